Background: an optimization exercise with open tools, aiming at small area, a short achievable clock period and few clock cycles per item. Do not read the settings as production practice. The RTL was checked by simulation tests, not by an equivalence proof against the original design. The runs stand in the order in which they began. Some may have run side by side, so a run need not build on the results above it, and the first need not be the original design. Some runs may be left out. An edit can pass the tests and still lose a function that they never use. Power and IR drop assume default switching activity.

==> flow/design.v <==
`default_nettype none
package srtfo_pkg;
   localparam int MaxSections = 16;
   localparam int IndexWidth  = 4;
   localparam int CountWidth  = 5;
   localparam int DataWidth   = 32;
   localparam int CsrIdxWidth = 4;
   typedef enum logic {
      OP_WRITE     = 1'b0,
      OP_TRANSLATE = 1'b1
   } op_type;
   typedef enum logic [CsrIdxWidth-1:0] {
      CSR_ENTRY_COUNT = 4'd0,
      CSR_IMAGE_BASE  = 4'd1
   } csr_index_type;
endpackage
`default_nettype wire
`default_nettype none
import srtfo_pkg::*;
module section_rva_to_file_offset (
   input  wire logic                                 clock,
   input  wire logic                                 reset,
   input  wire logic                                 start,
   output logic                                      busy,
   input  wire logic                                 req_op,
   input  wire logic [srtfo_pkg::IndexWidth-1:0]     req_entry_index,
   input  wire logic [srtfo_pkg::DataWidth-1:0]      req_entry_start,
   input  wire logic [srtfo_pkg::DataWidth-1:0]      req_entry_raw_size,
   input  wire logic [srtfo_pkg::DataWidth-1:0]      req_entry_raw_offset,
   input  wire logic [srtfo_pkg::DataWidth-1:0]      req_rel_address,
   output logic                                      rsp_strobe,
   output logic                                      rsp_found,
   output logic [srtfo_pkg::DataWidth-1:0]           rsp_file_offset,
   output logic [srtfo_pkg::DataWidth-1:0]           rsp_virtual_address,
   input  wire logic                                 csr_valid,
   output logic                                      csr_ready,
   input  wire logic [srtfo_pkg::CsrIdxWidth-1:0]    csr_index,
   input  wire logic [srtfo_pkg::DataWidth-1:0]      csr_data
);
   logic                    accept;
   logic                    tbl_we;
   logic [CountWidth-1:0]   count_ff, count_in;
   logic [DataWidth-1:0]    base_ff, base_in;
   logic [DataWidth-1:0]    start_ff [MaxSections];
   logic [DataWidth-1:0]    end_ff   [MaxSections];
   logic [DataWidth-1:0]    bias_ff  [MaxSections];
   logic [DataWidth-1:0]    start_in, end_in, bias_in;
   logic                    bw_valid_ff, bw_valid_in;
   logic [IndexWidth-1:0]   bw_slot_ff, bw_slot_in;
   logic [DataWidth-1:0]    bw_bias_ff, bw_bias_in;
   logic                    a_valid_ff, a_valid_in;
   logic [DataWidth-1:0]    a_addr_ff, a_addr_in;
   logic                    b_valid_ff, b_valid_in;
   logic [DataWidth-1:0]    b_addr_ff, b_addr_in;
   logic [MaxSections-1:0]  b_hit_ff, b_hit_in;
   logic                    c_valid_ff, c_valid_in;
   logic [DataWidth-1:0]    c_addr_ff, c_addr_in;
   logic                    c_found_ff, c_found_in;
   logic [DataWidth-1:0]    c_bias_ff, c_bias_in;
   logic [MaxSections-1:0]  c_sel_ff, c_sel_in;
   logic                    out_strobe_ff, out_strobe_in;
   logic                    out_found_ff, out_found_in;
   logic [DataWidth-1:0]    out_offset_ff, out_offset_in;
   logic [DataWidth-1:0]    out_va_ff, out_va_in;
   assign busy      = 1'b0;
   assign csr_ready = 1'b1;
   assign accept    = start && !busy;
   always_comb begin
      count_in = count_ff;
      base_in  = base_ff;
      if (csr_valid && csr_ready) begin
         unique case (csr_index)
            CSR_ENTRY_COUNT: count_in = csr_data[CountWidth-1:0];
            CSR_IMAGE_BASE:  base_in  = csr_data;
            default:         ;
         endcase
      end
   end
   always_ff @(posedge clock) begin
      if (reset) begin
         count_ff <= '0;
         base_ff  <= '0;
      end else begin
         count_ff <= count_in;
         base_ff  <= base_in;
      end
   end
   assign start_in = req_entry_start;
   assign end_in   = req_entry_start + req_entry_raw_size;
   assign bias_in  = req_entry_raw_offset - req_entry_start;
   assign tbl_we   = accept && (req_op == OP_WRITE)
                     && ({1'b0, req_entry_index} < CountWidth'(MaxSections));
   assign bw_valid_in = tbl_we;
   assign bw_slot_in  = req_entry_index;
   assign bw_bias_in  = bias_in;
   always_ff @(posedge clock) begin
      if (tbl_we) begin
         start_ff[req_entry_index] <= start_in;
         end_ff[req_entry_index]   <= end_in;
      end
      if (bw_valid_ff) begin
         bias_ff[bw_slot_ff] <= bw_bias_ff;
      end
   end
   assign a_valid_in = accept && (req_op == OP_TRANSLATE);
   assign a_addr_in  = req_rel_address;
   always_comb begin
      for (int i = 0; i < MaxSections; i++) begin
         b_hit_in[i] = (CountWidth'(i) < count_ff)
                       && (a_addr_ff != '0)
                       && (start_ff[i] <= a_addr_ff)
                       && (a_addr_ff <= end_ff[i]);
      end
   end
   assign b_valid_in = a_valid_ff;
   assign b_addr_in  = a_addr_ff;
   always_comb begin
      c_sel_in  = b_hit_ff & (~b_hit_ff + MaxSections'(1));
      c_bias_in = '0;
      for (int i = 0; i < MaxSections; i++) begin
         c_bias_in = c_bias_in | ({DataWidth{c_sel_in[i]}} & bias_ff[i]);
      end
   end
   assign c_found_in = |b_hit_ff;
   assign c_valid_in = b_valid_ff;
   assign c_addr_in  = b_addr_ff;
   assign out_strobe_in = c_valid_ff;
   assign out_found_in  = c_found_ff;
   assign out_offset_in = c_found_ff ? (c_addr_ff + c_bias_ff) : '0;
   assign out_va_in     = base_ff + c_addr_ff;
   always_ff @(posedge clock) begin
      if (reset) begin
         bw_valid_ff   <= 1'b0;
         a_valid_ff    <= 1'b0;
         b_valid_ff    <= 1'b0;
         c_valid_ff    <= 1'b0;
         out_strobe_ff <= 1'b0;
      end else begin
         bw_valid_ff   <= bw_valid_in;
         a_valid_ff    <= a_valid_in;
         b_valid_ff    <= b_valid_in;
         c_valid_ff    <= c_valid_in;
         out_strobe_ff <= out_strobe_in;
      end
   end
   always_ff @(posedge clock) begin
      bw_slot_ff    <= bw_slot_in;
      bw_bias_ff    <= bw_bias_in;
      a_addr_ff     <= a_addr_in;
      b_addr_ff     <= b_addr_in;
      b_hit_ff      <= b_hit_in;
      c_addr_ff     <= c_addr_in;
      c_found_ff    <= c_found_in;
      c_bias_ff     <= c_bias_in;
      c_sel_ff      <= c_sel_in;
      out_found_ff  <= out_found_in;
      out_offset_ff <= out_offset_in;
      out_va_ff     <= out_va_in;
   end
   assign rsp_strobe          = out_strobe_ff;
   assign rsp_found           = out_found_ff;
   assign rsp_file_offset     = out_offset_ff;
   assign rsp_virtual_address = out_va_ff;
endmodule
`default_nettype wire
==> flow/run.sh <==
#!/bin/bash
# synth_recipe.tcl (not shown) runs the flow's synth.tcl, then flattens the netlist and writes it again
# the make line also repeats each setting of config.mk as NAME=value (left out here)
make -C /OpenROAD-flow-scripts/flow DESIGN_CONFIG=/design/flow/config.mk WORK_HOME=/design/flow/orfs CLKGATE_MAP_FILE= SYNTH_SCRIPT=/design/flow/synth_recipe.tcl finish
==> flow/config.mk <==
export PLATFORM = sky130hd
export DESIGN_NAME = section_rva_to_file_offset
export DESIGN_NICKNAME = section_rva_to_file_offset
export VERILOG_FILES = /design/flow/design.v
export SDC_FILE = /design/flow/constraint.sdc
export NUM_CORES = 4
export LEC_CHECK = 0
export CAP_MARGIN = 20
export CORE_MARGIN = 2
export CORE_UTILIZATION = 40
export SLEW_MARGIN = 20
==> flow/constraint.sdc <==
create_clock -name core_clock -period 5.0 [get_ports {clock}]
set_input_delay 1.0000 -clock core_clock [delete_from_list [all_inputs] [get_ports {clock}]]
set_output_delay 1.0000 -clock core_clock [all_outputs]
set_load 0.01 [all_outputs]
==> results of run 1 <==
## metal layers
| metal | GRT usage | vias to the layer above | share of wire |
|---|---|---|---|
| met5 | 0 | - | 0.00020 |
| met4 | 0.1119 | 8 | 0.051 |
| met3 | 0.03428 | 463 | 0.067 |
| met2 | 0.3760 | 2130 | 0.45 |
| met1 | 0.3361 | 28490 | 0.44 |
| li1 | - | 26280 | - |
## metrics by stage
stage,TNS (ps),cell area [µm²],setup WS [ps],power (mW),hold slack (ps)
after floorplan,0,86490,261.7,19.56,309.6
after detailed placement,-1240,94570,-80.71,21.57,313.5
after CTS,0,101000,764.8,35.94,325.0
after global routing,0,101100,888.8,36.89,331.2
after global placement,-1909,94540,-81.76,21.47,313.1
final,0,101100,986.8,35.74,327.8
## placed cells by master, fill, tap and decap left out, drive strengths merged, types with 27 or more instances in the layout
cell,netlist,final
a211oi,29,29
a21o,317,317
a21oi,400,400
a221o,38,38
a221oi,81,81
a222oi,32,32
a22oi,34,34
buf,6,258
clkbuf,78,235
clkdlybuf4s50,0,237
clkinv,1,84
dfxtp,288,288
edfxtp,1536,1536
ha,1148,1148
inv,658,673
nand2,399,399
nand2b,45,45
nand3,77,77
nand4,280,280
nor2,260,260
nor2b,109,109
nor3,73,73
nor4,38,38
o211ai,31,31
o21a,83,83
o21ai,224,224
xnor2,78,78
xor2,27,27
## final cells by class
class,count,area (µm²)
well taps,2838,3551
repair buffers,495,4606
flip-flops and latches,1824,51890
inverters,659,2474
clock buffers,235,5162
clock inverters,119,1271
fillers,18870,113700
multi-input cells,4057,32150
diodes,5,12.51
## Yosys cell counts (8+ instances only)
| library cell | instances |
|---|---|
| a211oi_1 | 29 |
| o211ai_1 | 31 |
| a211o_1 | 15 |
| and2_1 | 14 |
| a31oi_1 | 19 |
| dfxtp_1 | 288 |
| o21ai_0 | 224 |
| xnor2_1 | 78 |
| a21boi_0 | 11 |
| ha_1 | 1148 |
| a2111oi_0 | 10 |
| or4_1 | 10 |
| clkbuf_1 | 78 |
| nand2_1 | 399 |
| a21o_1 | 317 |
| or2_2 | 10 |
| a22oi_1 | 34 |
| nor3_1 | 73 |
| or3_1 | 16 |
| o31a_1 | 8 |
| a221oi_1 | 81 |
| a222oi_1 | 32 |
| a21oi_1 | 400 |
| nand3_1 | 77 |
| and3_1 | 16 |
| edfxtp_1 | 1536 |
| nor2_1 | 260 |
| inv_1 | 658 |
| nand4_1 | 280 |
| a221o_1 | 38 |
| o21bai_1 | 18 |
| o31ai_1 | 10 |
| nor2b_1 | 109 |
| o21a_1 | 83 |
| nand2b_1 | 45 |
| xor2_1 | 27 |
| nor4_1 | 38 |
## critical path: cells and delay by family, from the launching register on
family | cells | cell delay (ps)
AOI/OAI and AO/OA | 7 | 1950
DFF | 1 | 820
buffers and inverters | 2 | 510
adders and majority gates | 1 | 380
and+or+nand+nor | 1 | 160
## cells by family after synthesis
logic type / synth area share
compound gates: 0.1092
xor+xnor: 0.01064
fa+ha+maj: 0.1670
buf+inv: 0.03269
flops: 0.6001
mux: 0.0006946
other cells: 0.00008685
simple gates: 0.07951
## worst paths after layout
kind                    startpoint  cells after the start                    end  slack, ps
max reg2reg  a_addr_ff[15]$_DFF_P_                     11   b_hit_ff[12]$_DFF_P_        990
min reg2reg  b_addr_ff[11]$_DFF_P_                      0  c_addr_ff[11]$_DFF_P_        330
max          a_addr_ff[15]$_DFF_P_                     11   b_hit_ff[12]$_DFF_P_        990
min          b_addr_ff[11]$_DFF_P_                      0  c_addr_ff[11]$_DFF_P_        330
## where the power goes
part / internal (mW) / leakage (nW) / total (mW) / switching, mW
registers: 17.2 / 16.3 / 17.7 / 0.451
logic: 1.30 / 21.5 / 3.58 / 2.29
clock network: 8.15 / 3.13 / 14.5 / 6.31
total: 26.7 / 40.9 / 35.7 / 9.04
==> impl_metrics.tcl, run 1 <==
set metrics [dict create \
    synth_edf_count 1536 \
    timing.fmax_ghz 0.2492 \
    cap_violations 0 \
    yosysSeqAreaShare 0.6001 \
    io_buffers 238 \
    synth.distinct_cells 70 \
    die_y_um 468.9 \
    slew_violations 0 \
    ys_seq_elements 1824 \
    hold_class "register to register" \
    numCtsBuffers 192 \
    dieArea_mm2 0.2199 \
    gr-total-overflow 0 \
    reg.largest.list "bias_ff (512), end_ff (512), start_ff (512)" \
    ys_warn_count 1 \
    post-route-min-period_ps 4013 \
    fin_nets 8554 \
    dp.cells 9868 \
    grt_first_pass_wirelength_mm 384.3 \
    synthFlopType "edfxtp_1" \
    grt_max_degree 66 \
    drc 0 \
    drive_gt1_frac 0.08594 \
    track_usage 0.2423 \
    post-route-period-util 0.8026 \
    area_delta_synth_final_pct 16.94 \
    clockRootBuffer "clkbuf_16" \
    post-cts-setup-buffer-count 0 \
    end_kind "register" \
    finalHoldViolCount 0 \
    maxSlewHeadroom 0.2116 \
    drt_iter0_drc 5765 \
    cpMostUsedCell "a21oi_1" \
    worstMarginPinSlew_ps 1183 \
    synth_fp_nets 7949 \
    routed_wirelength_mm 269.6 \
    crit_fanout 16 \
    clock_sinks 1824 \
    finalSetupViolCount 0 \
    crit_type "register to register" \
    grt_pass1_vias 55890 \
    cp_slowest_cell "dfxtp_1" \
    clockBufferDepth 3 \
    hpwl_mm 193.4 \
    critPathLaunchType "register" \
    ys_async_sr_fraction 0 \
    synth.top_cell.area_share 0.5334 \
    start_util 0.4025 \
    cts_hold_buf 0 \
    cp_data_arrival_time_ps 4730 \
    wl_per_cell_um 26.35 \
    synth_area_per_cell_um2 13.05 \
    yosys-top-cells-area "edfxtp_1, ha_1, dfxtp_1" \
    yosysTopAreaCell "edfxtp_1" \
    cp_cell_sequence "inv_1 -> buf_4 -> ha_1 -> a211o_1 -> a21oi_1 -> o21ai_0 -> o211ai_1 -> nand3_1 -> a21oi_1 -> a21oi_1 -> a2111oi_0" \
    num_vias 57370 \
    ios 241 \
    gp_congestion 0.9467 \
    skew_ps 63.15 \
    htree_levels 4 \
    drtPass1Iterations 6 \
    via_per_inst 5.607 \
    clock_latency_ps 870 \
    clkTransAtPathRegs_ps 60 \
    grt_setup_unrepaired "false" \
    p_per_area_mw_per_mm2 353.4 \
    synthesis.area_mm2 0.08647 \
    core_area_mm2 0.2148 \
    p_leak_nw 40.93 \
    required_ps 5720 \
    status "timing/DRC/antenna clean" \
    fin_cells 10230 \
    cts_resized 0 \
    postSynthCellCount 6624 \
    finish.utilization 0.4707 \
    drtAntennaViolNets 0 \
    cpPeakStageDelay_ps 820 \
    max-vdd-ir-drop_mv 0.3845 \
    antenna_found_initial 25 \
    row_count 170 \
    cts_tree "done" \
    die_w_um 468.9 \
]
Testbench counts, summed over its fixed seeds: cycles 14,552, items 6,717.
==> run 2: changes to the inputs <==
==> flow/design.v (replaced) <==
`default_nettype none
package srtfo_pkg;
   localparam int MaxSections = 16;
   localparam int IndexWidth  = 4;
   localparam int CountWidth  = 5;
   localparam int DataWidth   = 32;
   localparam int CsrIdxWidth = 4;
   typedef enum logic {
      OP_WRITE     = 1'b0,
      OP_TRANSLATE = 1'b1
   } op_type;
   typedef enum logic [CsrIdxWidth-1:0] {
      CSR_ENTRY_COUNT = 4'd0,
      CSR_IMAGE_BASE  = 4'd1
   } csr_index_type;
endpackage
`default_nettype wire
`default_nettype none
import srtfo_pkg::*;
module section_rva_to_file_offset (
   input  wire logic                                 clock,
   input  wire logic                                 reset,
   input  wire logic                                 start,
   output logic                                      busy,
   input  wire logic                                 req_op,
   input  wire logic [srtfo_pkg::IndexWidth-1:0]     req_entry_index,
   input  wire logic [srtfo_pkg::DataWidth-1:0]      req_entry_start,
   input  wire logic [srtfo_pkg::DataWidth-1:0]      req_entry_raw_size,
   input  wire logic [srtfo_pkg::DataWidth-1:0]      req_entry_raw_offset,
   input  wire logic [srtfo_pkg::DataWidth-1:0]      req_rel_address,
   output logic                                      rsp_strobe,
   output logic                                      rsp_found,
   output logic [srtfo_pkg::DataWidth-1:0]           rsp_file_offset,
   output logic [srtfo_pkg::DataWidth-1:0]           rsp_virtual_address,
   input  wire logic                                 csr_valid,
   output logic                                      csr_ready,
   input  wire logic [srtfo_pkg::CsrIdxWidth-1:0]    csr_index,
   input  wire logic [srtfo_pkg::DataWidth-1:0]      csr_data
);
   function automatic logic geq(input logic [DataWidth-1:0] a, input logic [DataWidth-1:0] b);
      logic [DataWidth-1:0] gt, ge;
      gt = a & ~b;
      ge = a | ~b;
      for (int w = 1; w < DataWidth; w = w * 2) begin
         for (int k = 0; k < DataWidth; k = k + 2 * w) begin
            gt[k] = gt[k+w] | (ge[k+w] & gt[k]);
            ge[k] = gt[k+w] | (ge[k+w] & ge[k]);
         end
      end
      geq = ge[0];
   endfunction
   function automatic logic [DataWidth-1:0] pg_sum(input logic [DataWidth-1:0] g,
                                                   input logic [DataWidth-1:0] p);
      logic [DataWidth-1:0] gg, pp;
      gg = g;
      pp = p;
      for (int d = 1; d < DataWidth; d = d * 2) begin
         for (int i = 0; i < DataWidth; i++) begin
            if ((i & d) != 0) begin
               gg[i] = gg[i] | (pp[i] & gg[(i & ~(2*d-1)) + d - 1]);
               pp[i] = pp[i] & pp[(i & ~(2*d-1)) + d - 1];
            end
         end
      end
      pg_sum = p ^ {gg[DataWidth-2:0], 1'b0};
   endfunction
   function automatic logic [DataWidth-1:0] add(input logic [DataWidth-1:0] a,
                                                input logic [DataWidth-1:0] b,
                                                input logic                 ci);
      logic [DataWidth-1:0] g, p, gg, pp;
      g  = a & b;
      p  = a ^ b;
      gg = g;
      gg[0] = g[0] | (p[0] & ci);
      pp = p;
      for (int d = 1; d < DataWidth; d = d * 2) begin
         for (int i = 0; i < DataWidth; i++) begin
            if ((i & d) != 0) begin
               gg[i] = gg[i] | (pp[i] & gg[(i & ~(2*d-1)) + d - 1]);
               pp[i] = pp[i] & pp[(i & ~(2*d-1)) + d - 1];
            end
         end
      end
      add = p ^ {gg[DataWidth-2:0], ci};
   endfunction
   logic                    accept;
   logic [CountWidth-1:0]   count_ff;
   logic [DataWidth-1:0]    base_ff;
   logic [DataWidth-1:0]    startn_ff [MaxSections];
   logic [DataWidth-1:0]    end_ff    [MaxSections];
   logic [DataWidth-1:0]    bias_ff   [MaxSections];
   logic [DataWidth-1:0]    startn_in, end_in, bias_in;
   logic [MaxSections-1:0]  tbl_we;
   logic [DataWidth-1:0]    addr;
   logic [MaxSections-1:0]  active;
   logic [MaxSections-1:0]  hit;
   logic [MaxSections-1:0]  below;
   logic [MaxSections-1:0]  first;
   logic                    found;
   logic [DataWidth-1:0]    sel_bias;
   logic                    out_strobe_ff;
   logic                    out_found_ff;
   logic [DataWidth-1:0]    out_g_ff;
   logic [DataWidth-1:0]    out_p_ff;
   logic [DataWidth-1:0]    out_va_ff;
   assign busy      = 1'b0;
   assign csr_ready = 1'b1;
   assign accept    = start;
   always_ff @(posedge clock) begin
      if (reset) begin
         count_ff <= '0;
         base_ff  <= '0;
      end else if (csr_valid) begin
         if (csr_index == CSR_ENTRY_COUNT) count_ff <= csr_data[CountWidth-1:0];
         if (csr_index == CSR_IMAGE_BASE)  base_ff  <= csr_data;
      end
   end
   assign startn_in = ~{req_entry_start[DataWidth-1:1],
                        req_entry_start[0] | (req_entry_start == '0)};
   assign end_in    = add(req_entry_start, req_entry_raw_size, 1'b0);
   assign bias_in   = add(req_entry_raw_offset, ~req_entry_start, 1'b1);
   always_comb begin
      for (int i = 0; i < MaxSections; i++)
         tbl_we[i] = accept && (req_op == 1'b0) && (req_entry_index == IndexWidth'(i));
   end
   always_ff @(posedge clock) begin
      for (int i = 0; i < MaxSections; i++) begin
         if (tbl_we[i]) begin
            startn_ff[i] <= startn_in;
            end_ff[i]    <= end_in;
            bias_ff[i]   <= bias_in;
         end
      end
   end
   assign addr = req_rel_address;
   always_comb begin
      for (int i = 0; i < MaxSections; i++) begin
         active[i] = (CountWidth'(i) < count_ff);
         hit[i]    = active[i] && geq(addr, ~startn_ff[i]) && geq(end_ff[i], addr);
      end
      below = '0;
      for (int i = 1; i < MaxSections; i++)
         below[i] = below[i-1] | hit[i-1];
      first = hit & ~below;
      found    = |hit;
      sel_bias = '0;
      for (int i = 0; i < MaxSections; i++)
         sel_bias = sel_bias | ({DataWidth{first[i]}} & bias_ff[i]);
   end
   always_ff @(posedge clock) begin
      if (reset) out_strobe_ff <= 1'b0;
      else       out_strobe_ff <= accept && (req_op == 1'b1);
   end
   always_ff @(posedge clock) begin
      out_found_ff  <= found;
      out_g_ff      <= addr & sel_bias;
      out_p_ff      <= addr ^ sel_bias;
      out_va_ff     <= add(base_ff, addr, 1'b0);
   end
   assign rsp_strobe          = out_strobe_ff;
   assign rsp_found           = out_found_ff;
   assign rsp_file_offset     = pg_sum(out_g_ff, out_p_ff) & {DataWidth{out_found_ff}};
   assign rsp_virtual_address = out_va_ff;
endmodule
`default_nettype wire
--- a/flow/config.mk
+++ b/flow/config.mk
@@ -5,6 +5,7 @@
 export SDC_FILE = /design/flow/constraint.sdc
 export NUM_CORES = 4
 export LEC_CHECK = 0
+export ABC_AREA = 1
 export CAP_MARGIN = 20
 export CORE_MARGIN = 2
 export CORE_UTILIZATION = 40
==> run 2 against run 1 <==
Compared with the run above:
- critical path depth rose by 12
- worst hold slack improved by 140 ps
- final cell count increased by 15%
- area after synthesis down 7.4%
- sequential cell count fell by 154
- first-iteration DRC count increased by 18%
- clock-buffer cell count shrank 13
- critical endpoint is now rsp_file_offset[27]
- largest power group unchanged
- clock skew fell by 29 ps
- largest cell class unchanged
- core utilization grew 0.89 points
- critical path type is now register to output pin
==> impl_metrics.tcl, run 2 <==
set metrics [dict create \
    status "timing/DRC/antenna clean" \
    clkTransAtPathRegs_ps 60 \
    via_per_inst 5.305 \
    numCtsBuffers 177 \
    synth_fp_nets 8671 \
    post-route-min-period_ps 4782 \
    worstMarginPinSlew_ps 1110 \
    fin_cells 11810 \
    crit_fanout 3 \
    crit_type "register to output pin" \
    grt_setup_unrepaired "true" \
    dp_slack_ps -905.1 \
    antenna_found_initial 9 \
    drtPass1Iterations 6 \
    finalSetupViolCount 0 \
    hold_end "base_ff[6]$_SDFFE_PP0P_" \
    required_ps 4000 \
    ys_async_sr_fraction 0 \
    ys_warn_count 4 \
    stdcell_area_mm2 0.09556 \
    worstHoldPathCells 2 \
    ios 241 \
    fin_nets 9323 \
    reg2reg_to "out_p_ff[24]$_DFF_P_" \
    clock_latency_ps 840 \
    gr-total-overflow 0 \
    place_area_mm2 0.08965 \
    synth_edf_count 1536 \
    cts_tree "done" \
    gp_congestion 0.8947 \
    hpwl_mm 179.5 \
    final_cell_mix "nand2_1, edfxtp_1, nor2_1" \
    hold_class "register to register" \
    dp.cells 11490 \
    grt.met3_usage 0.03365 \
    layout_commonest_cell "nand2_1" \
    drtAntennaViolNets 0 \
    tns_ps 0 \
    track_usage 0.2432 \
    grt_first_pass_wirelength_mm 368.2 \
    area_delta_synth_final_pct 19.40 \
    drt_iter0_drc 6810 \
    cp_data_arrival_time_ps 3780 \
    ys_top_cells_by_count "nand2_1, edfxtp_1, nor2_1" \
    drc 0 \
    drive_gt1_frac 0.1059 \
    p_leak_nw 38.96 \
    start_util 0.4017 \
    row_count 164 \
    cap_violations 0 \
    core_area_mm2 0.1992 \
    yosysSeqAreaShare 0.6098 \
    synthFlopType "edfxtp_1" \
    regToRegStartpoint "end_ff[0][27]$_DFFE_PP_" \
    htree_levels 4 \
    reg.largest.list "bias_ff (512), end_ff (512), startn_ff (512)" \
    reg2reg_depth 21 \
    clock_sinks 1670 \
    grt_pass1_vias 58840 \
    post-route-period-util 0.9564 \
    hold_slack_ps 468.9 \
    wl_per_cell_um 21.42 \
    clockRootBuffer "clkbuf_16" \
    skew_ps 34.47 \
    slew_violations 0 \
    ys_seq_elements 1670 \
    postSynthCellCount 8357 \
    num_vias 62670 \
    p_per_area_mw_per_mm2 355.2 \
    timing.fmax_ghz 0.2091 \
    dieArea_mm2 0.2037 \
    max-vdd-ir-drop_mv 0.2710 \
    grt_use_met1 0.3270 \
    synth.distinct_cells 61 \
    yosys-top-cells-area "edfxtp_1, nand2_1, nor2_1" \
    synth.top_cell.area_share 0.5763 \
    grt_max_degree 97 \
    yosysTopAreaCell "edfxtp_1" \
    die_y_um 451.3 \
    hp-start "base_ff[6]$_SDFFE_PP0P_" \
    routed_wirelength_mm 253.0 \
    top_usage_layer "met2" \
    clockBufferDepth 3 \
    finalHoldViolCount 0 \
    grt.met2_usage 0.3955 \
    rrSetupSlack_ps 950 \
    end_kind "output pin" \
    io_buffers 238 \
    maxSlewHeadroom 0.2582 \
    synthesis.area_mm2 0.08003 \
    critPathLaunchType "register" \
    synth_area_per_cell_um2 9.577 \
    synth_most_common_cell "nand2_1" \
    die_w_um 451.3 \
    finalWorstSetupSlack_ps 218.1 \
]
run 2: final cells by class:
| type | count | area, µm² |
|---|---|---|
| multi-input combinational | 5542 | 26860 |
| clock inverter | 105 | 1072 |
| timing repair buffer | 757 | 7624 |
| inverter | 861 | 3232 |
| fill | 17850 | 103700 |
| sequential | 1670 | 48810 |
| antenna | 1 | 2.502 |
| clock buffer | 222 | 4639 |
| tap | 2656 | 3323 |
run 2: routing by layer:
metal | share of wire | vias to the layer above
met5 | 0.000087 | -
li1 | - | 29700
met4 | 0.044 | 4
met1 | 0.42 | 30170
met2 | 0.46 | 2363
met3 | 0.073 | 443
run 2: worst max path at each step:
| stage | from | to | cells after the start | slack (ps) |
|---|---|---|---|---|
| global route | req_entry_start[0] | end_ff[2][18]$_DFFE_PP_ | 25 | -90 |
| finish | out_g_ff[0]$_DFF_P_ | rsp_file_offset[27] | 23 | 220 |
| floorplan | start | bias_ff[0][0]$_DFFE_PP_ | 4 | -910 |
| detailed placement | req_entry_start[0] | end_ff[3][18]$_DFFE_PP_ | 25 | -910 |
| global placement | req_entry_start[0] | end_ff[1][20]$_DFFE_PP_ | 26 | -800 |
| CTS | out_g_ff[0]$_DFF_P_ | rsp_file_offset[29] | 25 | -30 |
run 2: report_power, final:
part,internal (mW),switching (mW)
logic,1.68,3.08
clock network,7.39,5.66
registers,16.0,0.150
run 2: logic make-up after synthesis:
logic type	share of synthesized area
AO/OA/AOI/OAI	0.1018
buffers and inverters	0.05997
XOR/XNOR	0.007442
adder cells (fa/ha/maj)	0.02345
other	0.00009384
flip-flops	0.6098
AND/OR/NAND/NOR	0.1974
run 2: metrics by stage:
| stage | power [mW] | utilization |
|---|---|---|
| after floorplan | 18.72 | - |
| after global placement | 21.04 | 0.4498 |
| after detailed placement | 21.14 | 0.4500 |
| after CTS | 34.11 | 0.4791 |
| after global routing | 35.12 | 0.4796 |
| final | 33.94 | 0.4796 |
run 2: critical path: stages, from the launching register on:
cell and delay [ps]:
dfxtp_1 300, ha_2 170, or2_4 250, a21oi_2 130, o21bai_2 90, nand2_1 70, nand2_1 60, nand2_1 60
inv_1 40, or2_4 250, nand2_2 80, nand2_2 70, a21oi_4 180, o21ai_4 90, nand2_2 100, nand2_4 70
nand2_2 60, nand2_2 60, buf_12 170, inv_2 70, nor3_2 60, o21a_1 180, nor3_2 160, buf_2 180
run 2: timing repair:
action / in CTS / in global routing
hold buffers: 0 / 0
setup buffers: 3 / 0
gates cloned: 0 / 0
endpoints found under the setup margin: 34 / 114
pin swaps: 11 / 12
resized for setup: 67 / 27
Testbench counts for the RTL of run 2, summed over its fixed seeds: cycles 7,352, items 6,717.
==> run 3: changes to the inputs <==
==> flow/design.v (replaced) <==
`default_nettype none
package srtfo_pkg;
   localparam int MaxSections = 16;
   localparam int IndexWidth  = 4;
   localparam int CountWidth  = 5;
   localparam int DataWidth   = 32;
   localparam int CsrIdxWidth = 4;
   typedef enum logic {
      OP_WRITE     = 1'b0,
      OP_TRANSLATE = 1'b1
   } op_type;
   typedef enum logic [CsrIdxWidth-1:0] {
      CSR_ENTRY_COUNT = 4'd0,
      CSR_IMAGE_BASE  = 4'd1
   } csr_index_type;
endpackage
`default_nettype wire
`default_nettype none
import srtfo_pkg::*;
module srtfo_lookup (
   input  wire logic [srtfo_pkg::DataWidth-1:0]                            addr,
   input  wire logic [srtfo_pkg::MaxSections-1:0]                          active,
   input  wire logic [srtfo_pkg::MaxSections-1:0][srtfo_pkg::DataWidth-1:0] startn,
   input  wire logic [srtfo_pkg::MaxSections-1:0][srtfo_pkg::DataWidth-1:0] lastn,
   input  wire logic [srtfo_pkg::MaxSections-1:0][srtfo_pkg::DataWidth-1:0] bias,
   output logic                                                            found,
   output logic [srtfo_pkg::DataWidth-1:0]                                 sel
);
   function automatic logic geq(input logic [DataWidth-1:0] a, input logic [DataWidth-1:0] b);
      logic [DataWidth-1:0] gt, ge;
      gt = a & ~b;
      ge = a | ~b;
      for (int w = 1; w < DataWidth; w = w * 2) begin
         for (int k = 0; k < DataWidth; k = k + 2 * w) begin
            gt[k] = gt[k+w] | (ge[k+w] & gt[k]);
            ge[k] = gt[k+w] | (ge[k+w] & ge[k]);
         end
      end
      geq = ge[0];
   endfunction
   logic [MaxSections-1:0] hit, below, first;
   always_comb begin
      for (int i = 0; i < MaxSections; i++)
         hit[i] = active[i] && geq(addr, ~startn[i]) && geq(~lastn[i], addr);
      below = '0;
      for (int i = 1; i < MaxSections; i++)
         below[i] = below[i-1] | hit[i-1];
      first = hit & ~below;
      found = |hit;
      sel   = '0;
      for (int i = 0; i < MaxSections; i++)
         sel = sel | ({DataWidth{first[i]}} & bias[i]);
   end
endmodule
module srtfo_out_add (
   input  wire logic [srtfo_pkg::DataWidth-1:0] a,
   input  wire logic [srtfo_pkg::DataWidth-1:0] b,
   input  wire logic                            en,
   output logic [srtfo_pkg::DataWidth-1:0]      sum
);
   logic [DataWidth-1:0] g, p, gg, pp, gn, pn;
   always_comb begin
      g  = a & b;
      p  = a ^ b;
      gg = g;
      pp = p;
      for (int d = 1; d < DataWidth; d = d * 2) begin
         gn = gg;
         pn = pp;
         for (int i = d; i < DataWidth; i++) begin
            gn[i] = gg[i] | (pp[i] & gg[i-d]);
            pn[i] = pp[i] & pp[i-d];
         end
         gg = gn;
         pp = pn;
      end
      sum = (p ^ {gg[DataWidth-2:0], 1'b0}) & {DataWidth{en}};
   end
endmodule
module section_rva_to_file_offset (
   input  wire logic                                 clock,
   input  wire logic                                 reset,
   input  wire logic                                 start,
   output logic                                      busy,
   input  wire logic                                 req_op,
   input  wire logic [srtfo_pkg::IndexWidth-1:0]     req_entry_index,
   input  wire logic [srtfo_pkg::DataWidth-1:0]      req_entry_start,
   input  wire logic [srtfo_pkg::DataWidth-1:0]      req_entry_raw_size,
   input  wire logic [srtfo_pkg::DataWidth-1:0]      req_entry_raw_offset,
   input  wire logic [srtfo_pkg::DataWidth-1:0]      req_rel_address,
   output logic                                      rsp_strobe,
   output logic                                      rsp_found,
   output logic [srtfo_pkg::DataWidth-1:0]           rsp_file_offset,
   output logic [srtfo_pkg::DataWidth-1:0]           rsp_virtual_address,
   input  wire logic                                 csr_valid,
   output logic                                      csr_ready,
   input  wire logic [srtfo_pkg::CsrIdxWidth-1:0]    csr_index,
   input  wire logic [srtfo_pkg::DataWidth-1:0]      csr_data
);
   logic                    accept;
   logic [CountWidth-1:0]   count_ff;
   logic [DataWidth-1:0]    base_ff;
   logic [MaxSections-1:0][DataWidth-1:0] startn_ff;
   logic [MaxSections-1:0][DataWidth-1:0] endn_ff;
   logic [MaxSections-1:0][DataWidth-1:0] bias_ff;
   logic [DataWidth-1:0]    startn_in, endn_in, bias_in;
   logic [MaxSections-1:0]  tbl_we;
   logic [MaxSections-1:0]  active;
   logic                    found;
   logic [DataWidth-1:0]    lk_sel;
   logic                    out_strobe_ff;
   logic                    out_found_ff;
   logic [DataWidth-1:0]    out_addr_ff;
   logic [DataWidth-1:0]    out_bias_ff;
   logic [DataWidth-1:0]    out_va_ff;
   assign busy      = 1'b0;
   assign csr_ready = 1'b1;
   assign accept    = start;
   always_ff @(posedge clock) begin
      if (reset) begin
         count_ff <= '0;
         base_ff  <= '0;
      end else if (csr_valid) begin
         if (csr_index == CSR_ENTRY_COUNT) count_ff <= csr_data[CountWidth-1:0];
         if (csr_index == CSR_IMAGE_BASE)  base_ff  <= csr_data;
      end
   end
   assign startn_in = ~{req_entry_start[DataWidth-1:1],
                        req_entry_start[0] | (req_entry_start == '0)};
   assign endn_in   = ~(req_entry_start + req_entry_raw_size);
   assign bias_in   = req_entry_raw_offset - req_entry_start;
   always_comb begin
      for (int i = 0; i < MaxSections; i++)
         tbl_we[i] = accept && (req_op == 1'b0) && (req_entry_index == IndexWidth'(i));
   end
   always_ff @(posedge clock) begin
      for (int i = 0; i < MaxSections; i++) begin
         if (tbl_we[i]) begin
            startn_ff[i] <= startn_in;
            endn_ff[i]   <= endn_in;
            bias_ff[i]   <= bias_in;
         end
      end
   end
   always_comb begin
      for (int i = 0; i < MaxSections; i++)
         active[i] = (CountWidth'(i) < count_ff);
   end
   srtfo_lookup u_lookup (
      .addr   (req_rel_address),
      .active (active),
      .startn (startn_ff),
      .lastn  (endn_ff),
      .bias   (bias_ff),
      .found  (found),
      .sel    (lk_sel)
   );
   always_ff @(posedge clock) begin
      if (reset) out_strobe_ff <= 1'b0;
      else       out_strobe_ff <= accept && (req_op == 1'b1);
   end
   always_ff @(posedge clock) begin
      out_found_ff <= found;
      out_addr_ff  <= req_rel_address;
      out_bias_ff  <= lk_sel;
      out_va_ff    <= base_ff + req_rel_address;
   end
   srtfo_out_add u_sum (
      .a   (out_addr_ff),
      .b   (out_bias_ff),
      .en  (out_found_ff),
      .sum (rsp_file_offset)
   );
   assign rsp_strobe          = out_strobe_ff;
   assign rsp_found           = out_found_ff;
   assign rsp_virtual_address = out_va_ff;
endmodule
`default_nettype wire
--- a/flow/config.mk
+++ b/flow/config.mk
@@ -8,5 +8,9 @@
 export ABC_AREA = 1
 export CAP_MARGIN = 20
 export CORE_MARGIN = 2
-export CORE_UTILIZATION = 40
+export CORE_UTILIZATION = 60
+export CTS_CLUSTER_DIAMETER = 100
+export CTS_CLUSTER_SIZE = 30
+export SETUP_SLACK_MARGIN = 1.5
 export SLEW_MARGIN = 20
+export SYNTH_HIERARCHICAL = 1
==> run 3 against run 2 <==
Compared with the run above:
- maximum frequency is 29% higher
- cell area is 3.1% higher
- combinational power is 41% higher
- largest cell class unchanged
- core utilization is 21 points higher
- global-route usage is 14 points higher
- via count is 16% higher
- sequential cell count is 1 higher
- sequential power hardly changed
==> impl_metrics.tcl, run 3 <==
set metrics [dict create \
    numCtsBuffers 68 \
    hpwl_mm 193.7 \
    synth_fp_nets 10050 \
    max-vdd-ir-drop_mv 0.3079 \
    grt_max_degree 97 \
    drive_gt1_frac 0.1173 \
    io_buffers 238 \
    clockRootBuffer "clkbuf_16" \
    cpPeakStageDelay_ps 420 \
    ys_top_cells_by_count "nand2_1, edfxtp_1, inv_1" \
    yosysTopAreaCell "edfxtp_1" \
    skew_ps 48.61 \
    die_w_um 382.4 \
    hold_class "register to register" \
    clock_latency_ps 740 \
    seqPwrFrac 0.540 \
    via_per_inst 5.994 \
    p_comb_frac 0.223 \
    yosys-top-cells-area "edfxtp_1, nand2_1, inv_1" \
    clockBufferDepth 3 \
    core_area_mm2 0.1419 \
    crit_type "register to output pin" \
    drc 0 \
    grt_first_pass_wirelength_mm 412.3 \
    maxSlewHeadroom 0.2322 \
    p_leak_nw 41.78 \
    antenna_found_initial 6 \
    row_count 138 \
    synthFlopType "edfxtp_1" \
    area_delta_synth_final_pct 14.64 \
    regToRegStartpoint "count_ff[4]$_SDFFE_PP0P_" \
    clkTransAtPathRegs_ps 110 \
    htree_levels 3 \
    status "timing/DRC/antenna clean" \
    post-route-min-period_ps 3710 \
    routed_wirelength_mm 289.0 \
    wl_per_cell_um 23.86 \
    die_y_um 382.4 \
    postSynthCellCount 9750 \
    hp-start "base_ff[0]$_SDFFE_PP0P_" \
    worstMarginPinSlew_ps 1151 \
    track_usage 0.3806 \
    num_vias 72610 \
    synthesis.area_mm2 0.08592 \
    start_util 0.6054 \
    cp-startpoint "out_bias_ff[0]$_DFF_P_" \
    cts_tree "done" \
    clockPowerShare 0.237 \
    crit_fanout 4 \
    ys_seq_elements 1671 \
    ys_async_sr_fraction 0 \
    finalHoldViolCount 0 \
    synth.top_cell.area_share 0.5368 \
    fin_nets 10480 \
    p_sw_mw 9.181 \
    synth_edf_count 1536 \
    clock_sinks 1671 \
    reg.largest.list "bias_ff (512), endn_ff (512), startn_ff (512)" \
    drtAntennaViolNets 0 \
    cp_cell_sequence "ha_4 -> inv_2 -> fa_2 -> inv_4 -> nand3_4 -> nand3_4 -> nand3_4 -> nand3_4 -> nand2_2 -> nand2_2 -> nor2_2 -> nor2_2 -> buf_2" \
    cpMostUsedCell "nand3_4" \
    internal_power_mw 20.91 \
    synth_area_per_cell_um2 8.812 \
    gr-total-overflow 0 \
    yosysSeqAreaShare 0.5683 \
    hold_slack_ps 476.4 \
    end_kind "output pin" \
    drt_iter0_drc 8967 \
    cap_violations 0 \
    drtPass1Iterations 10 \
    gp_congestion 0.9594 \
    cp_data_arrival_time_ps 2710 \
    finalSetupViolCount 0 \
    synth_most_common_cell "nand2_1" \
    post-route-period-util 0.7420 \
    p_per_area_mw_per_mm2 305.5 \
    ios 241 \
    final_cell_mix "nand2_1, edfxtp_1, inv_1" \
    required_ps 4000 \
    ys_warn_count 9 \
    swShare 0.3051 \
    critPathLaunchType "register" \
    grt_pass1_vias 66900 \
    grt_setup_unrepaired "true" \
    slew_violations 0 \
    tns_ps 0 \
    dieArea_mm2 0.1462 \
    cp_slowest_cell "dfxtp_4" \
    layout_commonest_cell "nand2_1" \
    synth.distinct_cells 63 \
    timing.fmax_ghz 0.2696 \
]
==> run 3: changes by cell type in the layout (fill, tap and decap cells not counted), sizes merged, moves of 21 or more <==
cell	previous run	this run
inv	867	1079
clkbuf	223	116
nand2	2440	3123
clkinv	80	9
a21oi	491	400
o21ai	486	424
nand4	110	222
buf	550	490
nand3b	7	55
clkdlybuf4s50	194	173
o211ai	72	46
nand3	334	563
or2	59	119
nor2	860	1048
==> run 3: through the flow <==
stage | cell area (µm²) | cells | total power, mW | util | setup slack [ps]
6_report | 98500 | 12110 | 30.09 | 0.6940 | 1290
5_1_grt | 98490 | 12110 | 30.92 | 0.6939 | 1228
4_1_cts | 95840 | 12010 | 29.32 | 0.6753 | 1263
3_5_place_dp | 91520 | 11830 | 21.81 | 0.6448 | 5.549
3_3_place_gp | 91510 | 11830 | 21.71 | 0.6448 | 121.5
2_1_floorplan | 85960 | 9750 | 19.43 | - | 638.6
==> run 3: per-layer routing <==
layer / global-route usage / vias to the layer above / wire [µm]
met4: 0.1697 / 4 / 13640
met2: 0.5805 / 4258 / 127000
met5: 0 / - / 29
met1: 0.5263 / 34320 / 111700
li1: - / 33410 / -
met3: 0.08193 / 612 / 36670
==> run 3: power groups by stage <==
stage               combinational, mW  clock (mW)  sequential, mW
global placement                 5.23           0            16.5
floorplan                        3.11           0            16.3
CTS                              5.97        7.13            16.2
global route                     7.13        7.53            16.3
detailed placement               5.33           0            16.5
finish                           6.72        7.12            16.2
==> run 3: cell families (layout without fill, tap and decap cells) <==
kind of cell | count (synthesis) | after routing | share of synthesized area
simple gates | 5222 | 5225 | 0.2545
fa+ha+maj | 128 | 128 | 0.01899
other cells | 2 | 5 | 0.00008741
xor+xnor | 51 | 51 | 0.005199
flops | 1671 | 1671 | 0.5683
buf+inv | 1419 | 1886 | 0.06917
compound gates | 1257 | 1257 | 0.08382
==> run 3: final timing paths <==
path                            slack (ps)  cells after the start                 endpoint
worst max-delay path                  1290                     13      rsp_file_offset[20]
worst min-delay path                   480                      2  base_ff[0]$_SDFFE_PP0P_
worst max register to register        1620                     21  out_bias_ff[29]$_DFF_P_
worst min register to register         480                      2  base_ff[0]$_SDFFE_PP0P_
==> run 3: critical path: cells and delay by family (launching register included) <==
| kind | cells | cell delay [ps] |
|---|---|---|
| fa+ha+maj | 2 | 520 |
| buf+inv | 3 | 320 |
| flops | 1 | 420 |
| simple gates | 8 | 730 |
==> run 3: layout make-up <==
| cell class | count | area (µm²) |
|---|---|---|
| flip-flops and latches | 1671 | 48950 |
| clock inverters | 16 | 249.0 |
| well taps | 1890 | 2365 |
| fillers | 10760 | 43430 |
| clock buffers | 91 | 1788 |
| repair buffers | 695 | 7873 |
| inverters | 1084 | 4139 |
| multi-input cells | 6663 | 33130 |
| diodes | 3 | 7.507 |
==> run 3: repair_timing <==
action                                  CTS  global route
gates cloned                             12            19
endpoints found under the setup margin  220           350
gates resized for setup                 532           401
hold buffers                              0             0
pin swaps                                77           114
setup buffers                            60            83
==> run 3: per-module statistics from Yosys (local to each module, per instance) <==
module                      times used  cell area [µm²]  cells inside
srtfo_lookup                         1            26380          5805
section_rva_to_file_offset           1            56930          3404
srtfo_out_add                        1             2609           541
Testbench counts for the RTL of run 3, summed over its fixed seeds: cycles 7,352, items 6,717.
==> run 4: changes to the inputs <==
--- a/flow/design.v
+++ b/flow/design.v
@@ -17,14 +17,12 @@
 `default_nettype wire
 `default_nettype none
 import srtfo_pkg::*;
-module srtfo_lookup (
+module srtfo_compare (
    input  wire logic [srtfo_pkg::DataWidth-1:0]                            addr,
    input  wire logic [srtfo_pkg::MaxSections-1:0]                          active,
    input  wire logic [srtfo_pkg::MaxSections-1:0][srtfo_pkg::DataWidth-1:0] startn,
    input  wire logic [srtfo_pkg::MaxSections-1:0][srtfo_pkg::DataWidth-1:0] lastn,
-   input  wire logic [srtfo_pkg::MaxSections-1:0][srtfo_pkg::DataWidth-1:0] bias,
-   output logic                                                            found,
-   output logic [srtfo_pkg::DataWidth-1:0]                                 sel
+   output logic [srtfo_pkg::MaxSections-1:0]                               hit
 );
    function automatic logic geq(input logic [DataWidth-1:0] a, input logic [DataWidth-1:0] b);
       logic [DataWidth-1:0] gt, ge;
@@ -38,24 +36,32 @@
       end
       geq = ge[0];
    endfunction
-   logic [MaxSections-1:0] hit, below, first;
    always_comb begin
       for (int i = 0; i < MaxSections; i++)
          hit[i] = active[i] && geq(addr, ~startn[i]) && geq(~lastn[i], addr);
+   end
+endmodule
+module srtfo_select #(
+   parameter int Width = 8
+) (
+   input  wire logic [srtfo_pkg::MaxSections-1:0]            hit,
+   input  wire logic [srtfo_pkg::MaxSections-1:0][Width-1:0] bias,
+   output logic [Width-1:0]                                  sel
+);
+   logic [MaxSections-1:0] below, first;
+   always_comb begin
       below = '0;
       for (int i = 1; i < MaxSections; i++)
          below[i] = below[i-1] | hit[i-1];
       first = hit & ~below;
-      found = |hit;
       sel   = '0;
       for (int i = 0; i < MaxSections; i++)
-         sel = sel | ({DataWidth{first[i]}} & bias[i]);
+         sel = sel | ({Width{first[i]}} & bias[i]);
    end
 endmodule
 module srtfo_out_add (
    input  wire logic [srtfo_pkg::DataWidth-1:0] a,
    input  wire logic [srtfo_pkg::DataWidth-1:0] b,
-   input  wire logic                            en,
    output logic [srtfo_pkg::DataWidth-1:0]      sum
 );
    logic [DataWidth-1:0] g, p, gg, pp, gn, pn;
@@ -74,7 +80,7 @@
          gg = gn;
          pp = pn;
       end
-      sum = (p ^ {gg[DataWidth-2:0], 1'b0}) & {DataWidth{en}};
+      sum = p ^ {gg[DataWidth-2:0], 1'b0};
    end
 endmodule
 module section_rva_to_file_offset (
@@ -106,7 +112,10 @@
    logic [DataWidth-1:0]    startn_in, endn_in, bias_in;
    logic [MaxSections-1:0]  tbl_we;
    logic [MaxSections-1:0]  active;
+   localparam int SliceWidth = 8;
+   logic [MaxSections-1:0]  hit;
    logic                    found;
+   logic [DataWidth/SliceWidth-1:0][MaxSections-1:0][SliceWidth-1:0] bias_slice;
    logic [DataWidth-1:0]    lk_sel;
    logic                    out_strobe_ff;
    logic                    out_found_ff;
@@ -146,29 +155,39 @@
       for (int i = 0; i < MaxSections; i++)
          active[i] = (CountWidth'(i) < count_ff);
    end
-   srtfo_lookup u_lookup (
+   srtfo_compare u_compare (
       .addr   (req_rel_address),
       .active (active),
       .startn (startn_ff),
       .lastn  (endn_ff),
-      .bias   (bias_ff),
-      .found  (found),
-      .sel    (lk_sel)
+      .hit    (hit)
    );
+   assign found = |hit;
+   for (genvar j = 0; j < DataWidth / SliceWidth; j++) begin : g_slice
+      for (genvar i = 0; i < MaxSections; i++) begin : g_slot
+         assign bias_slice[j][i] = bias_ff[i][j*SliceWidth +: SliceWidth];
+      end
+   end
+   for (genvar j = 0; j < DataWidth / SliceWidth; j++) begin : g_sel
+      srtfo_select #(.Width(SliceWidth)) u_select (
+         .hit  (hit),
+         .bias (bias_slice[j]),
+         .sel  (lk_sel[j*SliceWidth +: SliceWidth])
+      );
+   end
    always_ff @(posedge clock) begin
       if (reset) out_strobe_ff <= 1'b0;
       else       out_strobe_ff <= accept && (req_op == 1'b1);
    end
    always_ff @(posedge clock) begin
       out_found_ff <= found;
-      out_addr_ff  <= req_rel_address;
+      out_addr_ff  <= found ? req_rel_address : '0;
       out_bias_ff  <= lk_sel;
       out_va_ff    <= base_ff + req_rel_address;
    end
    srtfo_out_add u_sum (
       .a   (out_addr_ff),
       .b   (out_bias_ff),
-      .en  (out_found_ff),
       .sum (rsp_file_offset)
    );
    assign rsp_strobe          = out_strobe_ff;
==> run 4 against run 3 <==
Compared with the run above:
- still clean on timing, DRC and antenna
- sequential power about the same
- die area increased by 2.0%
- sequential cell count unchanged
- worst hold slack got worse by 6.0 ps
- critical path depth decreased by 4
- clock skew about the same
- clock power increased by 4.4%
- synthesized cell count increased by 7.2%
- critical endpoint is now rsp_file_offset[10]
- highest routed layer unchanged
==> impl_metrics.tcl, run 4 <==
set metrics [dict create \
    status "timing/DRC/antenna clean" \
    synth_compound_area_frac 0.05355 \
    yosysSeqAreaShare 0.5570 \
    cap_violations 0 \
    cp_data_arrival_time_ps 2680 \
    io_buffers 238 \
    fin_cells 12950 \
    wl_per_cell_um 22.14 \
    critPathLaunchType "register" \
    grt_setup_unrepaired "true" \
    hold_class "register to register" \
    num_vias 74120 \
    place_area_mm2 0.09387 \
    yosys-top-cells-area "edfxtp_1, nand2_1, inv_1" \
    grt_first_pass_wirelength_mm 409.9 \
    end_kind "output pin" \
    synth-simple-area-share 0.2970 \
    gr-total-overflow 0 \
    ys_warn_count 10 \
    crit_type "register to output pin" \
    ys_async_sr_fraction 0 \
    worstMarginPinSlew_ps 1124 \
    numCtsBuffers 70 \
    drt_iter0_drc 8384 \
    ios 241 \
    fin_nets 11280 \
    skew_ps 48.50 \
    yosysTopAreaCell "edfxtp_1" \
    finalHoldViolCount 0 \
    die_y_um 386.2 \
    hpwl_mm 202.0 \
    synth.top_cell.area_share 0.5262 \
    drtPass1Iterations 6 \
    synth_most_common_cell "nand2_1" \
    finish.utilization 0.6942 \
    track_usage 0.3742 \
    reg.largest.list "bias_ff (512), endn_ff (512), startn_ff (512)" \
    clockBufferDepth 3 \
    postSynthCellCount 10450 \
    seqCellArea_mm2 0.04889 \
    max-vdd-ir-drop_mv 0.3141 \
    multi_input_area_mm2 0.03504 \
    core_area_mm2 0.1454 \
    drc 0 \
    post-route-min-period_ps 3685 \
    maxSlewHeadroom 0.2490 \
    row_count 140 \
    yosys.area_share.adder 0.01861 \
    dp.cells 12640 \
    p_per_area_mw_per_mm2 298.8 \
    finalSetupViolCount 0 \
    synth_edf_count 1536 \
    gp_congestion 1.041 \
    synth.distinct_cells 55 \
    drive_gt1_frac 0.1233 \
    ys_seq_elements 1671 \
    clock_latency_ps 740 \
    synthXorXnorAreaFrac 0.006194 \
    area_delta_synth_final_pct 15.14 \
    p_leak_nw 44.75 \
    cpPeakStageDelay_ps 450 \
    synth_fp_nets 10750 \
    synth_area_per_cell_um2 8.388 \
    post-route-period-util 0.7369 \
    required_ps 4000 \
    clkTransAtPathRegs_ps 110 \
    grt_pass1_vias 68010 \
    start_util 0.6030 \
    hold_slack_ps 470.4 \
    timing.fmax_ghz 0.2714 \
    stdcell_area_mm2 0.1009 \
    htree_levels 3 \
    final_cell_mix "nand2_1, edfxtp_1, inv_1" \
    via_per_inst 5.723 \
    antenna_found_initial 9 \
    layout_commonest_cell "nand2_1" \
    synthesis.area_mm2 0.08766 \
    synth_mux_area_frac 0 \
    crit_family "buffers and inverters" \
    drtAntennaViolNets 0 \
    ys_top_cells_by_count "nand2_1, edfxtp_1, inv_1" \
    routed_wirelength_mm 286.8 \
    path_buf_inv 5 \
    clock_sinks 1671 \
    dieArea_mm2 0.1492 \
    crit_fanout 4 \
    synthFlopType "edfxtp_1" \
    cp_cell_sequence "buf_6 -> fa_2 -> buf_4 -> buf_6 -> nand3_4 -> nand3_4 -> buf_4 -> xor2_2 -> buf_2" \
    cp_slowest_cell "fa_2" \
    clockRootBuffer "clkbuf_16" \
    cts_tree "done" \
    synth_comb_area_leader "simple AND/OR/NAND/NOR gates" \
    grt_max_degree 97 \
    slew_violations 0 \
    n_fill_cell 11250 \
    die_w_um 386.2 \
]
==> run 4: cell types whose count changed after synthesis, sizes merged, moves of 23 or more <==
cell	change
or2	+40
o21ai	-133
inv	+76
nand2	+1016
clkbuf	-28
a31oi	-90
buf	-36
nor3	-42
o211ai	-43
o22ai	-70
nand4	-85
nand3	+23
nor2	+103
==> run 4: area by class of cell <==
class                   count  area share
diodes                      4  0.00009917
clock buffers              99     0.01864
clock inverters            21    0.003607
inverters                1175     0.04449
multi-input cells        7336      0.3471
flip-flops and latches   1671      0.4844
well taps                1917     0.02376
repair buffers            728     0.07792
==> run 4: worst reg2reg max path: stages (launching register included) <==
cell and delay, ps:
edfxtp_1 410, or2_2 300, nand2_1 120, nor2_1 50, nor2_1 180, nand2_2 100
a21oi_2 180, nand2_2 70, nand2_2 70, nor2_4 50, buf_12 150, buf_4 140
buf_6 120, nor2_8 140, nand4_4 150, nor2_4 240, nand3_4 120, nor2_4 220
nand3_4 190, nor2_2 140, nor2_1 50, nand3_1 90, nor2_1 50, nand3_1 80
==> run 4: logic make-up (layout without fill, tap and decap cells) <==
kind of cell / Yosys count / in the layout
simple gates: 6285 / 6287
flops: 1671 / 1671
buf+inv: 1446 / 2023
compound gates: 857 / 857
fa+ha+maj: 128 / 128
xor+xnor: 62 / 62
other cells: 2 / 6
==> run 4: routing by layer <==
metal / up-vias / GRT usage / wire length [µm]
met5: - / 0 / 49
met4: 8 / 0.2003 / 17890
met3: 641 / 0.07578 / 34520
met2: 3895 / 0.5664 / 124200
met1: 34770 / 0.5104 / 110100
li1: 34800 / - / -
==> run 4: what timing repair did <==
action | 4_1_cts | 5_1_grt
endpoints found under the setup margin | 96 | 350
setup buffers | 89 | 72
cloned | 12 | 10
hold buffers | 0 | 0
endpoints found under the hold margin | 0 | 0
pin swaps | 90 | 199
gates resized for setup | 486 | 463
==> run 4: report_power, final <==
part | leakage, nW | switching [mW] | internal [mW]
combinational | 28.9 | 4.25 | 2.25
sequential | 14.8 | 0.276 | 16.0
clock | 1.07 | 4.49 | 2.94
==> run 4: stage by stage <==
stage | setup WS (ps) | setup TNS (ps) | total power, mW
2_1_floorplan | 638.6 | 0 | 19.46
3_3_place_gp | 87.42 | 0 | 21.85
3_5_place_dp | -37.13 | -201.2 | 21.94
4_1_cts | 1310 | 0 | 29.45
5_1_grt | 1150 | 0 | 31.14
6_report | 1315 | 0 | 30.16
==> run 4: modules after synthesis, one instance, submodules excluded, a selection <==
module / cells inside / times used / flops+latches
section_rva_to_file_offset: 3482 / 1 / 1671
srtfo_compare: 5322 / 1 / 0
srtfo_out_add: 495 / 1 / 0
==> run 4: worst paths after layout <==
kind / end / cells past startpoint / slack [ps] / start
min: out_bias_ff[0]$_DFF_P_ / 2 / 470 / bias_ff[448]$_DFFE_PP_
max: rsp_file_offset[10] / 9 / 1320 / out_bias_ff[1]$_DFF_P_
max reg2reg: out_bias_ff[9]$_DFF_P_ / 23 / 1510 / startn_ff[31]$_DFFE_PP_
min reg2reg: out_bias_ff[0]$_DFF_P_ / 2 / 470 / bias_ff[448]$_DFFE_PP_
Testbench counts for the RTL of run 4, summed over its fixed seeds: cycles 7,352, items 6,717.
==> run 5: changes to the inputs <==
--- a/flow/design.v
+++ b/flow/design.v
@@ -46,28 +46,35 @@
 ) (
    input  wire logic [srtfo_pkg::MaxSections-1:0]            hit,
    input  wire logic [srtfo_pkg::MaxSections-1:0][Width-1:0] bias,
-   output logic [Width-1:0]                                  sel
-);
-   logic [MaxSections-1:0] below, first;
-   always_comb begin
-      below = '0;
-      for (int i = 1; i < MaxSections; i++)
-         below[i] = below[i-1] | hit[i-1];
-      first = hit & ~below;
-      sel   = '0;
-      for (int i = 0; i < MaxSections; i++)
-         sel = sel | ({Width{first[i]}} & bias[i]);
-   end
-endmodule
-module srtfo_out_add (
-   input  wire logic [srtfo_pkg::DataWidth-1:0] a,
-   input  wire logic [srtfo_pkg::DataWidth-1:0] b,
+   input  wire logic [Width-1:0]                             addr,
+   output logic                                              found,
+   output logic [Width-1:0]                                  sel,
+   output logic [Width-1:0]                                  p
+);
+   logic [MaxSections-1:0]            f;
+   logic [MaxSections-1:0][Width-1:0] v;
+   always_comb begin
+      f = hit;
+      for (int i = 0; i < MaxSections; i++)
+         v[i] = bias[i] & {Width{hit[i]}};
+      for (int d = 1; d < MaxSections; d = d * 2) begin
+         for (int k = 0; k < MaxSections; k = k + 2 * d) begin
+            v[k] = f[k] ? v[k] : v[k+d];
+            f[k] = f[k] | f[k+d];
+         end
+      end
+      sel   = v[0];
+      found = f[0];
+      p     = (addr ^ v[0]) & {Width{f[0]}};
+   end
+endmodule
+module srtfo_pg_sum (
+   input  wire logic [srtfo_pkg::DataWidth-1:0] g,
+   input  wire logic [srtfo_pkg::DataWidth-1:0] p,
    output logic [srtfo_pkg::DataWidth-1:0]      sum
 );
-   logic [DataWidth-1:0] g, p, gg, pp, gn, pn;
-   always_comb begin
-      g  = a & b;
-      p  = a ^ b;
+   logic [DataWidth-1:0] gg, pp, gn, pn;
+   always_comb begin
       gg = g;
       pp = p;
       for (int d = 1; d < DataWidth; d = d * 2) begin
@@ -114,13 +121,14 @@
    logic [MaxSections-1:0]  active;
    localparam int SliceWidth = 8;
    logic [MaxSections-1:0]  hit;
-   logic                    found;
+   logic [DataWidth/SliceWidth-1:0] slice_found;
+   logic [DataWidth-1:0]    lk_p;
    logic [DataWidth/SliceWidth-1:0][MaxSections-1:0][SliceWidth-1:0] bias_slice;
    logic [DataWidth-1:0]    lk_sel;
    logic                    out_strobe_ff;
    logic                    out_found_ff;
-   logic [DataWidth-1:0]    out_addr_ff;
-   logic [DataWidth-1:0]    out_bias_ff;
+   logic [DataWidth-1:0]    out_g_ff;
+   logic [DataWidth-1:0]    out_p_ff;
    logic [DataWidth-1:0]    out_va_ff;
    assign busy      = 1'b0;
    assign csr_ready = 1'b1;
@@ -162,7 +170,6 @@
       .lastn  (endn_ff),
       .hit    (hit)
    );
-   assign found = |hit;
    for (genvar j = 0; j < DataWidth / SliceWidth; j++) begin : g_slice
       for (genvar i = 0; i < MaxSections; i++) begin : g_slot
          assign bias_slice[j][i] = bias_ff[i][j*SliceWidth +: SliceWidth];
@@ -171,8 +178,11 @@
    for (genvar j = 0; j < DataWidth / SliceWidth; j++) begin : g_sel
       srtfo_select #(.Width(SliceWidth)) u_select (
          .hit  (hit),
-         .bias (bias_slice[j]),
-         .sel  (lk_sel[j*SliceWidth +: SliceWidth])
+         .bias  (bias_slice[j]),
+         .addr  (req_rel_address[j*SliceWidth +: SliceWidth]),
+         .found (slice_found[j]),
+         .sel   (lk_sel[j*SliceWidth +: SliceWidth]),
+         .p     (lk_p[j*SliceWidth +: SliceWidth])
       );
    end
    always_ff @(posedge clock) begin
@@ -180,14 +190,14 @@
       else       out_strobe_ff <= accept && (req_op == 1'b1);
    end
    always_ff @(posedge clock) begin
-      out_found_ff <= found;
-      out_addr_ff  <= found ? req_rel_address : '0;
-      out_bias_ff  <= lk_sel;
+      out_found_ff <= slice_found[0];
+      out_g_ff     <= req_rel_address & lk_sel;
+      out_p_ff     <= lk_p;
       out_va_ff    <= base_ff + req_rel_address;
    end
-   srtfo_out_add u_sum (
-      .a   (out_addr_ff),
-      .b   (out_bias_ff),
+   srtfo_pg_sum u_sum (
+      .g   (out_g_ff),
+      .p   (out_p_ff),
       .sum (rsp_file_offset)
    );
    assign rsp_strobe          = out_strobe_ff;
==> run 5 against run 4 <==
Compared with the run above:
- die area up 2.3%
- critical path depth is 1 higher
- area after synthesis grew 2.3%
- largest power group unchanged
==> impl_metrics.tcl, run 5 <==
set metrics [dict create \
    cp_cell_sequence "nand2_1 -> inv_1 -> nand2_1 -> inv_2 -> a21oi_4 -> nand2_8 -> nand2_2 -> nand3_1 -> nand2_1 -> clkdlybuf4s15_1" \
    num_vias 78760 \
    fin_nets 11880 \
    wl_met3_mm 42.68 \
    crit_type "register to output pin" \
    clockRootBuffer "clkbuf_16" \
    drt_iter0_drc 10200 \
    die_w_um 390.6 \
    finalWorstSetupSlack_ps 1516 \
    worstMarginPinSlew_ps 1195 \
    clock_latency_ps 730 \
    crit_family "simple AND/OR/NAND/NOR gates" \
    cp_data_arrival_time_ps 2480 \
    dp_slack_ps -307.2 \
    dp.cells 13300 \
    dieArea_mm2 0.1526 \
    multi_input_area_mm2 0.03602 \
    p_per_area_mw_per_mm2 295.0 \
    timing.fmax_ghz 0.2871 \
    drtAntennaViolNets 0 \
    status "timing/DRC/antenna clean" \
    drc 0 \
    cpMostUsedCell "nand2_1" \
    top_layer "met5" \
    layout_commonest_cell "nand2_1" \
    post-route-min-period_ps 3484 \
    synth_area_per_cell_um2 8.120 \
    slew_violations 0 \
    critPathLaunchType "register" \
    grt_pass1_vias 72330 \
    synth_fp_nets 11320 \
    numCtsBuffers 68 \
    finish.utilization 0.6952 \
    grt_max_degree 97 \
    cts_tree "done" \
    drive_gt1_frac 0.1141 \
    reg.largest.list "bias_ff (512), endn_ff (512), startn_ff (512)" \
    ys_warn_count 10 \
    seqCellArea_mm2 0.04887 \
    cpPeakStageDelay_ps 400 \
    via_per_inst 5.798 \
    fin_cells 13590 \
    postSynthCellCount 11050 \
    htree_levels 3 \
    clkTransAtPathRegs_ps 120 \
    io_buffers 238 \
    cp_slowest_cell "dfxtp_4" \
    power.total_mw 30.35 \
    die_y_um 390.6 \
    gp_congestion 0.9896 \
    max-vdd-ir-drop_mv 0.4220 \
    antenna_found_initial 17 \
    grt_first_pass_wirelength_mm 445.5 \
    gr-total-overflow 0 \
    finalHoldViolCount 0 \
    maxSlewHeadroom 0.2015 \
    required_ps 4000 \
    row_count 141 \
    clock_sinks 1670 \
    core_area_mm2 0.1480 \
    post-route-period-util 0.6967 \
    p_leak_nw 46.91 \
    synthesis.area_mm2 0.08969 \
    n_fill_cell 11530 \
    routed_wirelength_mm 317.3 \
    area_delta_synth_final_pct 14.73 \
    track_usage 0.3979 \
    path_buf_inv 3 \
    wl_met1_mm 116.8 \
    wl_per_cell_um 23.35 \
    drtPass1Iterations 8 \
    start_util 0.6060 \
    ios 241 \
    hold_class "register to register" \
    end_kind "output pin" \
    route.met2.wl_mm 138.5 \
    final_cell_mix "nand2_1, edfxtp_1, inv_1" \
    clockBufferDepth 3 \
    grt_setup_unrepaired "true" \
    hpwl_mm 220.1 \
    finalSetupViolCount 0 \
    skew_ps 46.49 \
    cap_violations 0 \
    cts_hold_buf 0 \
    crit_fanout 4 \
]
run 5: final timing paths:
check                          start                       to  slack (ps)  depth (start not counted)
max             out_p_ff[12]$_DFF_P_      rsp_file_offset[30]        1520                         10
max reg2reg   endn_ff[141]$_DFFE_PP_     out_p_ff[20]$_DFF_P_        1810                         25
min          base_ff[0]$_SDFFE_PP0P_  base_ff[0]$_SDFFE_PP0P_         480                          2
min reg2reg  base_ff[0]$_SDFFE_PP0P_  base_ff[0]$_SDFFE_PP0P_         480                          2
run 5: power by group:
group / switching (mW) / internal, mW / total (mW)
clock network: 4.46 / 2.68 / 7.13
logic: 4.67 / 2.28 / 6.94
registers: 0.295 / 16.0 / 16.3
total: 9.42 / 20.9 / 30.4
run 5: tightest hold or removal path: stages, from the launching register on:
cell     delay (ps)
dfxtp_1         330
nand2_1          60
a21oi_1          60
run 5: metrics by stage:
step	hold slack [ps]	instance area (µm²)	setup TNS (ps)
after floorplan	443.1	89730	0
after global placement	457.9	96570	-9028
after detailed placement	464.2	96580	-11360
after CTS	480.3	100200	0
after global routing	500.2	102900	0
final	480.5	102900	0
run 5: area by class of cell:
class,instances,share of cell area
inverter,1300,0.04877
sequential,1670,0.4749
antenna,1,0.00002432
timing repair inverter,1,0.00007295
clock inverter,15,0.001666
multi-input combinational,7797,0.3500
tap,1930,0.02347
clock buffer,99,0.01787
timing repair buffer,772,0.08321
run 5: metal layers:
layer,track usage,vias up
met5,0,-
met4,0.2013,18
met3,0.08825,804
met2,0.6154,4735
met1,0.5299,36850
li1,-,36350
run 5: repair_timing:
action | 4_1_cts | 5_1_grt
setup endpoints to repair | 89 | 224
pin swaps | 29 | 75
gates cloned | 12 | 27
gates resized for setup | 286 | 413
setup buffers | 51 | 77
Testbench counts for the RTL of run 5, summed over its fixed seeds: cycles 7,352, items 6,717.
==> run 6: changes to the inputs <==
--- a/flow/design.v
+++ b/flow/design.v
@@ -24,12 +24,23 @@
    input  wire logic [srtfo_pkg::MaxSections-1:0][srtfo_pkg::DataWidth-1:0] lastn,
    output logic [srtfo_pkg::MaxSections-1:0]                               hit
 );
+   localparam int GroupBits = 8;
+   localparam int Groups    = DataWidth / GroupBits;
    function automatic logic geq(input logic [DataWidth-1:0] a, input logic [DataWidth-1:0] b);
-      logic [DataWidth-1:0] gt, ge;
-      gt = a & ~b;
-      ge = a | ~b;
-      for (int w = 1; w < DataWidth; w = w * 2) begin
-         for (int k = 0; k < DataWidth; k = k + 2 * w) begin
+      logic [Groups-1:0] gt, ge;
+      logic              r0, r1;
+      for (int n = 0; n < Groups; n++) begin
+         r0 = 1'b0;
+         r1 = 1'b1;
+         for (int j = 0; j < GroupBits; j++) begin
+            r0 = (a[GroupBits*n+j] & ~b[GroupBits*n+j]) | ((a[GroupBits*n+j] | ~b[GroupBits*n+j]) & r0);
+            r1 = (a[GroupBits*n+j] & ~b[GroupBits*n+j]) | ((a[GroupBits*n+j] | ~b[GroupBits*n+j]) & r1);
+         end
+         gt[n] = r0;
+         ge[n] = r1;
+      end
+      for (int w = 1; w < Groups; w = w * 2) begin
+         for (int k = 0; k < Groups; k = k + 2 * w) begin
             gt[k] = gt[k+w] | (ge[k+w] & gt[k]);
             ge[k] = gt[k+w] | (ge[k+w] & ge[k]);
          end
==> run 6 against run 5 <==
Compared with the run above:
- clock power is essentially flat
- sequential power about the same
- largest cell class unchanged
- register-to-register slack worse by 100 ps
- sequential cell count unchanged
- still clean
- combinational power fell by 15%
- core utilization barely moved
==> impl_metrics.tcl, run 6 <==
set metrics [dict create \
    ys_warn_count 10 \
    die_w_um 383.4 \
    clockBufferDepth 3 \
    hold_class "register to register" \
    status "timing/DRC/antenna clean" \
    max-vdd-ir-drop_mv 0.3728 \
    fin_nets 10820 \
    routed_wirelength_mm 294.5 \
    clkTransAtPathRegs_ps 110 \
    finalHoldViolCount 0 \
    cts_hold_buf 0 \
    gr-total-overflow 0 \
    clockPowerShare 0.244 \
    num_vias 72350 \
    layout_commonest_cell "nand2_1" \
    antenna_found_initial 15 \
    track_usage 0.3826 \
    drtAntennaViolNets 0 \
    grt_first_pass_wirelength_mm 413.3 \
    tns_ps 0 \
    drc 0 \
    synth_area_per_cell_um2 8.639 \
    synth_fp_nets 10270 \
    grt_setup_unrepaired "true" \
    post-route-min-period_ps 3512 \
    gp_congestion 0.9928 \
    die_y_um 383.4 \
    start_util 0.6027 \
    p_comb_frac 0.202 \
    p_leak_nw 43.85 \
    p_per_area_mw_per_mm2 292.8 \
    wl_per_cell_um 23.57 \
    finalSetupViolCount 0 \
    critPathLaunchType "input port" \
    area_delta_synth_final_pct 15.37 \
    htree_levels 3 \
    postSynthCellCount 9997 \
    end_kind "register" \
    reg.largest.list "bias_ff (512), endn_ff (512), startn_ff (512)" \
    crit_type "input port to register" \
    row_count 139 \
    hpwl_mm 203.0 \
    slew_violations 0 \
    grt_pass1_vias 66090 \
    synthesis.area_mm2 0.08637 \
    skew_ps 47.85 \
    drtPass1Iterations 6 \
    swShare 0.2908 \
    final_cell_mix "nand2_1, edfxtp_1, inv_1" \
    worstMarginPinSlew_ps 1132 \
    p_sw_mw 8.484 \
    io_buffers 238 \
    power.total_mw 29.18 \
    crit_fanout 16 \
    cts_tree "done" \
    grt_max_degree 97 \
    drt_iter0_drc 9576 \
    via_per_inst 5.791 \
    numCtsBuffers 68 \
    clockRootBuffer "clkbuf_16" \
    post-route-period-util 0.7024 \
    internal_power_mw 20.69 \
    core_area_mm2 0.1433 \
    required_ps 5590 \
    cap_violations 0 \
    dieArea_mm2 0.1470 \
    ios 241 \
    cp_data_arrival_time_ps 4110 \
    seqPwrFrac 0.554 \
    maxSlewHeadroom 0.2438 \
    clock_latency_ps 740 \
    timing.fmax_ghz 0.2847 \
    clock_sinks 1670 \
    drive_gt1_frac 0.1317 \
]
==> run 6: final timing paths <==
check / startpoint / to / slack [ps] / cells past startpoint
max: req_rel_address[11] / out_p_ff[15]$_DFF_P_ / 1490 / 21
min: base_ff[15]$_SDFFE_PP0P_ / base_ff[15]$_SDFFE_PP0P_ / 480 / 2
max reg2reg: startn_ff[449]$_DFFE_PP_ / out_g_ff[16]$_DFF_P_ / 1710 / 27
min reg2reg: base_ff[15]$_SDFFE_PP0P_ / base_ff[15]$_SDFFE_PP0P_ / 480 / 2
==> run 6: cell type report <==
type / count / area, µm²
fill: 11150 / 43660
sequential: 1670 / 48850
tap: 1903 / 2381
multi-input combinational: 6814 / 32820
clock inverter: 11 / 152.6
antenna: 9 / 22.52
inverter: 1229 / 4787
clock buffer: 89 / 1866
timing repair buffer: 768 / 8763
==> run 6: layer usage <==
| layer | vias up | part of all wire | GRT usage | wire, µm |
|---|---|---|---|---|
| li1 | 33510 | - | - | - |
| met1 | 33980 | 0.38 | 0.5259 | 112000 |
| met2 | 4175 | 0.44 | 0.5888 | 128600 |
| met3 | 672 | 0.13 | 0.08393 | 38190 |
| met4 | 10 | 0.053 | 0.1650 | 15640 |
| met5 | - | 0.00021 | 0 | 61 |
==> run 6: power by group through the flow <==
| stage | combinational [mW] | clock, mW | sequential [mW] |
|---|---|---|---|
| after CTS | 5.40 | 7.14 | 16.2 |
| after global placement | 5.14 | 0 | 16.5 |
| after detailed placement | 5.21 | 0 | 16.5 |
| after floorplan | 2.94 | 0 | 16.4 |
| after global routing | 6.31 | 7.55 | 16.2 |
| final | 5.90 | 7.11 | 16.2 |
==> run 6: metrics by stage <==
stage	std cells	utilization	area [µm²]	worst slack [ps]	hold WS [ps]
final	12490	0.6953	99640	1488	476.8
after global routing	12490	0.6952	99630	1395	505.8
after CTS	12390	0.6753	96780	1462	478.0
after detailed placement	12220	0.6499	93130	-176.2	462.0
after global placement	12220	0.6498	93120	-85.78	459.3
after floorplan	9997	-	86410	638.6	443.1
==> run 6: repair_timing <==
| item | CTS | global route |
|---|---|---|
| setup endpoints to repair | 242 | 381 |
| pin swaps | 27 | 146 |
| gates cloned | 13 | 23 |
| setup buffers | 53 | 72 |
| endpoints found under the hold margin | 0 | 0 |
| gates resized for setup | 280 | 509 |
==> run 6: worst max-delay path: stages <==
cell      delay [ps]
buf_8            150
buf_16           200
buf_4            160
o22a_1           220
o21ai_0           80
nand2_1          120
a21oi_2          210
nand3_2          110
nand2_4          130
nand2_1           80
nand2_2          100
nand2_2           80
nor2_4           210
buf_12           210
inv_6             80
nand3_4          150
nor2_8            70
buf_4            160
nand3b_1         250
a21oi_2          190
nor2_1            70
Testbench counts for the RTL of run 6, summed over its fixed seeds: cycles 7,352, items 6,717.
==> run 7: changes to the inputs <==
--- a/flow/design.v
+++ b/flow/design.v
@@ -76,7 +76,7 @@
       end
       sel   = v[0];
       found = f[0];
-      p     = (addr ^ v[0]) & {Width{f[0]}};
+      p     = (addr & {Width{f[0]}}) ^ v[0];
    end
 endmodule
 module srtfo_pg_sum (
@@ -121,6 +121,27 @@
    input  wire logic [srtfo_pkg::CsrIdxWidth-1:0]    csr_index,
    input  wire logic [srtfo_pkg::DataWidth-1:0]      csr_data
 );
+   function automatic logic [DataWidth-1:0] add_bk(input logic [DataWidth-1:0] a,
+                                                   input logic [DataWidth-1:0] b);
+      logic [DataWidth-1:0] g, p, gg, pp;
+      g  = a & b;
+      p  = a ^ b;
+      gg = g;
+      pp = p;
+      for (int d = 1; d < DataWidth; d = d * 2) begin
+         for (int i = 2 * d - 1; i < DataWidth; i = i + 2 * d) begin
+            gg[i] = gg[i] | (pp[i] & gg[i-d]);
+            pp[i] = pp[i] & pp[i-d];
+         end
+      end
+      for (int d = DataWidth / 4; d >= 1; d = d / 2) begin
+         for (int i = 3 * d - 1; i < DataWidth; i = i + 2 * d) begin
+            gg[i] = gg[i] | (pp[i] & gg[i-d]);
+            pp[i] = pp[i] & pp[i-d];
+         end
+      end
+      add_bk = p ^ {gg[DataWidth-2:0], 1'b0};
+   endfunction
    logic                    accept;
    logic [CountWidth-1:0]   count_ff;
    logic [DataWidth-1:0]    base_ff;
@@ -204,7 +225,7 @@
       out_found_ff <= slice_found[0];
       out_g_ff     <= req_rel_address & lk_sel;
       out_p_ff     <= lk_p;
-      out_va_ff    <= base_ff + req_rel_address;
+      out_va_ff    <= add_bk(base_ff, req_rel_address);
    end
    srtfo_pg_sum u_sum (
       .g   (out_g_ff),
==> run 7 against run 6 <==
Compared with the run above:
- setup slack improved by 4.0 ps
- sequential cell count did not move
- still clean on timing, DRC and antenna
- non-clock buffer count rose by 30
- cell area fell by 3.8%
- clock power fell by 3%
==> impl_metrics.tcl, run 7 <==
set metrics [dict create \
    skew_ps 43.98 \
    antenna_found_initial 12 \
    grt.met3_usage 0.1118 \
    status "timing/DRC/antenna clean" \
    start_util 0.6047 \
    final_cell_mix "nand2_1, edfxtp_1, nor2_1" \
    top_usage_layer "met2" \
    max-vdd-ir-drop_mv 0.3290 \
    num_vias 69470 \
    synth_fp_nets 9334 \
    numCtsBuffers 67 \
    grt_max_degree 97 \
    maxSlewHeadroom 0.2132 \
    dp.cells 11220 \
    fin_nets 9924 \
    clkTransAtPathRegs_ps 120 \
    drive_gt1_frac 0.1289 \
    drtPass1Iterations 6 \
    routed_wirelength_mm 294.6 \
    layout_commonest_cell "nand2_1" \
    clockRootBuffer "clkbuf_16" \
    worstMarginPinSlew_ps 1177 \
    finalSetupViolCount 0 \
    crit_type "input port to register" \
    postSynthCellCount 9051 \
    cts_hold_buf 0 \
    end_kind "register" \
    gp_congestion 1.016 \
    grt_use_met1 0.5615 \
    htree_levels 3 \
    grt_first_pass_wirelength_mm 411.3 \
    gr-total-overflow 0 \
    cp_data_arrival_time_ps 4140 \
    dieArea_mm2 0.1417 \
    required_ps 5640 \
    grt_pass1_vias 63930 \
    drc 0 \
    drt_iter0_drc 10180 \
    io_buffers 238 \
    via_per_inst 6.059 \
    track_usage 0.4006 \
    n_fill_cell 10440 \
    ys_warn_count 10 \
    hold_class "register to register" \
    post-route-period-util 0.7016 \
    drtAntennaViolNets 0 \
    fin_cells 11470 \
    cts_tree "done" \
    finalHoldViolCount 0 \
    grt.met2_usage 0.5881 \
    die_y_um 376.5 \
    clock_latency_ps 720 \
    critPathLaunchType "input port" \
    area_delta_synth_final_pct 15.17 \
    wl_per_cell_um 25.69 \
    clockBufferDepth 3 \
    timing.fmax_ghz 0.2851 \
    tns_ps 0 \
    ios 241 \
    core_area_mm2 0.1377 \
    die_w_um 376.5 \
    reg.largest.list "bias_ff (512), endn_ff (512), startn_ff (512)" \
    synth_area_per_cell_um2 9.197 \
    p_leak_nw 40.17 \
    clock_sinks 1670 \
    rrSetupSlack_ps 1630 \
    cap_violations 0 \
    p_per_area_mw_per_mm2 305.4 \
    crit_fanout 8 \
    reg2reg_depth 18 \
    worstHoldPathCells 2 \
    row_count 136 \
    hpwl_mm 204.1 \
    slew_violations 0 \
    grt_setup_unrepaired "true" \
    synthesis.area_mm2 0.08324 \
    post-route-min-period_ps 3508 \
]
[run 7: routing by layer]
metal | up-vias | wire, µm
met5 | - | 38
met2 | 4568 | 124800
li1 | 31400 | -
met3 | 655 | 43720
met4 | 6 | 14860
met1 | 32840 | 111100
[run 7: timing repair]
item,CTS,global route
pin swaps,28,98
setup buffers,53,67
gates cloned,10,17
hold endpoints to repair,0,0
setup endpoints to repair,139,141
resized for setup,221,358
[run 7: path summary, 6_finish.rpt]
kind / start / to
min: base_ff[29]$_SDFFE_PP0P_ / base_ff[29]$_SDFFE_PP0P_
min reg2reg: base_ff[29]$_SDFFE_PP0P_ / base_ff[29]$_SDFFE_PP0P_
max reg2reg: count_ff[2]$_SDFFE_PP0P_ / out_g_ff[8]$_DFF_P_
max: req_rel_address[9] / out_g_ff[0]$_DFF_P_
[run 7: worst max-delay path: stages]
cell	delay, ps
buf_6	160
buf_12	160
buf_6	140
buf_4	170
nand2_1	80
nand2_2	100
o21ai_2	100
a21oi_2	180
o22a_1	250
nand2_4	110
a21oi_2	160
buf_4	160
nor2_4	50
buf_12	160
buf_12	150
buf_4	170
nand3_1	90
nand2_1	70
a21oi_1	270
nand2_1	120
nand2_1	120
nand2_1	60
nand2_1	50
inv_1	30
[run 7: stage by stage]
| stage | hold WS [ps] | power [mW] | cell area (µm²) | setup WS, ps | utilization |
|---|---|---|---|---|---|
| 3_3_place_gp | 453.1 | 21.99 | 90300 | -206.0 | 0.6560 |
| 2_1_floorplan | 443.1 | 19.35 | 83280 | 638.6 | - |
| 5_1_grt | 493.6 | 30.04 | 95870 | 1439 | 0.6964 |
| 6_report | 471.5 | 29.28 | 95880 | 1492 | 0.6965 |
| 4_1_cts | 475.6 | 28.80 | 93550 | 1398 | 0.6796 |
| 3_5_place_dp | 459.3 | 22.07 | 90300 | -266.6 | 0.6560 |
[run 7: final cells by class]
type / count / area, µm² / share of cell area
Antenna cell: 2 / 5.005 / 0.00005220
Clock buffer: 88 / 1765 / 0.01841
Clock inverter: 9 / 102.6 / 0.001070
Inverter: 797 / 3052 / 0.03183
Multi-Input combinational cell: 6307 / 31170 / 0.3251
Sequential cell: 1670 / 48870 / 0.5097
Tap cell: 1794 / 2245 / 0.02341
Timing Repair Buffer: 798 / 8668 / 0.09041
[run 7: where the power goes]
part | total, mW | switching, mW | internal [mW]
Combinational | 6.03 | 4.05 | 1.99
Clock | 6.91 | 4.34 | 2.57
Sequential | 16.3 | 0.330 | 16.0
Total | 29.3 | 8.72 | 20.6
Testbench counts for the RTL of run 7, summed over its fixed seeds: cycles 7,352, items 6,717.
==> run 8: changes to the inputs <==
--- a/flow/config.mk
+++ b/flow/config.mk
@@ -9,8 +9,8 @@
 export CAP_MARGIN = 20
 export CORE_MARGIN = 2
 export CORE_UTILIZATION = 60
-export CTS_CLUSTER_DIAMETER = 100
-export CTS_CLUSTER_SIZE = 30
-export SETUP_SLACK_MARGIN = 1.5
+export CTS_CLUSTER_DIAMETER = 90
+export CTS_CLUSTER_SIZE = 25
+export SETUP_SLACK_MARGIN = 1.8
 export SLEW_MARGIN = 20
 export SYNTH_HIERARCHICAL = 1
==> run 8 against run 7 <==
Compared with the run above:
- area after synthesis unchanged
- sequential share of layout area is 2.9 points lower
- cell area rose by 6.0%
- non-clock buffer count grew 154
- global-route usage increased by 0.30 points
- largest power group unchanged
- critical endpoint is now out_p_ff[30]$_DFF_P_
- still clean
- sequential power barely moved
==> impl_metrics.tcl, run 8 <==
set metrics [dict create \
    status "timing/DRC/antenna clean" \
    finalHoldViolCount 0 \
    finalSetupViolCount 0 \
    gp_congestion 0.9856 \
    grt_max_degree 97 \
    wl_per_cell_um 26.24 \
    end_kind "register" \
    die_y_um 376.5 \
    routed_wirelength_mm 305.6 \
    synth_fp_nets 9334 \
    cp_data_arrival_time_ps 3970 \
    drtPass1Iterations 9 \
    clock_latency_ps 750 \
    grt_pass1_vias 65570 \
    hold_class "register to register" \
    cap_violations 0 \
    maxSlewHeadroom 0.1665 \
    drive_gt1_frac 0.2049 \
    dieArea_mm2 0.1417 \
    ios 241 \
    io_buffers 238 \
    max-vdd-ir-drop_mv 0.3659 \
    via_per_inst 6.145 \
    cp_cell_sequence "buf_16 -> buf_12 -> clkbuf_16 -> or2_1 -> nand3_1 -> nand3_1 -> nand2_1 -> nand3_2 -> nand3_2 -> nand3_2 -> nand2_4 -> nand2_8 -> a21oi_4 -> nor2_4 -> buf_6 -> buf_16 -> nor2_4 -> nand2_4 -> nor2_8 -> nand2_8 -> nand2_1 -> inv_1 -> nand3_2 -> nand2_1" \
    fin_nets 10090 \
    clock_sinks 1670 \
    hold_slack_ps 481.1 \
    final_cell_mix "nand2_1, edfxtp_1, nor2_1" \
    place_area_mm2 0.09021 \
    timing.fmax_ghz 0.3019 \
    n_fill_cell 9455 \
    area_delta_synth_final_pct 22.14 \
    grt_first_pass_wirelength_mm 417.4 \
    post-route-min-period_ps 3313 \
    die_w_um 376.5 \
    core_area_mm2 0.1377 \
    drc 0 \
    crit_fanout 13 \
    skew_ps 34.21 \
    finish.utilization 0.7386 \
    cpPeakStageDelay_ps 260 \
    synthesis.area_mm2 0.08324 \
    grt_setup_unrepaired "true" \
    synth_area_per_cell_um2 9.197 \
    slew_violations 0 \
    hpwl_mm 199.2 \
    post-route-period-util 0.6626 \
    drtAntennaViolNets 0 \
    stdcell_area_mm2 0.1017 \
    drt_iter0_drc 10670 \
    clockBufferDepth 3 \
    postSynthCellCount 9051 \
    clockRootBuffer "clkbuf_16" \
    start_util 0.6047 \
    clkTransAtPathRegs_ps 100 \
    row_count 136 \
    p_leak_nw 42.51 \
    critPathLaunchType "input port" \
    layout_commonest_cell "nand2_1" \
    cp_slowest_cell "nor2_8" \
    num_vias 71540 \
    antenna_found_initial 13 \
    worstMarginPinSlew_ps 1247 \
    numCtsBuffers 78 \
    cpMostUsedCell "nand3_2" \
    cts_tree "done" \
    track_usage 0.4037 \
    gr-total-overflow 0 \
    required_ps 5650 \
    htree_levels 3 \
    ys_warn_count 10 \
    p_per_area_mw_per_mm2 302.8 \
    crit_type "input port to register" \
    reg.largest.list "bias_ff (512), endn_ff (512), startn_ff (512)" \
]
[run 8: changes by cell type in the layout (fill, tap and decap cells not counted), sizes merged, moves of 7 or more]
cell           change
clkdlybuf4s50     -10
dlygate4sd2       -12
clkbuf            +31
clkinvlp           +7
buf              +150
[run 8: layer usage]
layer  GRT usage  vias to the layer above  part of all wire  wire, µm
met4      0.1997                       14             0.069     20930
met1      0.5610                    33810              0.36    111300
met3     0.09885                      961              0.14     43870
met2      0.5951                     4966              0.42    129400
li1            -                    31800                 -         -
met5           0                        -           0.00036       109
[run 8: cell type report]
class | instances | area [µm²] | share of cell area
Antenna cell | 2 | 5.005 | 0.00004922
Timing Repair Buffer | 952 | 11310 | 0.1112
Inverter | 797 | 3168 | 0.03116
Clock buffer | 105 | 2106 | 0.02071
Multi-Input combinational cell | 6309 | 33750 | 0.3320
Sequential cell | 1670 | 48910 | 0.4811
Clock inverter | 14 | 181.4 | 0.001784
Tap cell | 1794 | 2245 | 0.02208
[run 8: final timing paths]
| kind | startpoint | end | slack [ps] | cells after the start |
|---|---|---|---|---|
| max | req_rel_address[1] | out_p_ff[30]$_DFF_P_ | 1690 | 24 |
| min | base_ff[27]$_SDFFE_PP0P_ | base_ff[27]$_SDFFE_PP0P_ | 480 | 2 |
| max reg2reg | startn_ff[321]$_DFFE_PP_ | out_g_ff[11]$_DFF_P_ | 1820 | 24 |
| min reg2reg | base_ff[27]$_SDFFE_PP0P_ | base_ff[27]$_SDFFE_PP0P_ | 480 | 2 |
[run 8: timing repair]
action                                  in CTS  in global routing
pin swaps                                   75                346
endpoints found under the setup margin     240                401
hold buffers                                 0                  0
gates cloned                                31                 33
setup buffers                              104                147
resized for setup                          565               1023
[run 8: critical path: cells and delay by family]
family / cells / cell delay [ps]
AOI/OAI and AO/OA: 1 / 200
and+or+nand+nor: 17 / 1890
buffers and inverters: 6 / 810
[run 8: where the power goes]
group	switching, mW	internal (mW)	total, mW
sequential	0.378	16.0	16.4
combinational	4.41	2.38	6.79
clock	4.51	3.08	7.59
total	9.30	21.5	30.8
[run 8: stage by stage]
step / setup TNS [ps] / total power [mW] / instances / setup slack [ps]
2_1_floorplan: 0 / 19.36 / 9051 / 1703
3_3_place_gp: -6782 / 21.96 / 11210 / -210.6
3_5_place_dp: -6855 / 22.02 / 11210 / -234.0
4_1_cts: 0 / 29.69 / 11460 / 1629
5_1_grt: 0 / 31.55 / 11640 / 1600
6_report: 0 / 30.79 / 11640 / 1687
==> run 9: changes to the inputs <==
--- a/flow/design.v
+++ b/flow/design.v
@@ -151,7 +151,7 @@
    logic [DataWidth-1:0]    startn_in, endn_in, bias_in;
    logic [MaxSections-1:0]  tbl_we;
    logic [MaxSections-1:0]  active;
-   localparam int SliceWidth = 8;
+   localparam int SliceWidth = 32;
    logic [MaxSections-1:0]  hit;
    logic [DataWidth/SliceWidth-1:0] slice_found;
    logic [DataWidth-1:0]    lk_p;
==> run 9 against run 8 <==
Compared with the run above:
- still clean on timing, DRC and antenna
- sequential cell count unchanged
- combinational power decreased by 5.2%
- via count decreased by 2.3%
- worst hold slack got worse by 3.6 ps
- core utilization decreased by 2.7 points
- sequential power about the same
- register-to-register slack about the same
- power decreased by 0.33%
- maximum frequency decreased by 1.7%
- wire length decreased by 0.67%
- critical endpoint is now out_p_ff[8]$_DFF_P_
==> impl_metrics.tcl, run 9 <==
set metrics [dict create \
    regToRegStartpoint "startn_ff[345]$_DFFE_PP_" \
    finalHoldViolCount 0 \
    crit_fanout 8 \
    drtAntennaViolNets 0 \
    maxSlewHeadroom 0.1422 \
    slew_violations 0 \
    reg2reg_to "out_p_ff[8]$_DFF_P_" \
    grt_setup_unrepaired "true" \
    status "timing/DRC/antenna clean" \
    ys_warn_count 10 \
    critPathLaunchType "input port" \
    clockBufferDepth 3 \
    drt_iter0_drc 10130 \
    hp-start "base_ff[9]$_SDFFE_PP0P_" \
    required_ps 5660 \
    clockRootBuffer "clkbuf_16" \
    core_area_mm2 0.1372 \
    tns_ps 0 \
    grt_max_degree 97 \
    cp_cell_sequence "buf_16 -> buf_12 -> buf_8 -> nand2_1 -> a21oi_1 -> o21ai_1 -> a21boi_0 -> o21ai_0 -> nand2_1 -> a21oi_4 -> a21oi_4 -> buf_12 -> inv_8 -> nand2_2 -> nor2_4 -> buf_6 -> buf_12 -> buf_16 -> nand3_2 -> nand2_1 -> nand2_1 -> nand3_2 -> nand2_2" \
    row_count 136 \
    max-vdd-ir-drop_mv 0.2854 \
    cpPeakStageDelay_ps 240 \
    top_layer "met5" \
    drtPass1Iterations 9 \
    via_per_inst 6.165 \
    p_leak_nw 40.53 \
    reg2reg_depth 22 \
    wl_met3_mm 43.51 \
    track_usage 0.4144 \
    skew_ps 48.84 \
    synth_fp_nets 9290 \
    htree_levels 3 \
    routed_wirelength_mm 303.5 \
    worstMarginPinSlew_ps 1284 \
    clock_latency_ps 760 \
    grt_pass1_vias 64260 \
    drive_gt1_frac 0.1641 \
    synthesis.area_mm2 0.08265 \
    die_w_um 375.2 \
    num_vias 69900 \
    wl_per_cell_um 26.77 \
    hold_end "base_ff[9]$_SDFFE_PP0P_" \
    cts_hold_buf 0 \
    drc 0 \
    cts_tree "done" \
    gr-total-overflow 0 \
    wl_met1_mm 111.6 \
    io_buffers 238 \
    cap_violations 0 \
    post-route-period-util 0.6739 \
    die_y_um 375.2 \
    start_util 0.6026 \
    route.met2.wl_mm 129.2 \
    p_per_area_mw_per_mm2 314.3 \
    numCtsBuffers 79 \
    gp_congestion 0.9715 \
    synth_area_per_cell_um2 9.176 \
    ios 241 \
    place_area_mm2 0.08882 \
    final_cell_mix "nand2_1, edfxtp_1, nor2_1" \
    layout_commonest_cell "nand2_1" \
    antenna_found_initial 13 \
    worstHoldPathCells 2 \
    area_delta_synth_final_pct 18.12 \
    timing.fmax_ghz 0.2968 \
    grt_first_pass_wirelength_mm 422.4 \
    crit_type "input port to register" \
    cp_slowest_cell "nor2_4" \
    cp_data_arrival_time_ps 4030 \
    postSynthCellCount 9007 \
    reg.largest.list "bias_ff (512), endn_ff (512), startn_ff (512)" \
    end_kind "register" \
    dieArea_mm2 0.1407 \
    finalSetupViolCount 0 \
    hold_class "register to register" \
    post-route-min-period_ps 3369 \
    rrSetupSlack_ps 1830 \
    n_fill_cell 10030 \
    cpMostUsedCell "nand2_1" \
    clkTransAtPathRegs_ps 110 \
    hpwl_mm 199.6 \
    clock_sinks 1670 \
    finish.utilization 0.7118 \
    stdcell_area_mm2 0.09763 \
    fin_nets 9782 \
]
run 9: worst max-delay path by stage:
stage,start,end,depth (start not counted)
3_5_place_dp,req_rel_address[27],out_g_ff[5]$_DFF_P_,24
5_1_grt,req_rel_address[26],out_p_ff[10]$_DFF_P_,27
3_3_place_gp,req_rel_address[27],out_g_ff[5]$_DFF_P_,24
2_1_floorplan,start,bias_ff[0]$_DFFE_PP_,4
4_1_cts,out_p_ff[8]$_DFF_P_,rsp_file_offset[23],11
6_report,req_rel_address[25],out_p_ff[8]$_DFF_P_,23
run 9: through the flow:
step | setup slack [ps] | hold WS [ps] | cells | power (mW)
2_1_floorplan | 1703 | 443.1 | 9007 | 19.31
3_3_place_gp | 105.8 | 455.2 | 11040 | 21.80
3_5_place_dp | 69.19 | 463.3 | 11040 | 21.89
4_1_cts | 1656 | 477.1 | 11270 | 29.87
5_1_grt | 1572 | 495.2 | 11330 | 31.41
6_report | 1631 | 477.5 | 11340 | 30.69
run 9: where the power goes:
part | leakage (nW) | internal, mW | switching, mW
sequential | 14.9 | 16.0 | 0.589
clock | 1.10 | 3.09 | 4.53
combinational | 24.6 | 2.24 | 4.19
run 9: per-layer routing:
layer,up-vias,track usage
met5,-,0
met4,16,0.2022
met3,962,0.1130
met2,4727,0.6166
met1,33100,0.5645
li1,31090,-
run 9: cell type report:
| class | count | area, µm² | share of cell area |
|---|---|---|---|
| flip-flops and latches | 1670 | 48950 | 0.5014 |
| repair buffers | 759 | 9390 | 0.09618 |
| diodes | 7 | 17.52 | 0.0001794 |
| clock inverters | 9 | 122.6 | 0.001256 |
| well taps | 1794 | 2245 | 0.02299 |
| clock buffers | 110 | 2157 | 0.02209 |
| multi-input cells | 6241 | 31850 | 0.3263 |
| inverters | 748 | 2889 | 0.02959 |
run 9: what timing repair did:
item,CTS,global route
gates resized for setup,731,597
endpoints found under the setup margin,455,545
setup buffers,77,41
pin swaps,86,198
cloned,37,17
run 9: critical path: cells and delay by family:
| kind | cells | cell delay, ps |
|---|---|---|
| buffers and inverters | 8 | 1030 |
| AOI/OAI and AO/OA | 6 | 990 |
| and+or+nand+nor | 9 | 980 |
Testbench counts for the RTL of run 9, summed over its fixed seeds: cycles 7,352, items 6,717.
==> run 10: changes to the inputs <==
--- a/flow/config.mk
+++ b/flow/config.mk
@@ -11,6 +11,6 @@
 export CORE_UTILIZATION = 60
 export CTS_CLUSTER_DIAMETER = 90
 export CTS_CLUSTER_SIZE = 25
-export SETUP_SLACK_MARGIN = 1.8
+export SETUP_SLACK_MARGIN = 1.65
 export SLEW_MARGIN = 20
 export SYNTH_HIERARCHICAL = 1
==> run 10 against run 9 <==
Compared with the run above:
- maximum frequency is 0.37% higher
- register-to-register slack barely moved
- clock skew down 4.5 ps
- cell area shrank 2.3%
- sequential share of layout area increased by 1.2 points
- first-iteration DRC count rose by 4.4%
- area after synthesis stayed put
- sequential cell count did not move
- via count fell by 1.5%
- critical path type unchanged
- largest cell class unchanged
- largest power group unchanged
==> impl_metrics.tcl, run 10 <==
set metrics [dict create \
    status "timing/DRC/antenna clean" \
    required_ps 5670 \
    post-route-period-util 0.6714 \
    htree_levels 3 \
    io_buffers 238 \
    hold_slack_ps 470.6 \
    drive_gt1_frac 0.1234 \
    internal_power_mw 21.05 \
    cp_data_arrival_time_ps 4030 \
    drtPass1Iterations 10 \
    grt_setup_unrepaired "true" \
    num_vias 68880 \
    reg.largest.list "bias_ff (512), endn_ff (512), startn_ff (512)" \
    synth_fp_nets 9290 \
    postSynthCellCount 9007 \
    clockPowerShare 0.251 \
    ios 241 \
    cap_violations 0 \
    clockBufferDepth 3 \
    layout_commonest_cell "nand2_1" \
    finalSetupViolCount 0 \
    drtAntennaViolNets 0 \
    synthesis.area_mm2 0.08265 \
    finalHoldViolCount 0 \
    area_delta_synth_final_pct 15.41 \
    clock_latency_ps 730 \
    multi_input_area_mm2 0.03057 \
    end_kind "register" \
    clock_sinks 1670 \
    synth_area_per_cell_um2 9.176 \
    drc 0 \
    finish.utilization 0.6955 \
    worstMarginPinSlew_ps 1011 \
    fin_nets 9734 \
    p_sw_mw 8.949 \
    p_leak_nw 39.63 \
    power.total_mw 30.00 \
    clockRootBuffer "clkbuf_16" \
    gp_congestion 0.9641 \
    grt_pass1_vias 62900 \
    timing.fmax_ghz 0.2979 \
    final_cell_mix "nand2_1, edfxtp_1, nor2_1" \
    die_y_um 375.2 \
    row_count 136 \
    skew_ps 44.38 \
    ys_warn_count 10 \
    hold_class "register to register" \
    seqPwrFrac 0.553 \
    p_comb_frac 0.195 \
    dp.cells 11020 \
    gr-total-overflow 0 \
    post-route-min-period_ps 3357 \
    n_fill_cell 10340 \
    maxSlewHeadroom 0.3247 \
    routed_wirelength_mm 297.4 \
    core_area_mm2 0.1372 \
    wl_per_cell_um 26.35 \
    clkTransAtPathRegs_ps 110 \
    slew_violations 0 \
    swShare 0.2983 \
    track_usage 0.4039 \
    crit_type "input port to register" \
    antenna_found_initial 6 \
    via_per_inst 6.103 \
    seqCellArea_mm2 0.04893 \
    grt_first_pass_wirelength_mm 411.4 \
    dieArea_mm2 0.1407 \
    crit_fanout 14 \
    numCtsBuffers 79 \
    hpwl_mm 199.3 \
    drt_iter0_drc 10570 \
    p_per_area_mw_per_mm2 314.5 \
    critPathLaunchType "input port" \
    max-vdd-ir-drop_mv 0.2745 \
    grt_max_degree 97 \
    fin_cells 11290 \
    cts_tree "done" \
    start_util 0.6026 \
    die_w_um 375.2 \
]
run 10: power by group through the flow:
stage / registers, mW / clock network, mW / logic [mW]
floorplan: 16.5 / 0 / 2.83
global placement: 16.8 / 0 / 5.03
detailed placement: 16.8 / 0 / 5.11
CTS: 16.5 / 7.53 / 5.26
global route: 16.6 / 7.98 / 6.24
finish: 16.6 / 7.54 / 5.86
run 10: timing repair:
item,in CTS,in global routing
setup buffers,30,67
hold endpoints to repair,0,0
gates cloned,13,31
hold buffers,0,0
endpoints found under the setup margin,346,329
pin swaps,12,71
resized for setup,324,487
run 10: path summary, 6_finish.rpt:
kind                                  from                  endpoint  slack, ps  cells past startpoint
setup / recovery        req_rel_address[1]      out_p_ff[31]$_DFF_P_       1640                     24
hold reg to reg   base_ff[21]$_SDFFE_PP0P_  base_ff[21]$_SDFFE_PP0P_        470                      2
hold / removal    base_ff[21]$_SDFFE_PP0P_  base_ff[21]$_SDFFE_PP0P_        470                      2
setup reg to reg  startn_ff[123]$_DFFE_PP_      out_p_ff[31]$_DFF_P_       1820                     19
run 10: per-layer routing:
metal | vias to the layer above | global-route usage | routed length [µm]
li1 | 30950 | - | -
met4 | 4 | 0.2075 | 18820
met2 | 4605 | 0.5922 | 124600
met3 | 696 | 0.1002 | 43420
met5 | - | 0 | 48
met1 | 32620 | 0.5606 | 110500
run 10: final cells by class:
type,instances,area share
Timing Repair inverter,1,0.00007870
Clock buffer,106,0.02223
Multi-Input combinational cell,6242,0.3205
Tap cell,1794,0.02353
Clock inverter,12,0.001482
Antenna cell,5,0.0001312
Inverter,748,0.03012
Sequential cell,1670,0.5130
Timing Repair Buffer,709,0.08891
run 10: critical path, cell delays in order:
cell,delay (ps)
buf_16,140
buf_12,170
or2_1,230
nand3_1,100
nand3_1,80
nand2_1,70
nand3_1,100
nand3_1,110
nand3_2,120
nand2_1,90
nand2_1,90
buf_6,170
a21oi_4,150
buf_6,160
nor2_4,80
nor2_2,120
nand2_2,100
nor2_4,220
buf_6,180
inv_6,70
buf_4,170
nand3_1,90
nand3_1,80
nand2_1,100
run 10: stage by stage:
step | TNS [ps] | cell area (µm²) | worst slack, ps
2_1_floorplan | 0 | 82690 | 638.6
3_3_place_gp | -31.78 | 88640 | -17.29
3_5_place_dp | -616.5 | 88640 | -88.74
4_1_cts | 0 | 92280 | 1642
5_1_grt | 0 | 95380 | 1556
6_report | 0 | 95390 | 1643

## port drivers added, routing unchanged
How much do the figures lean on ideal ports? The routed layouts below were timed once more, with nothing changed but the port constraints.
Step 1: set_driving_cell puts a clkbuf_16 on clock and a buf_2 on each other input, an assumption about the parent block.
Step 2 also shifts input and output timing later by t, the mid clock arrival at the registers, as if the neighbouring blocks saw the same clock.
Slacks: ideal ports / drivers / drivers and shift; pairs: ideal ports / drivers.
run	t (ns)	setup WS [ns]	worst setup path at the end	slew at the worst register clock pin (ns)
run 1	0.944	0.987 / 0.987 / 0.209	input to register	0.07 / 0.07
run 2	0.915	0.218 / 0.124 / -0.536	input to register	0.07 / 0.07
run 3	0.808	1.290 / 1.203 / 0.693	input to register	0.12 / 0.12
run 4	0.801	1.315 / 1.234 / 0.516	input to register	0.12 / 0.12
run 5	0.798	1.516 / 1.428 / 0.663	input to register	0.12 / 0.12
run 6	0.799	1.488 / 1.506 / 0.707	input to register	0.12 / 0.12
run 7	0.795	1.492 / 1.494 / 0.705	input to register	0.12 / 0.12
run 8	0.828	1.687 / 1.488 / 0.660	input to register	0.11 / 0.11
run 9	0.818	1.631 / 1.364 / 0.547	input to register	0.11 / 0.11
run 10	0.801	1.643 / 1.480 / 0.679	input to register	0.11 / 0.11
With both steps, setup timing fails in run 2, where it was met with ideal ports. For run 9, which loses most, drivers alone change the setup slack by -0.267 ns; drivers and shift together by -1.084 ns.
